Context: an optimization exercise on an open-source flow, tuned for a short achievable clock period and few clock cycles. The choices shown serve that exercise and are no tape-out recipe.
The RTL was checked by simulation tests, not by an equivalence proof against the original design.
Runs are listed by start time; runs that overlapped did not see each other's results, and the first one shown may already differ from the original design.
Some runs may be left out. An edit can pass the tests and still lose a function that they never use.

[run.sh]
#!/bin/bash
# synth_recipe.tcl (not shown) runs the flow's synth.tcl, then flattens the netlist and writes it again
# the make line also repeats each setting of config.mk as NAME=value (left out here)
make -C /OpenROAD-flow-scripts/flow DESIGN_CONFIG=/design/flow/config.mk WORK_HOME=/design/flow/orfs CLKGATE_MAP_FILE= SYNTH_SCRIPT=/design/flow/synth_recipe.tcl finish
[config.mk]
export PLATFORM = sky130hd
export DESIGN_NAME = s64_core
export DESIGN_NICKNAME = s64_core
export VERILOG_FILES = /design/flow/design.v
export SDC_FILE = /design/flow/constraint.sdc
export NUM_CORES = 4
export LEC_CHECK = 0
export CAP_MARGIN = 20
export CORE_MARGIN = 2
export CORE_UTILIZATION = 40
export SLEW_MARGIN = 20
[constraint.sdc]
create_clock -name core_clock -period 7.0 [get_ports {clk_i}]
set_input_delay 1.4000 -clock core_clock [delete_from_list [all_inputs] [get_ports {clk_i}]]
set_output_delay 1.4000 -clock core_clock [all_outputs]
set_load 0.01 [all_outputs]
[design.v]
`default_nettype none
package s64_isa_pkg;
    localparam int XLEN     = 64;
    localparam int NIBBLE   = 4;
    localparam int MAX_SLOT = 7;
    localparam logic [NIBBLE-1:0] OPC_NOP    = 4'h0;
    localparam logic [NIBBLE-1:0] OPC_LIT8   = 4'h1;
    localparam logic [NIBBLE-1:0] OPC_LIT16  = 4'h2;
    localparam logic [NIBBLE-1:0] OPC_LIT32  = 4'h3;
    localparam logic [NIBBLE-1:0] OPC_STORES = 4'h4;
    localparam logic [NIBBLE-1:0] OPC_INTOPS = 4'h5;
    localparam logic [NIBBLE-1:0] OPC_STKOPS = 4'h6;
    localparam logic [NIBBLE-1:0] N_SBM = 4'h0;
    localparam logic [NIBBLE-1:0] N_SHM = 4'h1;
    localparam logic [NIBBLE-1:0] N_SWM = 4'h2;
    localparam logic [NIBBLE-1:0] N_SDM = 4'h3;
    localparam logic [NIBBLE-1:0] N_ADD  = 4'h0;
    localparam logic [NIBBLE-1:0] N_SUB  = 4'h1;
    localparam logic [NIBBLE-1:0] N_SLL  = 4'h2;
    localparam logic [NIBBLE-1:0] N_SLT  = 4'h3;
    localparam logic [NIBBLE-1:0] N_SLTU = 4'h4;
    localparam logic [NIBBLE-1:0] N_SGE  = 4'h5;
    localparam logic [NIBBLE-1:0] N_SGEU = 4'h6;
    localparam logic [NIBBLE-1:0] N_SEQ  = 4'h7;
    localparam logic [NIBBLE-1:0] N_SNE  = 4'h8;
    localparam logic [NIBBLE-1:0] N_XOR  = 4'h9;
    localparam logic [NIBBLE-1:0] N_SRL  = 4'hA;
    localparam logic [NIBBLE-1:0] N_SRA  = 4'hB;
    localparam logic [NIBBLE-1:0] N_OR   = 4'hC;
    localparam logic [NIBBLE-1:0] N_AND  = 4'hD;
    localparam logic [NIBBLE-1:0] N_BIC  = 4'hE;
    localparam logic [NIBBLE-1:0] N_DROP = 4'h0;
    localparam logic [NIBBLE-1:0] N_DUP  = 4'h1;
    localparam logic [NIBBLE-1:0] N_OVER = 4'h2;
    localparam logic [NIBBLE-1:0] N_SWAP = 4'h3;
    localparam logic [NIBBLE-1:0] N_ROT  = 4'h4;
    localparam logic [3:0] SA_HOLD  = 4'h0;
    localparam logic [3:0] SA_LIT   = 4'h1;
    localparam logic [3:0] SA_BINOP = 4'h2;
    localparam logic [3:0] SA_POP2  = 4'h3;
    localparam logic [3:0] SA_DROP  = 4'h4;
    localparam logic [3:0] SA_DUP   = 4'h5;
    localparam logic [3:0] SA_OVER  = 4'h6;
    localparam logic [3:0] SA_SWAP  = 4'h7;
    localparam logic [3:0] SA_ROT   = 4'h8;
    localparam logic [1:0] SZ_BYTE   = 2'd0;
    localparam logic [1:0] SZ_HALF   = 2'd1;
    localparam logic [1:0] SZ_WORD   = 2'd2;
    localparam logic [1:0] SZ_DOUBLE = 2'd3;
    typedef struct packed {
        logic [NIBBLE-1:0]       count;
        logic [1:15][NIBBLE-1:0] slot;
    } slot_view_t;
    typedef union packed {
        slot_view_t      slots;
        logic [XLEN-1:0] raw;
    } packet_u;
endpackage
`default_nettype wire
`default_nettype none
package s64_bus_pkg;
    localparam int ADR_W = 61;
    localparam int LANES = 8;
    localparam logic [ADR_W-1:0] RESET_VECTOR = 61'h1C00_0000_0000_0000;
endpackage
`default_nettype wire
`default_nettype none
import s64_isa_pkg::*;
import s64_bus_pkg::*;
module s64_sequencer (
    input  logic                            clk_i,
    input  logic                            rst_i,
    input  logic [s64_isa_pkg::XLEN-1:0]    dat_i,
    input  logic [5:0]                      shift_i,
    output logic                            fetch_o,
    output logic [s64_bus_pkg::ADR_W-1:0]   ptr_o,
    output logic [3:0]                      opcode_o,
    output logic [31:0]                     operand_o
);
    logic [3:0] t;
    logic [XLEN-1:0] ir;
    logic [XLEN-1:0] opr;
    logic [3:0]      ir_count;
    logic [3:0]      ir_slot [1:15];
    assign ir_count = ir[63:60];
    for (genvar n = 1; n <= 15; n++) begin : g_slot
        assign ir_slot[n] = ir[63-4*n -: 4];
    end
    assign fetch_o = (t == 4'd0) || (t >= ir_count);
    always_comb begin
        opcode_o = OPC_NOP;
        if (!fetch_o && (t <= MAX_SLOT)) begin
            opcode_o = ir_slot[t];
        end
    end
    assign operand_o = opr[31:0];
    always_ff @(posedge clk_i) begin
        if (rst_i) begin
            t     <= 4'd0;
            ptr_o <= RESET_VECTOR;
        end else if (fetch_o) begin
            t     <= 4'd1;
            ptr_o <= ptr_o + 1'b1;
        end else begin
            t <= t + 4'd1;
        end
    end
    always_ff @(posedge clk_i) begin
        if (fetch_o) begin
            ir  <= dat_i;
            opr <= dat_i;
        end else begin
            opr <= opr >> shift_i;
        end
    end
endmodule
`default_nettype wire
`default_nettype none
import s64_isa_pkg::*;
module s64_decoder (
    input  logic [3:0]                      opcode_i,
    input  logic [31:0]                     operand_i,
    output logic [3:0]                      action_o,
    output logic [s64_isa_pkg::XLEN-1:0]    lit_o,
    output logic [5:0]                      shift_o,
    output logic                            store_o,
    output logic [1:0]                      size_o,
    output logic [3:0]                      alu_op_o
);
    logic [NIBBLE-1:0] sub;
    assign sub      = operand_i[NIBBLE-1:0];
    assign alu_op_o = sub;
    always_comb begin
        action_o = SA_HOLD;
        lit_o    = '0;
        shift_o  = 6'd0;
        store_o  = 1'b0;
        size_o   = SZ_DOUBLE;
        case (opcode_i)
            OPC_LIT8: begin
                action_o = SA_LIT;
                lit_o    = {{(XLEN-8){operand_i[7]}}, operand_i[7:0]};
                shift_o  = 6'd8;
            end
            OPC_LIT16: begin
                action_o = SA_LIT;
                lit_o    = {{(XLEN-16){operand_i[15]}}, operand_i[15:0]};
                shift_o  = 6'd16;
            end
            OPC_LIT32: begin
                action_o = SA_LIT;
                lit_o    = {{(XLEN-32){operand_i[31]}}, operand_i[31:0]};
                shift_o  = 6'd32;
            end
            OPC_STORES: begin
                shift_o = 6'd4;
                case (sub)
                    N_SBM:   size_o = SZ_BYTE;
                    N_SHM:   size_o = SZ_HALF;
                    N_SWM:   size_o = SZ_WORD;
                    default: size_o = SZ_DOUBLE;
                endcase
                if (sub <= N_SDM) begin
                    store_o  = 1'b1;
                    action_o = SA_POP2;
                end
            end
            OPC_INTOPS: begin
                shift_o = 6'd4;
                if (sub <= N_BIC) begin
                    action_o = SA_BINOP;
                end
            end
            OPC_STKOPS: begin
                shift_o = 6'd4;
                case (sub)
                    N_DROP:  action_o = SA_DROP;
                    N_DUP:   action_o = SA_DUP;
                    N_OVER:  action_o = SA_OVER;
                    N_SWAP:  action_o = SA_SWAP;
                    N_ROT:   action_o = SA_ROT;
                    default: action_o = SA_HOLD;
                endcase
            end
            default: begin
                shift_o = 6'd0;
            end
        endcase
    end
endmodule
`default_nettype wire
`default_nettype none
import s64_isa_pkg::*;
module s64_operand_stack (
    input  logic                            clk_i,
    input  logic [3:0]                      action_i,
    input  logic [s64_isa_pkg::XLEN-1:0]    lit_i,
    input  logic [s64_isa_pkg::XLEN-1:0]    alu_i,
    output logic [s64_isa_pkg::XLEN-1:0]    x_o,
    output logic [s64_isa_pkg::XLEN-1:0]    y_o,
    output logic [s64_isa_pkg::XLEN-1:0]    z_o
);
    logic [XLEN-1:0] nx, ny, nz;
    logic [XLEN-1:0] spill [0:3];
    logic            push, pop1, pop2;
    always_comb begin
        nz   = z_o;
        ny   = y_o;
        nx   = x_o;
        push = 1'b0;
        pop1 = 1'b0;
        pop2 = 1'b0;
        case (action_i)
            SA_LIT:   begin nz = lit_i; ny = z_o; nx = y_o; push = 1'b1; end
            SA_DUP:   begin nz = z_o; ny = z_o; nx = y_o; push = 1'b1; end
            SA_OVER:  begin nz = y_o; ny = z_o; nx = y_o; push = 1'b1; end
            SA_BINOP: begin nz = alu_i; ny = x_o; nx = spill[0]; pop1 = 1'b1; end
            SA_DROP:  begin nz = y_o; ny = x_o; nx = spill[0]; pop1 = 1'b1; end
            SA_POP2:  begin nz = x_o; ny = spill[0]; nx = spill[1]; pop2 = 1'b1; end
            SA_SWAP:  begin nz = y_o; ny = z_o; end
            SA_ROT:   begin nz = x_o; ny = z_o; nx = y_o; end
            default:  begin nz = z_o; end
        endcase
    end
    always_ff @(posedge clk_i) begin
        z_o <= nz;
        y_o <= ny;
        x_o <= nx;
        if (push) begin
            spill[0] <= x_o;
            for (int i = 1; i < 4; i++) begin
                spill[i] <= spill[i-1];
            end
        end else if (pop1) begin
            for (int i = 0; i < 3; i++) begin
                spill[i] <= spill[i+1];
            end
        end else if (pop2) begin
            spill[0] <= spill[2];
            spill[1] <= spill[3];
            spill[2] <= spill[3];
        end
    end
endmodule
`default_nettype wire
`default_nettype none
import s64_isa_pkg::*;
module s64_alu (
    input  logic [3:0]                      op_i,
    input  logic [s64_isa_pkg::XLEN-1:0]    a_i,
    input  logic [s64_isa_pkg::XLEN-1:0]    b_i,
    output logic [s64_isa_pkg::XLEN-1:0]    result_o
);
    logic [5:0] shamt;
    assign shamt = b_i[5:0];
    always_comb begin
        case (op_i)
            N_ADD:   result_o = a_i + b_i;
            N_SUB:   result_o = a_i - b_i;
            N_SLL:   result_o = a_i << shamt;
            N_SLT:   result_o = XLEN'($signed(a_i) < $signed(b_i));
            N_SLTU:  result_o = XLEN'(a_i < b_i);
            N_SGE:   result_o = XLEN'($signed(a_i) >= $signed(b_i));
            N_SGEU:  result_o = XLEN'(a_i >= b_i);
            N_SEQ:   result_o = XLEN'(a_i == b_i);
            N_SNE:   result_o = XLEN'(a_i != b_i);
            N_XOR:   result_o = a_i ^ b_i;
            N_SRL:   result_o = a_i >> shamt;
            N_SRA:   result_o = $signed(a_i) >>> shamt;
            N_OR:    result_o = a_i | b_i;
            N_AND:   result_o = a_i & b_i;
            N_BIC:   result_o = a_i & ~b_i;
            default: result_o = '0;
        endcase
    end
endmodule
`default_nettype wire
`default_nettype none
import s64_isa_pkg::*;
import s64_bus_pkg::*;
module s64_bus_master (
    input  logic                            rst_i,
    input  logic                            fetch_i,
    input  logic [s64_bus_pkg::ADR_W-1:0]   ptr_i,
    input  logic                            store_i,
    input  logic [1:0]                      size_i,
    input  logic [s64_isa_pkg::XLEN-1:0]    addr_i,
    input  logic [s64_isa_pkg::XLEN-1:0]    data_i,
    output logic [s64_bus_pkg::ADR_W-1:0]   adr_o,
    output logic                            cyc_o,
    output logic                            stb_o,
    output logic                            we_o,
    output logic                            vpa_o,
    output logic [s64_bus_pkg::LANES-1:0]   sel_o,
    output logic [s64_isa_pkg::XLEN-1:0]    dat_o
);
    assign stb_o = cyc_o;
    always_comb begin
        adr_o = '0;
        cyc_o = 1'b0;
        we_o  = 1'b0;
        vpa_o = 1'b0;
        sel_o = '0;
        dat_o = '0;
        if (!rst_i && fetch_i) begin
            adr_o = ptr_i;
            cyc_o = 1'b1;
            vpa_o = 1'b1;
            sel_o = '1;
        end else if (!rst_i && store_i) begin
            adr_o = addr_i[XLEN-1:3];
            cyc_o = 1'b1;
            we_o  = 1'b1;
            case (size_i)
                SZ_BYTE: begin
                    sel_o = LANES'(1) << addr_i[2:0];
                    dat_o = {LANES{data_i[7:0]}};
                end
                SZ_HALF: begin
                    sel_o = LANES'(3) << {addr_i[2:1], 1'b0};
                    dat_o = {(LANES/2){data_i[15:0]}};
                end
                SZ_WORD: begin
                    sel_o = LANES'(15) << {addr_i[2], 2'b00};
                    dat_o = {(LANES/4){data_i[31:0]}};
                end
                default: begin
                    sel_o = '1;
                    dat_o = data_i;
                end
            endcase
        end
    end
endmodule
`default_nettype wire
`default_nettype none
import s64_isa_pkg::*;
import s64_bus_pkg::*;
module s64_core (
    input  logic                            clk_i,
    input  logic                            rst_i,
    input  logic [s64_isa_pkg::XLEN-1:0]    dat_i,
    output logic [s64_bus_pkg::ADR_W-1:0]   adr_o,
    output logic                            cyc_o,
    output logic                            stb_o,
    output logic                            we_o,
    output logic                            vpa_o,
    output logic [s64_bus_pkg::LANES-1:0]   sel_o,
    output logic [s64_isa_pkg::XLEN-1:0]    dat_o
);
    logic             fetch;
    logic [ADR_W-1:0] ptr;
    logic [3:0]       opcode;
    logic [31:0]      operand;
    logic [3:0]       action;
    logic [XLEN-1:0]  lit;
    logic [5:0]       shift;
    logic             store;
    logic [1:0]       size;
    logic [3:0]       alu_op;
    logic [XLEN-1:0]  y, z;
    logic [XLEN-1:0]  alu_result;
    s64_sequencer u_seq (
        .clk_i     (clk_i),
        .rst_i     (rst_i),
        .dat_i     (dat_i),
        .shift_i   (shift),
        .fetch_o   (fetch),
        .ptr_o     (ptr),
        .opcode_o  (opcode),
        .operand_o (operand)
    );
    s64_decoder u_dec (
        .opcode_i  (opcode),
        .operand_i (operand),
        .action_o  (action),
        .lit_o     (lit),
        .shift_o   (shift),
        .store_o   (store),
        .size_o    (size),
        .alu_op_o  (alu_op)
    );
    s64_operand_stack u_stack (
        .clk_i    (clk_i),
        .action_i (action),
        .lit_i    (lit),
        .alu_i    (alu_result),
        .x_o      (),
        .y_o      (y),
        .z_o      (z)
    );
    s64_alu u_alu (
        .op_i     (alu_op),
        .a_i      (y),
        .b_i      (z),
        .result_o (alu_result)
    );
    s64_bus_master u_bus (
        .rst_i   (rst_i),
        .fetch_i (fetch),
        .ptr_i   (ptr),
        .store_i (store),
        .size_i  (size),
        .addr_i  (z),
        .data_i  (y),
        .adr_o   (adr_o),
        .cyc_o   (cyc_o),
        .stb_o   (stb_o),
        .we_o    (we_o),
        .vpa_o   (vpa_o),
        .sel_o   (sel_o),
        .dat_o   (dat_o)
    );
endmodule
`default_nettype wire
==> impl_metrics.py, run 1 <==
metrics = {
    "final_layout": {
        "syn2layout_area_growth_pct": 13.0,
        "ff_latch_area_mm2": 0.0180,
        "drive_above_1_share_pct": 11.6,
        "fill_cells": 12400,
        "layout.nets": 6118,
        "multi_input_area_mm2": 0.0308,
    },
    "global_routing": {
        "track_usage_pct": 39.3,
        "grt_max_degree": 200,
        "grt-ovfl-total": 0,
        "grt_pass1_wl_um": 370000,
        "antenna_found_initial": 18,
        "grt_pass1_vias": 47400,
    },
    "worst_setup_path": {
        "path_cells": "ha_1 > a22oi_1 > a311oi_1 > a311oi_2 > a21o_1 > buf_4 > o21ai_1 > nor3_4 > nand2b_4 > clkinv_1 > nor2_2 > a21oi_1 > clkdlybuf4s50_1",
        "endpoint_kind": "output port",
        "cp_slowest_cell": "ha_1",
        "cp_num_buf_inv": 3,
        "cpLargestDelayFamily": "compound AO/OA/AOI/OAI gates",
        "arrival_ps": 5110,
        "required_ps": 5600,
        "slowest_delay_ps": 590,
        "crit_path_start_kind": "flip-flop",
        "worstSetupPathType": "reg -> out",
        "crit_fanout": 23,
    },
    "floorplan": {
        "design.die.area_mm2": 0.131,
        "io-pin-count": 203,
        "placementRows": 131,
        "core_area_mm2": 0.128,
        "initial_core_util_pct": 40.3,
        "die_x_um": 363,
        "die_h_um": 363,
    },
    "clock_network": {
        "path_clk_slew_ps": 60,
        "numCtsBuffers": 76,
        "cts_tree": "done",
        "clk_path_buf_depth": 3,
        "numClockSinks": 641,
        "cts_hold_buf": 0,
        "h-tree-depth": 3,
        "clock_latency_ps": 730,
        "cts-root-buf": "clkbuf_16",
    },
    "logic_synthesis": {
        "synth_cell_types": 93,
        "avgSynthCellArea_um2": 8.79,
        "yosys_warnings": 11,
        "synth.most_common_cell": "nand2_1",
        "synth_area_leaders": "edfxtp_1, mux4_2, nand2_1",
        "synth_nets": 6124,
        "async_flop_share_pct": 0,
        "synth-seq-cells": 641,
        "synth_edf_count": 520,
        "synth_commonest_cells": "nand2_1, nor2_1, edfxtp_1",
        "synthFlopType": "edfxtp_1",
        "yosysSeqAreaShare_pct": 35.1,
        "synth_top_area_cell": "edfxtp_1",
        "yosysTopAreaCellShare_pct": 30.4,
        "synth_area_mm2": 0.0514,
        "postSynthCellCount": 5855,
    },
    "timing": {
        "clock_skew_ps": 45.2,
        "slew_headroom_pct": 12.1,
        "max_freq_mhz": 154,
        "drv_slew": 0,
        "rsz0062_at_grt": "false",
        "worst_pin_slew_ps": 1310,
        "finalSetupViolations": 0,
        "period_needed_ps": 6510,
        "hold_viol_final": 0,
        "period_share_pct": 93.0,
        "finalSetupTns_ps": 0,
    },
    "routing": {
        "vias": 52700,
        "first_pass_iters": 6,
        "avgRoutedWirePerCell_um": 35.4,
        "vias_per_cell": 6.95,
        "drt_iter0_markers": 9377,
        "post-route-drc-count": 0,
        "antenna_left": 0,
        "wl_um": 268000,
    },
    "place": {
        "place_congestion": 1.14,
        "dp_hpwl_um": 197000,
        "port-buffer-count": 202,
    },
    "outcome": {
        "status": "complete, no violations",
    },
    "min_path": {
        "hp-class": "reg -> reg",
    },
    "job": {
        "cap_viol_max_count": 0,
    },
}
==> final timing paths <==
| path | start | end | slack [ps] | depth (start not counted) |
|---|---|---|---|---|
| max | u_seq.t[1] | sel_o[5] | 490 | 13 |
| min | u_stack.spill[2][8] | u_stack.spill[3][8] | 480 | 0 |
| max reg2reg | u_stack.y_o[12] | u_stack.z_o[45] | 970 | 14 |
| min reg2reg | u_stack.spill[2][8] | u_stack.spill[3][8] | 480 | 0 |
==> kinds of logic after synthesis <==
kind of cell	Yosys count	share of synthesized area, %
multiplexers	540	14.2
AO/OA/AOI/OAI	1856	23.8
flip-flops	641	35.1
AND/OR/NAND/NOR	1784	14.7
buffers and inverters	729	5.58
adder cells (fa/ha/maj)	203	4.97
XOR/XNOR	102	1.74
==> cells in the final DEF, fill, tap and decap left out, types with 70 or more instances in the layout <==
cell type        Yosys  final
a211oi_1            72     71
a21oi_1            433    431
a22oi_1            116    116
a31oi_1             72     70
buf_4                2    197
clkbuf_16            0     80
clkdlybuf4s50_1      0    201
dfxtp_1            121    120
edfxtp_1           520    520
ha_1               201    199
inv_1              219    218
mux2_2              88     88
mux2i_1            311    311
mux4_2             141    141
nand2_1            831    826
nand3_1             99     96
nor2_1             546    538
nor3_1              83     80
o21ai_0            516    516
xnor2_1             79     79
==> timing repair <==
item,CTS,global route
gates resized for setup,0,7
setup buffers,0,1
endpoints found under the setup margin,0,93
==> registers in the layout (all words and copies together) (netlist names) <==
name / cells
u_stack.x_o: 64
u_stack.spill: 256
u_seq.ptr_o: 61
u_seq.t: 4
u_seq.opr: 64
u_stack.y_o: 64
u_seq.ir: 64
u_stack.z_o: 64
==> metal layers <==
metal | GRT usage (%) | routed length [µm] | vias to the layer above
met5 | 0.481 | 241 | -
met4 | 13.6 | 11000 | 26
met3 | 19.5 | 46300 | 632
met2 | 50.3 | 100000 | 4169
met1 | 56.0 | 110000 | 26000
li1 | - | - | 21900
==> layout make-up <==
class,instances,share of cell area [%]
clock inverter,29,0.648
clock buffer,105,3.69
multi-input combinational,4486,52.9
antenna,9,0.0388
tap,1662,3.58
sequential,641,31.0
inverter,227,1.48
timing repair buffer,417,6.61
==> stage by stage <==
| stage | hold WS, ps | utilization (%) | setup slack (ps) | cell area [µm²] | cells |
|---|---|---|---|---|---|
| 2_1_floorplan | 449 | - | 872 | 51400 | 5855 |
| 3_3_place_gp | 459 | 43.5 | 1040 | 55500 | 7428 |
| 3_5_place_dp | 466 | 43.5 | 902 | 55500 | 7429 |
| 4_1_cts | 477 | 45.5 | 85.7 | 58000 | 7563 |
| 5_1_grt | 485 | 45.6 | 153 | 58100 | 7567 |
| 6_report | 478 | 45.6 | 487 | 58100 | 7576 |
Testbench counts, summed over its fixed seeds: cycles 38,766.
Power of run 1 is not shown: the default activity estimate is doubtful for this run.
==> run 2, diff against run 1 <==
==> design.v (replaced) <==
`default_nettype none
package s64_isa_pkg;
    localparam int XLEN     = 64;
    localparam int NIBBLE   = 4;
    localparam int MAX_SLOT = 7;
    localparam logic [NIBBLE-1:0] OPC_NOP    = 4'h0;
    localparam logic [NIBBLE-1:0] OPC_LIT8   = 4'h1;
    localparam logic [NIBBLE-1:0] OPC_LIT16  = 4'h2;
    localparam logic [NIBBLE-1:0] OPC_LIT32  = 4'h3;
    localparam logic [NIBBLE-1:0] OPC_STORES = 4'h4;
    localparam logic [NIBBLE-1:0] OPC_INTOPS = 4'h5;
    localparam logic [NIBBLE-1:0] OPC_STKOPS = 4'h6;
    localparam logic [NIBBLE-1:0] N_SBM = 4'h0;
    localparam logic [NIBBLE-1:0] N_SHM = 4'h1;
    localparam logic [NIBBLE-1:0] N_SWM = 4'h2;
    localparam logic [NIBBLE-1:0] N_SDM = 4'h3;
    localparam logic [NIBBLE-1:0] N_ADD  = 4'h0;
    localparam logic [NIBBLE-1:0] N_SUB  = 4'h1;
    localparam logic [NIBBLE-1:0] N_SLL  = 4'h2;
    localparam logic [NIBBLE-1:0] N_SLT  = 4'h3;
    localparam logic [NIBBLE-1:0] N_SLTU = 4'h4;
    localparam logic [NIBBLE-1:0] N_SGE  = 4'h5;
    localparam logic [NIBBLE-1:0] N_SGEU = 4'h6;
    localparam logic [NIBBLE-1:0] N_SEQ  = 4'h7;
    localparam logic [NIBBLE-1:0] N_SNE  = 4'h8;
    localparam logic [NIBBLE-1:0] N_XOR  = 4'h9;
    localparam logic [NIBBLE-1:0] N_SRL  = 4'hA;
    localparam logic [NIBBLE-1:0] N_SRA  = 4'hB;
    localparam logic [NIBBLE-1:0] N_OR   = 4'hC;
    localparam logic [NIBBLE-1:0] N_AND  = 4'hD;
    localparam logic [NIBBLE-1:0] N_BIC  = 4'hE;
    localparam logic [NIBBLE-1:0] N_DROP = 4'h0;
    localparam logic [NIBBLE-1:0] N_DUP  = 4'h1;
    localparam logic [NIBBLE-1:0] N_OVER = 4'h2;
    localparam logic [NIBBLE-1:0] N_SWAP = 4'h3;
    localparam logic [NIBBLE-1:0] N_ROT  = 4'h4;
    localparam logic [3:0] SA_HOLD  = 4'h0;
    localparam logic [3:0] SA_LIT   = 4'h1;
    localparam logic [3:0] SA_BINOP = 4'h2;
    localparam logic [3:0] SA_POP2  = 4'h3;
    localparam logic [3:0] SA_DROP  = 4'h4;
    localparam logic [3:0] SA_DUP   = 4'h5;
    localparam logic [3:0] SA_OVER  = 4'h6;
    localparam logic [3:0] SA_SWAP  = 4'h7;
    localparam logic [3:0] SA_ROT   = 4'h8;
    localparam logic [1:0] SZ_BYTE   = 2'd0;
    localparam logic [1:0] SZ_HALF   = 2'd1;
    localparam logic [1:0] SZ_WORD   = 2'd2;
    localparam logic [1:0] SZ_DOUBLE = 2'd3;
    typedef struct packed {
        logic [NIBBLE-1:0]       count;
        logic [1:15][NIBBLE-1:0] slot;
    } slot_view_t;
    typedef union packed {
        slot_view_t      slots;
        logic [XLEN-1:0] raw;
    } packet_u;
endpackage
`default_nettype wire
`default_nettype none
package s64_bus_pkg;
    localparam int ADR_W = 61;
    localparam int LANES = 8;
    localparam logic [ADR_W-1:0] RESET_VECTOR = 61'h1C00_0000_0000_0000;
endpackage
`default_nettype wire
`default_nettype none
import s64_isa_pkg::*;
import s64_bus_pkg::*;
module s64_sequencer #(
    parameter int DEPTH = 10
) (
    input  logic                            clk_i,
    input  logic                            rst_i,
    input  logic [63:0]                     dat_i,
    input  logic                            fetching_i,    
    input  logic                            store_busy_i,  
    input  logic                            pop_i,
    output logic                            fetch_next_o,
    output logic [s64_bus_pkg::ADR_W-1:0]   ptr_o,         
    output logic                            head_valid_o,
    output logic [63:0]                     head_o
);
    logic [DEPTH-1:0][63:0] q;
    logic [DEPTH-1:0]       v;     
    logic [DEPTH-1:0]       vs;    
    logic [DEPTH-1:0]       vp;    
    logic [DEPTH-1:0]       vn;    
    logic                   do_pop;
    logic                   push;
    logic [DEPTH-1:0][63:0] q_up;
    logic [DEPTH-1:0]       vs_up;
    assign q_up  = {q[DEPTH-1], q[DEPTH-1:1]};
    assign vs_up = {1'b0, v[DEPTH-1:1]};
    assign head_valid_o = v[0];
    assign head_o       = q[0];
    assign do_pop       = pop_i && v[0];
    assign push         = fetching_i;
    always_comb begin
        vp[0] = 1'b1;
        for (int i = 0; i < DEPTH; i++) begin
            vs[i] = do_pop ? vs_up[i] : v[i];
        end
        for (int i = 1; i < DEPTH; i++) vp[i] = vs[i-1];
        for (int i = 0; i < DEPTH; i++) vn[i] = vs[i] || (push && vp[i]);
    end
    assign fetch_next_o = !store_busy_i && !vn[DEPTH-1];
    always_ff @(posedge clk_i) begin
        if (rst_i) begin
            v     <= '0;
            ptr_o <= RESET_VECTOR + 1'b1;   
        end else begin
            v <= vn;
            if (fetch_next_o) ptr_o <= ptr_o + 1'b1;
        end
    end
    always_ff @(posedge clk_i) begin
        for (int i = 0; i < DEPTH; i++) begin
            if (push && !vs[i] && vp[i]) begin
                q[i] <= dat_i;
            end else if (do_pop) begin
                q[i] <= q_up[i];
            end
        end
    end
endmodule
`default_nettype wire
`default_nettype none
import s64_isa_pkg::*;
module s64_slot_pos #(
    parameter int LO = 1,
    parameter int HI = 4
) (
    input  logic [63:0]        pkt_i,
    input  logic [16:0]        pos_lo_i,
    output logic [HI:LO][16:0] pos_o
);
    logic [HI:LO][4:0] w;    
    always_comb begin
        for (int n = LO; n <= HI; n++) begin
            case (pkt_i[63-4*n -: 4])
                4'd1:                w[n] = 5'b00100;
                4'd2:                w[n] = 5'b01000;
                4'd3:                w[n] = 5'b10000;
                4'd4, 4'd5, 4'd6:    w[n] = 5'b00010;
                default:             w[n] = 5'b00001;
            endcase
        end
        pos_o[LO] = pos_lo_i;
        for (int n = LO + 1; n <= HI; n++) begin
            pos_o[n] = ({17{w[n-1][0]}} & pos_o[n-1])
                     | ({17{w[n-1][1]}} & {pos_o[n-1][16] | pos_o[n-1][15], pos_o[n-1][14:0], 1'b0})
                     | ({17{w[n-1][2]}} & {|pos_o[n-1][16:14], pos_o[n-1][13:0], 2'b0})
                     | ({17{w[n-1][3]}} & {|pos_o[n-1][16:12], pos_o[n-1][11:0], 4'b0})
                     | ({17{w[n-1][4]}} & {|pos_o[n-1][16:8],  pos_o[n-1][7:0],  8'b0});
        end
    end
endmodule
module s64_decoder (
    input  logic [63:0]       pkt_i,
    input  logic [7:1][16:0]  pos_i,
    output logic [7:1][3:0]   cls_o,
    output logic [7:1][3:0]   sub_o,
    output logic [7:1][63:0]  lit_o,
    output logic [7:1]        live_o
);
    logic [3:0]       cnt;
    logic [7:1][3:0]  code;
    logic [7:1][31:0] strm;
    assign cnt = pkt_i[63:60];
    always_comb begin
        for (int n = 1; n <= 7; n++) begin
            code[n] = pkt_i[63-4*n -: 4];
            strm[n] = '0;
            for (int k = 0; k < 16; k++) begin
                strm[n] = strm[n] | ({32{pos_i[n][k]}} & 32'(pkt_i >> (4*k)));
            end
            sub_o[n] = strm[n][3:0];
            case (code[n])
                4'd1:    lit_o[n] = {{56{strm[n][7]}},  strm[n][7:0]};
                4'd2:    lit_o[n] = {{48{strm[n][15]}}, strm[n][15:0]};
                default: lit_o[n] = {{32{strm[n][31]}}, strm[n][31:0]};
            endcase
            cls_o[n] = 4'd0;
            if (4'(n) < cnt) begin
                case (code[n])
                    4'd1, 4'd2, 4'd3: cls_o[n] = 4'd1;
                    4'd4: if (sub_o[n] <= 4'd3)  cls_o[n] = 4'd3;
                    4'd5: if (sub_o[n] != 4'd15) cls_o[n] = 4'd2;
                    4'd6: begin
                        case (sub_o[n])
                            4'd0: cls_o[n] = 4'd4;
                            4'd1: cls_o[n] = 4'd5;
                            4'd2: cls_o[n] = 4'd6;
                            4'd3: cls_o[n] = 4'd7;
                            4'd4: cls_o[n] = 4'd8;
                            default: cls_o[n] = 4'd0;
                        endcase
                    end
                    default: cls_o[n] = 4'd0;
                endcase
            end
            live_o[n] = (cls_o[n] != 4'd0);
        end
    end
endmodule
module s64_bundle_split (
    input  logic [7:1][3:0]   cls_i,
    input  logic [7:1]        live_i,
    output logic [6:0][7:1]   bmask_o,
    output logic [6:0]        blast_o
);
    logic [7:0][6:0] bk;
    logic [7:0]      sa, ss;
    logic [7:1]      brk;
    always_comb begin
        bk[0] = 7'd1;
        sa[0] = 1'b0;
        ss[0] = 1'b0;
        for (int n = 1; n <= 7; n++) begin
            brk[n] = (cls_i[n] == 4'd2 && sa[n-1]) || (cls_i[n] == 4'd3 && ss[n-1]);
            bk[n]  = brk[n] ? {bk[n-1][5:0], 1'b0} : bk[n-1];
            sa[n]  = (sa[n-1] && !brk[n]) || (cls_i[n] == 4'd2);
            ss[n]  = (ss[n-1] && !brk[n]) || (cls_i[n] == 4'd3);
        end
        for (int k = 0; k < 7; k++) begin
            for (int n = 1; n <= 7; n++) bmask_o[k][n] = live_i[n] && bk[n][k];
        end
        blast_o = bk[7];
    end
endmodule
`default_nettype wire
`default_nettype none
import s64_isa_pkg::*;
module s64_operand_stack (
    input  logic                clk_i,
    input  logic                rst_i,
    input  logic [6:0][14:0]    sel_i,
    input  logic [13:0]         opa_i,
    input  logic [13:0]         opb_i,
    input  logic [7:1][63:0]    nlit_i,
    input  logic [14:0]         aluop_i,
    input  logic [14:0]         naluop_i,
    input  logic                st_i,
    input  logic [14:0]         sa_i,
    input  logic [14:0]         sd_i,
    input  logic [1:0]          size_i,
    input  logic [7:1][63:0]    lit_i,
    output logic                st_valid_o,
    output logic [63:0]         st_addr_o,
    output logic [63:0]         st_data_o,
    output logic [1:0]          st_size_o
);
    logic [6:0][63:0]  e;
    logic [13:0][63:0] src;
    logic [63:0]       a, b, r;
    logic [6:0][63:0]  ne;
    logic [63:0]       na, nd;
    always_comb begin
        for (int k = 0; k < 7; k++) begin
            src[k]   = e[k];
            src[7+k] = lit_i[k+1];
        end
    end
    function automatic logic [63:0] pick14(input logic [13:0] s, input logic [13:0][63:0] v);
        logic [63:0] o;
        o = '0;
        for (int k = 0; k < 14; k++) o = o | ({64{s[k]}} & v[k]);
        pick14 = o;
    endfunction
    logic [14:0]       ca, cb;
    logic [63:0]       na_op, nb_op;
    logic [13:0][63:0] nsrc;
    always_comb begin
        ca = '0;
        cb = '0;
        for (int k = 0; k < 7; k++) begin
            ca = ca | ({15{opa_i[k]}} & sel_i[k]);
            cb = cb | ({15{opb_i[k]}} & sel_i[k]);
        end
        for (int k = 0; k < 7; k++) nsrc[k] = nlit_i[k+1];
        for (int k = 7; k < 14; k++) nsrc[k] = 64'd0;
    end
    assign na_op = pick14({ca[14:8], ca[6:0]}, src) | pick14({7'd0, opa_i[13:7]}, nsrc)
                 | ({64{ca[7]}} & r);
    assign nb_op = pick14({cb[14:8], cb[6:0]}, src) | pick14({7'd0, opb_i[13:7]}, nsrc)
                 | ({64{cb[7]}} & r);
    logic [63:0] sa;
    logic [5:0]  sb;
    logic        nshift;
    assign nshift = naluop_i[2] | naluop_i[10] | naluop_i[11];
    always_ff @(posedge clk_i) begin
        a  <= na_op;
        b  <= nb_op;
        sa <= nshift ? na_op : 64'd0;
        sb <= nshift ? nb_op[5:0] : 6'd0;
    end
    s64_alu u_alu (
        .op_i     (aluop_i),
        .a_i      (a),
        .b_i      (b),
        .sa_i     (sa),
        .sb_i     (sb),
        .result_o (r)
    );
    always_comb begin
        for (int j = 0; j < 7; j++) begin
            ne[j] = pick14({sel_i[j][14:8], sel_i[j][6:0]}, src) | ({64{sel_i[j][7]}} & r);
        end
        na = pick14({sa_i[14:8], sa_i[6:0]}, src) | ({64{sa_i[7]}} & r);
        nd = pick14({sd_i[14:8], sd_i[6:0]}, src) | ({64{sd_i[7]}} & r);
    end
    always_ff @(posedge clk_i) begin
        e         <= ne;
        st_addr_o <= na;
        st_data_o <= nd;
        st_size_o <= size_i;
        st_valid_o <= st_i && !rst_i;
    end
endmodule
`default_nettype wire
`default_nettype none
import s64_isa_pkg::*;
module s64_alu (
    input  logic [14:0]  op_i,
    input  logic [63:0]  a_i,
    input  logic [63:0]  b_i,
    input  logic [63:0]  sa_i,     
    input  logic [5:0]   sb_i,
    output logic [63:0]  result_o
);
    logic [63:0] sum, dif, sll, srl, sra;
    logic        lts, ltu, eq;
    logic [5:0]  sh;
    assign sh    = sb_i;
    logic        cd;
    assign sum = a_i + b_i;
    assign {cd, dif} = {1'b0, a_i} + {1'b0, ~b_i} + 65'd1;
    logic [6:0][63:0] clt, ceq;
    always_comb begin
        for (int i = 0; i < 64; i++) begin
            clt[0][i] = (i < 63) ? (~a_i[i] & b_i[i]) : 1'b0;
            ceq[0][i] = (i < 63) ? ~(a_i[i] ^ b_i[i]) : 1'b1;
        end
        for (int l = 1; l <= 6; l++) begin
            for (int i = 0; i < (64 >> l); i++) begin
                clt[l][i] = clt[l-1][2*i+1] | (ceq[l-1][2*i+1] & clt[l-1][2*i]);
                ceq[l][i] = ceq[l-1][2*i+1] & ceq[l-1][2*i];
            end
            for (int i = (64 >> l); i < 64; i++) begin
                clt[l][i] = 1'b0;
                ceq[l][i] = 1'b0;
            end
        end
    end
    logic lt_lo, eq_lo, eq_hi;
    assign lt_lo = clt[6][0];
    assign eq_lo = ceq[6][0];
    assign eq_hi = ~(a_i[63] ^ b_i[63]);
    assign ltu   = (~a_i[63] & b_i[63]) | (eq_hi & lt_lo);
    assign lts   = (a_i[63] & ~b_i[63]) | (eq_hi & lt_lo);
    assign eq    = eq_hi & eq_lo;
    assign sll   = sa_i << sh;
    assign srl   = sa_i >> sh;
    assign sra   = $signed(sa_i) >>> sh;
    always_comb begin
        result_o = ({64{op_i[0]}}  & sum)
                 | ({64{op_i[1]}}  & dif)
                 | ({64{op_i[2]}}  & sll)
                 | ({64{op_i[9]}}  & (a_i ^ b_i))
                 | ({64{op_i[10]}} & srl)
                 | ({64{op_i[11]}} & sra)
                 | ({64{op_i[12]}} & (a_i | b_i))
                 | ({64{op_i[13]}} & (a_i & b_i))
                 | ({64{op_i[14]}} & (a_i & ~b_i));
        result_o[0] = result_o[0]
                 | (op_i[3] & lts) | (op_i[4] & ltu)
                 | (op_i[5] & ~lts) | (op_i[6] & ~ltu)
                 | (op_i[7] & eq) | (op_i[8] & ~eq);
    end
endmodule
`default_nettype wire
`default_nettype none
import s64_isa_pkg::*;
import s64_bus_pkg::*;
module s64_bus_master (
    input  logic                            clk_i,
    input  logic                            rst_i,
    input  logic                            fetch_i,
    input  logic [s64_bus_pkg::ADR_W-1:0]   ptr_i,
    input  logic                            store_i,
    input  logic [1:0]                      size_i,
    input  logic [63:0]                     addr_i,
    input  logic [63:0]                     data_i,
    output logic                            fetching_o,
    output logic [s64_bus_pkg::ADR_W-1:0]   adr_o,
    output logic                            cyc_o,
    output logic                            stb_o,
    output logic                            we_o,
    output logic                            vpa_o,
    output logic [s64_bus_pkg::LANES-1:0]   sel_o,
    output logic [63:0]                     dat_o
);
    logic cyc_q;
    assign cyc_o      = cyc_q && !rst_i;
    assign stb_o      = cyc_o;
    assign fetching_o = cyc_q && vpa_o && !rst_i;
    always_ff @(posedge clk_i) begin
        if (rst_i) begin
            cyc_q <= 1'b1;
            we_o  <= 1'b0;
            vpa_o <= 1'b1;
            adr_o <= RESET_VECTOR;
            sel_o <= '1;
        end else if (store_i) begin
            cyc_q <= 1'b1;
            we_o  <= 1'b1;
            vpa_o <= 1'b0;
            adr_o <= addr_i[63:3];
            case (size_i)
                SZ_BYTE: sel_o <= LANES'(1) << addr_i[2:0];
                SZ_HALF: sel_o <= LANES'(3) << {addr_i[2:1], 1'b0};
                SZ_WORD: sel_o <= LANES'(15) << {addr_i[2], 2'b00};
                default: sel_o <= '1;
            endcase
        end else begin
            cyc_q <= fetch_i;
            we_o  <= 1'b0;
            vpa_o <= 1'b1;
            adr_o <= ptr_i;
            sel_o <= '1;
        end
    end
    always_ff @(posedge clk_i) begin
        case (size_i)
            SZ_BYTE: dat_o <= {LANES{data_i[7:0]}};
            SZ_HALF: dat_o <= {(LANES/2){data_i[15:0]}};
            SZ_WORD: dat_o <= {(LANES/4){data_i[31:0]}};
            default: dat_o <= data_i;
        endcase
    end
endmodule
`default_nettype wire
`default_nettype none
import s64_isa_pkg::*;
import s64_bus_pkg::*;
module s64_core (
    input  logic                            clk_i,
    input  logic                            rst_i,
    input  logic [s64_isa_pkg::XLEN-1:0]    dat_i,
    output logic [s64_bus_pkg::ADR_W-1:0]   adr_o,
    output logic                            cyc_o,
    output logic                            stb_o,
    output logic                            we_o,
    output logic                            vpa_o,
    output logic [s64_bus_pkg::LANES-1:0]   sel_o,
    output logic [s64_isa_pkg::XLEN-1:0]    dat_o
);
    logic             fetch_next;
    logic             fetching;
    logic [ADR_W-1:0] ptr;
    logic             head_valid;
    logic [63:0]      head;
    logic             pop;
    logic             st_valid;
    logic [63:0]      st_addr, st_data;
    logic [1:0]       st_size;
    s64_sequencer u_seq (
        .clk_i        (clk_i),
        .rst_i        (rst_i),
        .dat_i        (dat_i),
        .fetching_i   (fetching),
        .store_busy_i (st_valid),
        .pop_i        (pop),
        .fetch_next_o (fetch_next),
        .ptr_o        (ptr),
        .head_valid_o (head_valid),
        .head_o       (head)
    );
    logic [4:1][16:0] h_pos_lo;
    logic [7:4][16:0] h_pos_hi;
    logic             o_valid, p_valid;
    logic [63:0]      o_pkt, p_pkt;
    logic [4:1][16:0] o_pos;
    logic [7:1][16:0] p_pos;
    logic             o_move, p_move;
    s64_slot_pos #(.LO(1), .HI(4)) u_pos_lo (
        .pkt_i    (head),
        .pos_lo_i (17'd1),
        .pos_o    (h_pos_lo)
    );
    always_ff @(posedge clk_i) begin
        if (rst_i) begin
            o_valid <= 1'b0;
        end else if (pop) begin
            o_valid <= 1'b1;
        end else if (o_move) begin
            o_valid <= 1'b0;
        end
    end
    always_ff @(posedge clk_i) begin
        if (pop) begin
            o_pkt <= head;
            o_pos <= h_pos_lo;
        end
    end
    s64_slot_pos #(.LO(4), .HI(7)) u_pos_hi (
        .pkt_i    (o_pkt),
        .pos_lo_i (o_pos[4]),
        .pos_o    (h_pos_hi)
    );
    always_ff @(posedge clk_i) begin
        if (rst_i) begin
            p_valid <= 1'b0;
        end else if (o_move) begin
            p_valid <= 1'b1;
        end else if (p_move) begin
            p_valid <= 1'b0;
        end
    end
    always_ff @(posedge clk_i) begin
        if (o_move) begin
            p_pkt <= o_pkt;
            p_pos <= {h_pos_hi[7:5], o_pos};
        end
    end
    logic [7:1][3:0]  h_cls, h_sub;
    logic [7:1][63:0] h_lit;
    logic [7:1]       h_live;
    logic [6:0][7:1]  h_bmask;
    logic [6:0]       h_blast;
    s64_decoder u_dec (
        .pkt_i  (p_pkt),
        .pos_i  (p_pos),
        .cls_o  (h_cls),
        .sub_o  (h_sub),
        .lit_o  (h_lit),
        .live_o (h_live)
    );
    logic             q_valid;
    logic             q_move;
    logic [7:1][3:0]  q_cls, q_sub;
    logic [7:1][63:0] q_lit;
    logic [7:1]       q_live;
    always_ff @(posedge clk_i) begin
        if (rst_i) begin
            q_valid <= 1'b0;
        end else if (p_move) begin
            q_valid <= 1'b1;
        end else if (q_move) begin
            q_valid <= 1'b0;
        end
    end
    always_ff @(posedge clk_i) begin
        if (p_move) begin
            q_cls  <= h_cls;
            q_sub  <= h_sub;
            q_lit  <= h_lit;
            q_live <= h_live;
        end
    end
    s64_bundle_split u_split (
        .cls_i   (q_cls),
        .live_i  (q_live),
        .bmask_o (h_bmask),
        .blast_o (h_blast)
    );
    logic             dp_valid;
    logic [7:1][3:0]  dp_cls, dp_sub;
    logic [7:1][63:0] dp_lit;
    logic [7:1]       take;
    logic             dp_done;
    logic [6:0][3:0]  tg;
    logic [3:0]       ta, tb, tsa, tsd;
    logic [3:0]       aop;
    logic             has_st;
    logic [1:0]       ssz;
    logic [6:0][7:1]  dp_bmask;
    logic [6:0]       dp_blast;
    assign take    = dp_valid ? dp_bmask[0] : 7'd0;
    assign dp_done = dp_valid && dp_blast[0];
    logic             x_valid;
    logic [7:1]       x_take;
    logic [7:1][3:0]  x_cls, x_sub;
    logic [7:1][63:0] x_lit;
    always_ff @(posedge clk_i) begin
        x_valid <= dp_valid && !rst_i;
        x_take  <= take;
        x_cls   <= dp_cls;
        x_sub   <= dp_sub;
        x_lit   <= dp_lit;
    end
    logic [6:0][3:0] t;
    always_comb begin
        for (int j = 0; j < 7; j++) t[j] = 4'(j);
        ta = 4'd0; tb = 4'd0; tsa = 4'd0; tsd = 4'd0;
        aop = 4'd15; has_st = 1'b0; ssz = 2'd3;
        for (int n = 1; n <= 4; n++) begin
            if (x_take[n]) begin
                case (x_cls[n])
                    4'd1: begin  
                        for (int j = 6; j >= 1; j--) t[j] = t[j-1];
                        t[0] = 4'(7 + n);
                    end
                    4'd2: begin  
                        ta = t[1]; tb = t[0]; aop = x_sub[n];
                        for (int j = 1; j <= 5; j++) t[j] = t[j+1];
                        t[0] = 4'd7;
                    end
                    4'd3: begin  
                        tsa = t[0]; tsd = t[1]; has_st = 1'b1; ssz = x_sub[n][1:0];
                        for (int j = 0; j <= 4; j++) t[j] = t[j+2];
                    end
                    4'd4: begin  
                        for (int j = 0; j <= 5; j++) t[j] = t[j+1];
                    end
                    4'd5: begin  
                        for (int j = 6; j >= 1; j--) t[j] = t[j-1];
                    end
                    4'd6: begin  
                        for (int j = 6; j >= 1; j--) t[j] = t[j-1];
                        t[0] = t[2];
                    end
                    4'd7: begin  
                        {t[0], t[1]} = {t[1], t[0]};
                    end
                    4'd8: begin  
                        {t[0], t[1], t[2]} = {t[2], t[0], t[1]};
                    end
                    default: ;
                endcase
            end
        end
    end
    logic             y_valid;
    logic [6:0][3:0]  y_t;
    logic [3:0]       y_ta, y_tb, y_tsa, y_tsd, y_aop;
    logic             y_has_st;
    logic [1:0]       y_ssz;
    logic [7:5]       y_take;
    logic [7:5][3:0]  y_cls, y_sub;
    logic [7:1][63:0] y_lit;
    always_ff @(posedge clk_i) begin
        y_valid  <= x_valid && !rst_i;
        y_t      <= t;
        y_ta     <= ta;
        y_tb     <= tb;
        y_tsa    <= tsa;
        y_tsd    <= tsd;
        y_aop    <= aop;
        y_has_st <= has_st;
        y_ssz    <= ssz;
        y_take   <= x_take[7:5];
        y_cls    <= x_cls[7:5];
        y_sub    <= x_sub[7:5];
        y_lit    <= x_lit;
    end
    logic [6:0][3:0] u;
    logic [3:0]      ua, ub, usa, usd, uop;
    logic            u_st;
    logic [1:0]      usz;
    always_comb begin
        u = y_t;
        ua = y_ta; ub = y_tb; usa = y_tsa; usd = y_tsd;
        uop = y_aop; u_st = y_has_st; usz = y_ssz;
        for (int n = 5; n <= 7; n++) begin
            if (y_take[n]) begin
                case (y_cls[n])
                    4'd1: begin  
                        for (int j = 6; j >= 1; j--) u[j] = u[j-1];
                        u[0] = 4'(7 + n);
                    end
                    4'd2: begin  
                        ua = u[1]; ub = u[0]; uop = y_sub[n];
                        for (int j = 1; j <= 5; j++) u[j] = u[j+1];
                        u[0] = 4'd7;
                    end
                    4'd3: begin  
                        usa = u[0]; usd = u[1]; u_st = 1'b1; usz = y_sub[n][1:0];
                        for (int j = 0; j <= 4; j++) u[j] = u[j+2];
                    end
                    4'd4: begin  
                        for (int j = 0; j <= 5; j++) u[j] = u[j+1];
                    end
                    4'd5: begin  
                        for (int j = 6; j >= 1; j--) u[j] = u[j-1];
                    end
                    4'd6: begin  
                        for (int j = 6; j >= 1; j--) u[j] = u[j-1];
                        u[0] = u[2];
                    end
                    4'd7: begin  
                        {u[0], u[1]} = {u[1], u[0]};
                    end
                    4'd8: begin  
                        {u[0], u[1], u[2]} = {u[2], u[0], u[1]};
                    end
                    default: ;
                endcase
            end
        end
        tg = u;
    end
    logic [6:0][14:0] n_sel, b_sel;
    logic [13:0]      n_opa, n_opb;
    logic [14:0]      n_aop, b_aop;
    logic             n_st, b_st;
    logic [14:0]      n_sa, n_sd, b_sa, b_sd;
    logic [1:0]       n_size, b_size;
    logic [7:1][63:0] n_lit, b_lit;
    function automatic logic [14:0] oh15(input logic [3:0] t);
        oh15 = 15'd1 << t;
    endfunction
    function automatic logic [13:0] oh14(input logic [3:0] t);
        logic [14:0] o;
        o = 15'd1 << t;
        oh14 = {o[14:8], o[6:0]};
    endfunction
    always_ff @(posedge clk_i) begin
        if (rst_i || !y_valid) begin
            for (int j = 0; j < 7; j++) n_sel[j] <= oh15(4'(j));
            n_aop <= '0;
            n_st  <= 1'b0;
        end else begin
            for (int j = 0; j < 7; j++) n_sel[j] <= oh15(tg[j]);
            n_aop <= (uop == 4'd15) ? 15'd0 : oh15(uop);
            n_st  <= u_st;
        end
        n_opa  <= oh14(ua);
        n_opb  <= oh14(ub);
        n_sa   <= oh15(usa);
        n_sd   <= oh15(usd);
        n_size <= usz;
        n_lit  <= y_lit;
    end
    always_ff @(posedge clk_i) begin
        if (rst_i) begin
            for (int j = 0; j < 7; j++) b_sel[j] <= oh15(4'(j));
            b_aop <= '0;
            b_st  <= 1'b0;
        end else begin
            b_sel <= n_sel;
            b_aop <= n_aop;
            b_st  <= n_st;
        end
        b_sa   <= n_sa;
        b_sd   <= n_sd;
        b_size <= n_size;
        b_lit  <= n_lit;
    end
    logic load;
    assign load   = q_valid && (!dp_valid || dp_done);
    assign q_move = load;
    assign p_move = p_valid && (!q_valid || q_move);
    assign o_move = o_valid && (!p_valid || p_move);
    assign pop    = head_valid && (!o_valid || o_move);
    always_ff @(posedge clk_i) begin
        if (rst_i) begin
            dp_valid <= 1'b0;
        end else if (load) begin
            dp_valid <= 1'b1;
        end else if (dp_done) begin
            dp_valid <= 1'b0;
        end
    end
    always_ff @(posedge clk_i) begin
        if (load) begin
            dp_cls   <= q_cls;
            dp_sub   <= q_sub;
            dp_lit   <= q_lit;
            dp_bmask <= h_bmask;
            dp_blast <= h_blast;
        end else begin
            dp_bmask <= {7'd0, dp_bmask[6:1]};
            dp_blast <= {1'b0, dp_blast[6:1]};
        end
    end
    s64_operand_stack u_stack (
        .clk_i      (clk_i),
        .rst_i      (rst_i),
        .sel_i      (b_sel),
        .opa_i      (n_opa),
        .opb_i      (n_opb),
        .nlit_i     (n_lit),
        .aluop_i    (b_aop),
        .naluop_i   (n_aop),
        .st_i       (b_st),
        .sa_i       (b_sa),
        .sd_i       (b_sd),
        .size_i     (b_size),
        .lit_i      (b_lit),
        .st_valid_o (st_valid),
        .st_addr_o  (st_addr),
        .st_data_o  (st_data),
        .st_size_o  (st_size)
    );
    s64_bus_master u_bus (
        .clk_i   (clk_i),
        .rst_i   (rst_i),
        .fetching_o (fetching),
        .fetch_i (fetch_next),
        .ptr_i   (ptr),
        .store_i (st_valid),
        .size_i  (st_size),
        .addr_i  (st_addr),
        .data_i  (st_data),
        .adr_o   (adr_o),
        .cyc_o   (cyc_o),
        .stb_o   (stb_o),
        .we_o    (we_o),
        .vpa_o   (vpa_o),
        .sel_o   (sel_o),
        .dat_o   (dat_o)
    );
endmodule
`default_nettype wire
--- a/config.mk
+++ b/config.mk
@@ -7,5 +7,7 @@
 export LEC_CHECK = 0
 export CAP_MARGIN = 20
 export CORE_MARGIN = 2
-export CORE_UTILIZATION = 40
+export CORE_UTILIZATION = 50
+export SETUP_SLACK_MARGIN = 3.2
 export SLEW_MARGIN = 20
+export TNS_END_PERCENT = 20
==> impl_metrics.py, run 2 <==
metrics = {
    "outcome": {
        "status": "stopped before the end",
        "stop_stage": "5_1_grt",
        "stop_error": "[ERROR GRT-0232] Routing congestion too high. Check the congestion heatmap in the GUI.",
    },
    "logic_synthesis": {
        "synth_area_mm2": 0.198,
        "synth_cell_types": 119,
        "synth_area_leaders": "dfxtp_1, edfxtp_1, a22oi_1",
        "postSynthCellCount": 20100,
        "async_flop_share_pct": 0,
        "synth.most_common_cell": "dfxtp_1",
        "synth_commonest_cells": "dfxtp_1, a22oi_1, clkbuf_1",
        "yosysTopAreaCellShare_pct": 23.8,
        "yosysSeqAreaShare_pct": 44.9,
        "synth_edf_count": 1389,
        "yosys_warnings": 9,
        "synth-seq-cells": 3742,
        "synthFlopType": "dfxtp_1",
        "synth_nets": 20400,
        "avgSynthCellArea_um2": 9.85,
        "synth_top_area_cell": "dfxtp_1",
    },
    "place": {
        "place_congestion": 1.17,
        "dp_hpwl_um": 751000,
        "port-buffer-count": 202,
        "pre_cts_slack_ps": 1390,
        "placed_cells": 23600,
    },
    "floorplan": {
        "io-pin-count": 203,
        "placementRows": 231,
        "initial_core_util_pct": 50.1,
        "die_x_um": 633,
        "die_h_um": 633,
    },
    "clock_network": {
        "clk_path_buf_depth": 4,
        "numClockSinks": 3742,
        "cts-root-buf": "clkbuf_16",
        "numCtsBuffers": 387,
        "h-tree-depth": 5,
    },
    "global_routing": {
        "grt_max_degree": 157,
        "track_usage_pct": 63.0,
        "grt-ovfl-total": 1,
    },
}
[run 2: worst min-delay path by stage]
stage / start / end / slack (ps) / depth (start not counted)
after CTS: x_lit[340] / y_lit[340] / 300 / 0
after detailed placement: n_sd[5] / b_sd[5] / 310 / 0
after global placement: n_sa[14] / b_sa[14] / 310 / 0
after floorplan: n_sa[0] / b_sa[0] / 310 / 0
[run 2: cells by family after synthesis]
family	share of synthesized area, %
AOI/OAI and AO/OA	29.5
xor gates and xnor gates	0.310
adders and majority gates	1.67
buffers and inverters	5.97
DFF	44.9
muxes	6.89
and+or+nand+nor	10.8
[run 2: metal layers]
metal | track usage, % | GRT overflow
met5 | 28.6 | 0
met4 | 58.5 | 0
met2 | 77.9 | 0
met3 | 45.9 | 0
met1 | 66.3 | 1
[run 2: metrics by stage]
step / utilization, % / hold slack, ps / instance area [µm²]
2_1_floorplan: - / 310 / 198000
3_3_place_gp: 51.4 / 310 / 203000
4_1_cts: 55.8 / 301 / 220000
3_5_place_dp: 51.4 / 312 / 203000
[run 2: repair_timing]
item                                     CTS
cloned                                    13
pin swaps                                106
gates resized for setup                  519
endpoints found under the setup margin  1006
hold buffers                               0
setup buffers                            137
Testbench counts for the RTL of run 2, summed over its fixed seeds: cycles 10,541.
==> run 3, diff against run 2 <==
--- a/design.v
+++ b/design.v
@@ -161,7 +161,7 @@
     input  logic [7:1][16:0]  pos_i,
     output logic [7:1][3:0]   cls_o,
     output logic [7:1][3:0]   sub_o,
-    output logic [7:1][63:0]  lit_o,
+    output logic [7:1][31:0]  lit_o,      
     output logic [7:1]        live_o
 );
     logic [3:0]       cnt;
@@ -177,9 +177,9 @@
             end
             sub_o[n] = strm[n][3:0];
             case (code[n])
-                4'd1:    lit_o[n] = {{56{strm[n][7]}},  strm[n][7:0]};
-                4'd2:    lit_o[n] = {{48{strm[n][15]}}, strm[n][15:0]};
-                default: lit_o[n] = {{32{strm[n][31]}}, strm[n][31:0]};
+                4'd1:    lit_o[n] = {{24{strm[n][7]}},  strm[n][7:0]};
+                4'd2:    lit_o[n] = {{16{strm[n][15]}}, strm[n][15:0]};
+                default: lit_o[n] = strm[n];
             endcase
             cls_o[n] = 4'd0;
             if (4'(n) < cnt) begin
@@ -238,28 +238,32 @@
     input  logic [6:0][14:0]    sel_i,
     input  logic [13:0]         opa_i,
     input  logic [13:0]         opb_i,
-    input  logic [7:1][63:0]    nlit_i,
+    input  logic [7:1][31:0]    nlit_i,
     input  logic [14:0]         aluop_i,
     input  logic [14:0]         naluop_i,
     input  logic                st_i,
     input  logic [14:0]         sa_i,
     input  logic [14:0]         sd_i,
     input  logic [1:0]          size_i,
-    input  logic [7:1][63:0]    lit_i,
+    input  logic [7:1][31:0]    lit_i,
     output logic                st_valid_o,
     output logic [63:0]         st_addr_o,
     output logic [63:0]         st_data_o,
     output logic [1:0]          st_size_o
 );
     logic [6:0][63:0]  e;
+    logic [6:0]        ef;       
+    logic [63:0]       r_q;
+    logic [63:0]       st_a_q, st_d_q;
+    logic              st_af, st_df;
     logic [13:0][63:0] src;
     logic [63:0]       a, b, r;
     logic [6:0][63:0]  ne;
     logic [63:0]       na, nd;
     always_comb begin
         for (int k = 0; k < 7; k++) begin
-            src[k]   = e[k];
-            src[7+k] = lit_i[k+1];
+            src[k]   = ef[k] ? r_q : e[k];
+            src[7+k] = {{32{lit_i[k+1][31]}}, lit_i[k+1]};
         end
     end
     function automatic logic [63:0] pick14(input logic [13:0] s, input logic [13:0][63:0] v);
@@ -278,7 +282,7 @@
             ca = ca | ({15{opa_i[k]}} & sel_i[k]);
             cb = cb | ({15{opb_i[k]}} & sel_i[k]);
         end
-        for (int k = 0; k < 7; k++) nsrc[k] = nlit_i[k+1];
+        for (int k = 0; k < 7; k++) nsrc[k] = {{32{nlit_i[k+1][31]}}, nlit_i[k+1]};
         for (int k = 7; k < 14; k++) nsrc[k] = 64'd0;
     end
     assign na_op = pick14({ca[14:8], ca[6:0]}, src) | pick14({7'd0, opa_i[13:7]}, nsrc)
@@ -305,18 +309,24 @@
     );
     always_comb begin
         for (int j = 0; j < 7; j++) begin
-            ne[j] = pick14({sel_i[j][14:8], sel_i[j][6:0]}, src) | ({64{sel_i[j][7]}} & r);
+            ne[j] = pick14({sel_i[j][14:8], sel_i[j][6:0]}, src);
         end
-        na = pick14({sa_i[14:8], sa_i[6:0]}, src) | ({64{sa_i[7]}} & r);
-        nd = pick14({sd_i[14:8], sd_i[6:0]}, src) | ({64{sd_i[7]}} & r);
+        na = pick14({sa_i[14:8], sa_i[6:0]}, src);
+        nd = pick14({sd_i[14:8], sd_i[6:0]}, src);
     end
     always_ff @(posedge clk_i) begin
-        e         <= ne;
-        st_addr_o <= na;
-        st_data_o <= nd;
-        st_size_o <= size_i;
+        r_q <= r;
+        e   <= ne;
+        for (int j = 0; j < 7; j++) ef[j] <= sel_i[j][7];
+        st_a_q     <= na;
+        st_d_q     <= nd;
+        st_af      <= sa_i[7];
+        st_df      <= sd_i[7];
+        st_size_o  <= size_i;
         st_valid_o <= st_i && !rst_i;
     end
+    assign st_addr_o = st_af ? r_q : st_a_q;
+    assign st_data_o = st_df ? r_q : st_d_q;
 endmodule
 `default_nettype wire
 `default_nettype none
@@ -525,7 +535,7 @@
         end
     end
     logic [7:1][3:0]  h_cls, h_sub;
-    logic [7:1][63:0] h_lit;
+    logic [7:1][31:0] h_lit;
     logic [7:1]       h_live;
     logic [6:0][7:1]  h_bmask;
     logic [6:0]       h_blast;
@@ -540,7 +550,7 @@
     logic             q_valid;
     logic             q_move;
     logic [7:1][3:0]  q_cls, q_sub;
-    logic [7:1][63:0] q_lit;
+    logic [7:1][31:0] q_lit;
     logic [7:1]       q_live;
     always_ff @(posedge clk_i) begin
         if (rst_i) begin
@@ -567,7 +577,7 @@
     );
     logic             dp_valid;
     logic [7:1][3:0]  dp_cls, dp_sub;
-    logic [7:1][63:0] dp_lit;
+    logic [7:1][31:0] dp_lit;
     logic [7:1]       take;
     logic             dp_done;
     logic [6:0][3:0]  tg;
@@ -582,7 +592,7 @@
     logic             x_valid;
     logic [7:1]       x_take;
     logic [7:1][3:0]  x_cls, x_sub;
-    logic [7:1][63:0] x_lit;
+    logic [7:1][31:0] x_lit;
     always_ff @(posedge clk_i) begin
         x_valid <= dp_valid && !rst_i;
         x_take  <= take;
@@ -639,7 +649,7 @@
     logic [1:0]       y_ssz;
     logic [7:5]       y_take;
     logic [7:5][3:0]  y_cls, y_sub;
-    logic [7:1][63:0] y_lit;
+    logic [7:1][31:0] y_lit;
     always_ff @(posedge clk_i) begin
         y_valid  <= x_valid && !rst_i;
         y_t      <= t;
@@ -707,7 +717,7 @@
     logic             n_st, b_st;
     logic [14:0]      n_sa, n_sd, b_sa, b_sd;
     logic [1:0]       n_size, b_size;
-    logic [7:1][63:0] n_lit, b_lit;
+    logic [7:1][31:0] n_lit, b_lit;
     function automatic logic [14:0] oh15(input logic [3:0] t);
         oh15 = 15'd1 << t;
     endfunction
--- a/config.mk
+++ b/config.mk
@@ -6,8 +6,12 @@
 export NUM_CORES = 4
 export LEC_CHECK = 0
 export CAP_MARGIN = 20
+export CELL_PAD_IN_SITES_DETAIL_PLACEMENT = 1
+export CELL_PAD_IN_SITES_GLOBAL_PLACEMENT = 2
 export CORE_MARGIN = 2
-export CORE_UTILIZATION = 50
-export SETUP_SLACK_MARGIN = 3.2
+export CORE_UTILIZATION = 30
+export MIN_ROUTING_LAYER = met2
+export PLACE_DENSITY = 0.5
+export SETUP_SLACK_MARGIN = 3.3
 export SLEW_MARGIN = 20
 export TNS_END_PERCENT = 20
==> impl_metrics.py, run 3 <==
metrics = {
    "global_routing": {
        "track_usage_pct": 78.3,
        "grt_pass1_wl_um": 2450000,
        "grt_pass1_vias": 327000,
        "grt_max_degree": 121,
        "grt-ovfl-total": 2634,
    },
    "place": {
        "place_congestion": 1.34,
        "port-buffer-count": 202,
        "dp_hpwl_um": 1030000,
    },
    "floorplan": {
        "die_x_um": 817,
        "initial_core_util_pct": 30.1,
        "placementRows": 298,
        "io-pin-count": 203,
        "die_h_um": 817,
    },
    "logic_synthesis": {
        "synth_nets": 20100,
        "synth_top_area_cell": "dfxtp_1",
        "synth_cell_types": 117,
        "synth_area_leaders": "dfxtp_1, edfxtp_1, a22oi_1",
        "synthFlopType": "dfxtp_1",
        "synth.most_common_cell": "a22oi_1",
        "synth_edf_count": 1389,
        "yosysSeqAreaShare_pct": 45.5,
        "synth_area_mm2": 0.198,
        "yosys_warnings": 9,
        "postSynthCellCount": 19800,
        "async_flop_share_pct": 0,
        "yosysTopAreaCellShare_pct": 24.5,
        "synth_commonest_cells": "a22oi_1, dfxtp_1, clkbuf_1",
        "avgSynthCellArea_um2": 10.0,
        "synth-seq-cells": 3815,
    },
    "outcome": {
        "stop_stage": "5_1_grt",
        "status": "stopped before the end",
        "stop_error": "[ERROR GRT-0116] Global routing finished with congestion. Check the congestion regions in the DRC Viewer.",
    },
    "clock_network": {
        "cts-root-buf": "clkbuf_16",
        "cts_hold_buf": 0,
        "h-tree-depth": 5,
        "numCtsBuffers": 442,
        "clk_path_buf_depth": 4,
        "numClockSinks": 3815,
    },
}
run 3: worst max-delay path by stage:
stage,slack (ps),endpoint,start
after detailed placement,1620,u_seq.ptr_o[60],rst_i
after CTS,3120,vpa_o,u_bus.vpa_o
after floorplan,1750,q_cls[0],q_valid
after global placement,990,u_stack.sa[5],u_stack.sb[0]
run 3: cells by family after synthesis:
family | synth area share (%)
AO/OA/AOI/OAI | 27.2
XOR/XNOR | 0.473
adder cells (fa/ha/maj) | 1.66
buffers and inverters | 5.80
flip-flops | 45.5
multiplexers | 9.10
AND/OR/NAND/NOR | 10.2
run 3: routing by layer:
layer / overflow / GRT usage (%)
met5: 304 / 61.7
met4: 373 / 60.8
met3: 1377 / 86.4
met2: 580 / 82.1
met1: - / -
run 3: stage by stage:
step                cell area, µm²  utilization [%]  setup slack, ps  hold WS, ps  cells
CTS                         234000             35.5             3120          291  28200
global placement            210000             31.9              995          310  27000
detailed placement          211000             32.0             1620          313  27000
floorplan                   198000                -             1750          310  19800
run 3: repair_timing:
action | CTS
pin swaps | 249
gates cloned | 14
endpoints found under the setup margin | 1251
gates resized for setup | 988
setup buffers | 340
Testbench counts for the RTL of run 3, summed over its fixed seeds: cycles 10,541.
==> run 4, diff against run 3 <==
--- a/design.v
+++ b/design.v
@@ -256,25 +256,32 @@
     logic [63:0]       r_q;
     logic [63:0]       st_a_q, st_d_q;
     logic              st_af, st_df;
-    logic [13:0][63:0] src;
+    logic [6:0][63:0]  src;      
     logic [63:0]       a, b, r;
     logic [6:0][63:0]  ne;
     logic [63:0]       na, nd;
     always_comb begin
         for (int k = 0; k < 7; k++) begin
             src[k]   = ef[k] ? r_q : e[k];
-            src[7+k] = {{32{lit_i[k+1][31]}}, lit_i[k+1]};
         end
     end
-    function automatic logic [63:0] pick14(input logic [13:0] s, input logic [13:0][63:0] v);
+    function automatic logic [63:0] pick14(input logic [13:0] s, input logic [6:0][63:0] v,
+                                           input logic [7:1][31:0] l);
         logic [63:0] o;
-        o = '0;
-        for (int k = 0; k < 14; k++) o = o | ({64{s[k]}} & v[k]);
-        pick14 = o;
+        logic        sg;
+        o  = '0;
+        sg = 1'b0;
+        for (int k = 0; k < 7; k++) begin
+            o  = o | ({64{s[k]}} & v[k]);
+            o  = o | {32'd0, {32{s[7+k]}} & l[k+1]};
+            sg = sg | (s[7+k] & l[k+1][31]);
+        end
+        pick14 = o | {{32{sg}}, 32'd0};
     endfunction
     logic [14:0]       ca, cb;
     logic [63:0]       na_op, nb_op;
-    logic [13:0][63:0] nsrc;
+    logic [6:0][63:0]  nosrc;
+    assign nosrc = '0;
     always_comb begin
         ca = '0;
         cb = '0;
@@ -282,13 +289,12 @@
             ca = ca | ({15{opa_i[k]}} & sel_i[k]);
             cb = cb | ({15{opb_i[k]}} & sel_i[k]);
         end
-        for (int k = 0; k < 7; k++) nsrc[k] = {{32{nlit_i[k+1][31]}}, nlit_i[k+1]};
-        for (int k = 7; k < 14; k++) nsrc[k] = 64'd0;
     end
-    assign na_op = pick14({ca[14:8], ca[6:0]}, src) | pick14({7'd0, opa_i[13:7]}, nsrc)
-                 | ({64{ca[7]}} & r);
-    assign nb_op = pick14({cb[14:8], cb[6:0]}, src) | pick14({7'd0, opb_i[13:7]}, nsrc)
-                 | ({64{cb[7]}} & r);
+    logic [63:0] na_src, nb_src;
+    assign na_src = pick14({ca[14:8], ca[6:0]}, src, lit_i) | pick14({opa_i[13:7], 7'd0}, nosrc, nlit_i);
+    assign nb_src = pick14({cb[14:8], cb[6:0]}, src, lit_i) | pick14({opb_i[13:7], 7'd0}, nosrc, nlit_i);
+    assign na_op  = na_src | ({64{ca[7]}} & r);
+    assign nb_op  = nb_src | ({64{cb[7]}} & r);
     logic [63:0] sa;
     logic [5:0]  sb;
     logic        nshift;
@@ -296,8 +302,8 @@
     always_ff @(posedge clk_i) begin
         a  <= na_op;
         b  <= nb_op;
-        sa <= nshift ? na_op : 64'd0;
-        sb <= nshift ? nb_op[5:0] : 6'd0;
+        sa <= ({64{nshift}} & na_src) | ({64{nshift & ca[7]}} & r);
+        sb <= ({6{nshift}} & nb_src[5:0]) | ({6{nshift & cb[7]}} & r[5:0]);
     end
     s64_alu u_alu (
         .op_i     (aluop_i),
@@ -309,10 +315,10 @@
     );
     always_comb begin
         for (int j = 0; j < 7; j++) begin
-            ne[j] = pick14({sel_i[j][14:8], sel_i[j][6:0]}, src);
+            ne[j] = pick14({sel_i[j][14:8], sel_i[j][6:0]}, src, lit_i);
         end
-        na = pick14({sa_i[14:8], sa_i[6:0]}, src);
-        nd = pick14({sd_i[14:8], sd_i[6:0]}, src);
+        na = pick14({sa_i[14:8], sa_i[6:0]}, src, lit_i);
+        nd = pick14({sd_i[14:8], sd_i[6:0]}, src, lit_i);
     end
     always_ff @(posedge clk_i) begin
         r_q <= r;
@@ -370,16 +376,28 @@
     assign ltu   = (~a_i[63] & b_i[63]) | (eq_hi & lt_lo);
     assign lts   = (a_i[63] & ~b_i[63]) | (eq_hi & lt_lo);
     assign eq    = eq_hi & eq_lo;
-    assign sll   = sa_i << sh;
-    assign srl   = sa_i >> sh;
-    assign sra   = $signed(sa_i) >>> sh;
+    logic [63:0] rin, rev_in, rsh, rev_out;
+    logic [64:0] rsh65;
+    logic        fill;
+    always_comb begin
+        for (int i = 0; i < 64; i++) rev_in[i] = sa_i[63-i];
+    end
+    assign rin   = op_i[2] ? rev_in : sa_i;
+    assign fill  = op_i[11] & sa_i[63];
+    assign rsh65 = $signed({fill, rin}) >>> sh;
+    assign rsh   = rsh65[63:0];
+    always_comb begin
+        for (int i = 0; i < 64; i++) rev_out[i] = rsh[63-i];
+    end
+    assign sll   = rev_out;
+    assign srl   = rsh;
+    assign sra   = rsh;
     always_comb begin
         result_o = ({64{op_i[0]}}  & sum)
                  | ({64{op_i[1]}}  & dif)
                  | ({64{op_i[2]}}  & sll)
                  | ({64{op_i[9]}}  & (a_i ^ b_i))
-                 | ({64{op_i[10]}} & srl)
-                 | ({64{op_i[11]}} & sra)
+                 | ({64{op_i[10] | op_i[11]}} & rsh)
                  | ({64{op_i[12]}} & (a_i | b_i))
                  | ({64{op_i[13]}} & (a_i & b_i))
                  | ({64{op_i[14]}} & (a_i & ~b_i));
--- a/config.mk
+++ b/config.mk
@@ -9,9 +9,8 @@
 export CELL_PAD_IN_SITES_DETAIL_PLACEMENT = 1
 export CELL_PAD_IN_SITES_GLOBAL_PLACEMENT = 2
 export CORE_MARGIN = 2
-export CORE_UTILIZATION = 30
-export MIN_ROUTING_LAYER = met2
-export PLACE_DENSITY = 0.5
-export SETUP_SLACK_MARGIN = 3.3
+export CORE_UTILIZATION = 16
+export PLACE_DENSITY = 0.3
+export SETUP_SLACK_MARGIN = 3.0
 export SLEW_MARGIN = 20
 export TNS_END_PERCENT = 20
==> impl_metrics.py, run 4 <==
metrics = {
    "logic_synthesis": {
        "synth_area_leaders": "dfxtp_1, edfxtp_1, a22oi_1",
        "avgSynthCellArea_um2": 10.1,
        "yosysTopAreaCellShare_pct": 24.6,
        "postSynthCellCount": 19500,
        "synth_edf_count": 1389,
        "yosysSeqAreaShare_pct": 45.8,
        "synth_nets": 19800,
        "synth_commonest_cells": "a22oi_1, dfxtp_1, clkbuf_1",
        "synth.most_common_cell": "a22oi_1",
        "yosys_warnings": 9,
        "synthFlopType": "dfxtp_1",
        "async_flop_share_pct": 0,
        "synth_cell_types": 100,
        "synth_top_area_cell": "dfxtp_1",
        "synth-seq-cells": 3815,
        "synth_area_mm2": 0.197,
    },
    "routing": {
        "vias": 197000,
        "antenna_left": 0,
        "wl_um": 1730000,
        "avgRoutedWirePerCell_um": 48.0,
        "vias_per_cell": 5.49,
        "first_pass_iters": 13,
        "post-route-drc-count": 0,
        "drt_iter0_markers": 30000,
    },
    "timing": {
        "rsz0062_at_grt": "true",
        "setup_ws_ps": 2630,
        "finalSetupTns_ps": 0,
        "drv_slew": 0,
        "finalSetupViolations": 0,
        "hold_viol_final": 0,
        "slew_headroom_pct": 18.5,
        "max_freq_mhz": 229,
        "period_share_pct": 62.4,
        "clock_skew_ps": 109,
        "period_needed_ps": 4370,
        "worst_pin_slew_ps": 1220,
    },
    "clock_network": {
        "cts_tree": "done",
        "cts-root-buf": "clkbuf_16",
        "numCtsBuffers": 546,
        "clock_latency_ps": 1140,
        "path_clk_slew_ps": 60,
        "cts_hold_buf": 0,
        "numClockSinks": 3815,
        "h-tree-depth": 6,
        "clk_path_buf_depth": 5,
    },
    "global_routing": {
        "grt_busiest_layer": "met2",
        "antenna_found_initial": 208,
        "track_usage_pct": 26.6,
        "gr-usage-met1_pct": 33.2,
        "gr-usage-met2_pct": 42.2,
        "grt_pass1_wl_um": 2210000,
        "grt_max_degree": 118,
        "grt-ovfl-total": 0,
        "grt_use_met3_pct": 5.29,
        "grt_pass1_vias": 197000,
    },
    "floorplan": {
        "design.die.area_mm2": 1.24,
        "die_h_um": 1110,
        "initial_core_util_pct": 16.0,
        "die_x_um": 1110,
        "placementRows": 407,
        "io-pin-count": 203,
        "core_area_mm2": 1.23,
    },
    "worst_setup_path": {
        "endpoint_kind": "flip-flop",
        "worstSetupPathType": "reg -> reg",
        "slowest_delay_ps": 760,
        "crit_fanout": 26,
        "arrival_ps": 5340,
        "path_cells": "buf_4 > a222oi_1 > nand3_4 > buf_12 > a22oi_1 > nand4_1 > a211o_1",
        "cp_num_buf_inv": 2,
        "required_ps": 7970,
        "crit_path_start_kind": "flip-flop",
        "cpLargestDelayFamily": "simple AND/OR/NAND/NOR gates",
        "cp_slowest_cell": "nand4_1",
    },
    "place": {
        "port-buffer-count": 202,
        "place_congestion": 0.870,
        "pre_cts_slack_ps": 670,
        "dp_hpwl_um": 1170000,
    },
    "final_layout": {
        "largest_registers": "u_seq.q: 640 flops, u_stack.e: 448 flops",
        "final_common_cell": "a22oi_1",
        "syn2layout_area_growth_pct": 24.0,
        "final_cell_mix": "a22oi_1, dfxtp_1, edfxtp_1",
        "drive_above_1_share_pct": 22.2,
        "fill_cells": 138000,
        "top_register": "u_seq.q",
        "layout.nets": 19200,
        "largest_reg_flops": 640,
    },
    "outcome": {
        "status": "complete, no violations",
    },
    "min_path": {
        "hp-class": "reg -> reg",
    },
    "job": {
        "cap_viol_max_count": 0,
    },
}
[run 4: cell count changes after synthesis, sizes merged, moves of 28 or more]
| cell | delta |
|---|---|
| a21oi | -40 |
| a221o | +32 |
| a22oi | -39 |
| buf | -54 |
| clkbuf | +39 |
| mux4 | +28 |
| nand2b | +28 |
| nor2 | -81 |
| nor3 | -38 |
[run 4: timing repair]
item,CTS,global route
setup buffers,177,11
resized for setup,625,96
pin swaps,103,9
cloned,6,3
setup endpoints to repair,793,846
[run 4: logic make-up after synthesis]
kind of cell               Yosys count  synth area share, %
buffers and inverters             2978                 5.77
adders and majority gates          263                 1.68
and+or+nand+nor                   3999                 10.0
xor gates and xnor gates            83                0.369
muxes                             1548                 9.38
DFF                               3815                 45.8
AOI/OAI and AO/OA                 6787                 27.0
[run 4: path summary, 6_finish.rpt]
kind                  start       endpoint  slack, ps  depth (start not counted)
setup / recovery  b_sel[96]  u_stack.b[24]       2630                          7
hold / removal    x_lit[55]      y_lit[55]        280                          0
setup reg to reg  b_sel[96]  u_stack.b[24]       2630                          7
hold reg to reg   x_lit[55]      y_lit[55]        280                          0
[run 4: routing by layer]
metal | vias to the layer above | wire length (µm)
met1 | 106000 | 712000
met4 | 58 | 123000
met3 | 3462 | 115000
li1 | 77000 | -
met2 | 11100 | 776000
met5 | - | 388
[run 4: layout make-up]
class | instances | area [µm²] | share of cell area [%]
Inverter | 378 | 1470 | 0.600
Tap cell | 16400 | 20500 | 8.38
Antenna cell | 235 | 588 | 0.241
Clock buffer | 751 | 15600 | 6.40
Timing Repair Buffer | 1479 | 13400 | 5.47
Sequential cell | 3815 | 90800 | 37.2
Clock inverter | 234 | 2470 | 1.01
Multi-Input combinational cell | 12700 | 99600 | 40.7
[run 4: metrics by stage]
| stage | instances | hold WS (ps) | utilization [%] | instance area (µm²) |
|---|---|---|---|---|
| after floorplan | 19500 | 310 | - | 197000 |
| after global placement | 34500 | 310 | 17.9 | 220000 |
| after detailed placement | 34500 | 313 | 17.9 | 220000 |
| after CTS | 35700 | 273 | 19.8 | 243000 |
| after global routing | 35800 | 291 | 19.9 | 244000 |
| final | 35900 | 282 | 19.9 | 244000 |
Testbench counts for the RTL of run 4, summed over its fixed seeds: cycles 10,541.
Power of run 4 is not shown: the default activity estimate is doubtful for this run.

separate check: timing with driven ports:
In the flow no input, the clock included, has a driving cell. The finished layouts below were timed again as built, in two steps. Step 1, drivers: a clkbuf_16 drives clk_i and a buf_2 each remaining input, both assumed. Step 2, shift: input delay + t, output delay - t, t = (earliest + latest rising clock arrival at the registers) / 2. This alone moves slack from input paths to output paths. Three values: ideal, step 1, step 2; two values: the first two.
run	t (ns)	slack for setup (ns)	worst data-port slew with drivers (ns)
run 1	0.788	0.487 / 0.407 / 0.972	0.05
run 4	1.278	2.629 / 2.629 / 2.195	0.14
After both steps every run listed still meets setup and hold. The setup slack of run 4, which loses most, moves by 0.000 ns with the drivers and by -0.434 ns with both steps.
